This is an optimization exercise on Yosys and OpenROAD, whose aim is small area, a short achievable clock period and few clock cycles, not a production implementation.
Only simulation tests tie the RTL to the original design; equivalence was not proved.
Runs are listed by start time; runs that overlapped did not see each other's results, and the first one shown may already differ from the original design.
Some runs may be left out. An edit can pass the tests and still lose a function that they never use.
Power and IR drop assume default switching activity.

--- run.sh ---
#!/bin/bash
# synth_recipe.tcl (not shown) runs the flow's synth.tcl, then flattens the netlist and writes it again
# the make line also repeats each setting of config.mk as NAME=value (left out here)
make -C /OpenROAD-flow-scripts/flow DESIGN_CONFIG=/design/flow/config.mk WORK_HOME=/design/flow/orfs CLKGATE_MAP_FILE= SYNTH_SCRIPT=/design/flow/synth_recipe.tcl finish
--- config.mk ---
export PLATFORM = sky130hd
export DESIGN_NAME = keyed_count_table_unit
export DESIGN_NICKNAME = keyed_count_table_unit
export VERILOG_FILES = /design/flow/design.v
export SDC_FILE = /design/flow/constraint.sdc
export NUM_CORES = 4
export LEC_CHECK = 0
export CAP_MARGIN = 20
export CORE_MARGIN = 2
export CORE_UTILIZATION = 40
export SLEW_MARGIN = 20
--- constraint.sdc ---
create_clock -name core_clock -period 5.0 [get_ports {clk}]
set_input_delay 1.0000 -clock core_clock [delete_from_list [all_inputs] [get_ports {clk}]]
set_output_delay 1.0000 -clock core_clock [all_outputs]
set_load 0.01 [all_outputs]
--- design.v ---
`timescale 1ns / 1ps
package kct_pkg;
  localparam int ROWS_DEF      = 4;
  localparam int SLOTS_DEF     = 8;
  localparam int KEY_CHARS_DEF = 8;
  localparam int KEY_FW    = 64;
  localparam int COUNT_W   = 16;
  localparam int STATUS_W  = 3;
  localparam int ROW_FW    = 2;
  localparam int SLOT_FW   = 3;
  localparam logic [COUNT_W-1:0] COUNT_MAX = '1;
  localparam logic MODE_INC = 1'b0;
  localparam logic MODE_DEC = 1'b1;
  typedef enum logic [STATUS_W-1:0] {
    ST_NEW  = 3'd0,
    ST_INC  = 3'd1,
    ST_FULL = 3'd2,
    ST_DEC  = 3'd3,
    ST_MISS = 3'd4
  } status_t;
  typedef enum logic [2:0] {
    S_CLEAR,
    S_IDLE,
    S_SCAN,
    S_UPDATE,
    S_DONE
  } state_t;
endpackage
`timescale 1ns / 1ps
import kct_pkg::*;
module keyed_count_table_unit #(
  parameter int ROWS      = kct_pkg::ROWS_DEF,
  parameter int SLOTS     = kct_pkg::SLOTS_DEF,
  parameter int KEY_CHARS = kct_pkg::KEY_CHARS_DEF
) (
  input  logic                clk,
  input  logic                rst,
  input  logic                req_valid,
  output logic                req_ready,
  input  logic                req_mode,
  input  logic [kct_pkg::KEY_FW-1:0]   req_key,
  output logic                rsp_valid,
  input  logic                rsp_ready,
  output logic [kct_pkg::STATUS_W-1:0] rsp_status,
  output logic [kct_pkg::ROW_FW-1:0]   rsp_row,
  output logic [kct_pkg::SLOT_FW-1:0]  rsp_slot,
  output logic [kct_pkg::COUNT_W-1:0]  rsp_count
);
  localparam int ENTRIES = ROWS * SLOTS;
  localparam int IDX_W   = (ENTRIES > 1) ? $clog2(ENTRIES) : 1;
  localparam int ROW_W   = (ROWS > 1) ? $clog2(ROWS) : 1;
  localparam int SLOT_W  = (SLOTS > 1) ? $clog2(SLOTS) : 1;
  localparam int KEY_W   = 8 * KEY_CHARS;
  localparam int META_W  = COUNT_W + 1;
  localparam logic [IDX_W-1:0]  IDX_LAST  = IDX_W'(ENTRIES - 1);
  localparam logic [SLOT_W-1:0] SLOT_LAST = SLOT_W'(SLOTS - 1);
  logic [KEY_W-1:0]  key_mem  [ENTRIES];
  logic [META_W-1:0] meta_mem [ENTRIES];
  kct_pkg::state_t state, state_next;
  logic [IDX_W-1:0]   iss_idx;
  logic [ROW_W-1:0]   iss_row;
  logic [SLOT_W-1:0]  iss_slot;
  logic               iss_done;
  logic               cmp_vld;
  logic               cmp_last;
  logic [IDX_W-1:0]   cmp_idx;
  logic [ROW_W-1:0]   cmp_row;
  logic [SLOT_W-1:0]  cmp_slot;
  logic [KEY_W-1:0]   rd_key;
  logic [META_W-1:0]  rd_meta;
  logic               op_mode;
  logic [KEY_W-1:0]   op_key;
  logic               hit;
  logic [IDX_W-1:0]   hit_idx;
  logic [ROW_W-1:0]   hit_row;
  logic [SLOT_W-1:0]  hit_slot;
  logic [COUNT_W-1:0] hit_cnt;
  logic               free_ok;
  logic [IDX_W-1:0]   free_idx;
  logic [ROW_W-1:0]   free_row;
  logic [SLOT_W-1:0]  free_slot;
  kct_pkg::status_t           res_status, res_status_next;
  logic [ROW_FW-1:0]  res_row, res_row_next;
  logic [SLOT_FW-1:0] res_slot, res_slot_next;
  logic [COUNT_W-1:0] res_count, res_count_next;
  logic               match;
  logic               is_free;
  logic               key_we;
  logic               meta_we;
  logic [IDX_W-1:0]   wr_idx;
  logic [META_W-1:0]  wr_meta;
  logic [COUNT_W-1:0] cnt_inc;
  logic [COUNT_W-1:0] cnt_dec;
  assign match   = cmp_vld && rd_meta[COUNT_W] && (rd_key == op_key);
  assign is_free = cmp_vld && !rd_meta[COUNT_W];
  assign cnt_inc = (hit_cnt == COUNT_MAX) ? hit_cnt : hit_cnt + COUNT_W'(1);
  assign cnt_dec = (hit_cnt != '0) ? hit_cnt - COUNT_W'(1) : '0;
  assign req_ready  = (state == S_IDLE);
  assign rsp_valid  = (state == S_DONE);
  assign rsp_status = res_status;
  assign rsp_row    = res_row;
  assign rsp_slot   = res_slot;
  assign rsp_count  = res_count;
  always_comb begin
    state_next      = state;
    key_we          = 1'b0;
    meta_we         = 1'b0;
    wr_idx          = iss_idx;
    wr_meta         = '0;
    res_status_next = res_status;
    res_row_next    = res_row;
    res_slot_next   = res_slot;
    res_count_next  = res_count;
    case (state)
      S_CLEAR: begin
        meta_we = 1'b1;
        if (iss_idx == IDX_LAST) begin
          state_next = S_IDLE;
        end
      end
      S_IDLE: begin
        if (req_valid) begin
          state_next = S_SCAN;
        end
      end
      S_SCAN: begin
        if (match || (cmp_vld && cmp_last)) begin
          state_next = S_UPDATE;
        end
      end
      S_UPDATE: begin
        state_next = S_DONE;
        if (hit) begin
          meta_we       = 1'b1;
          wr_idx        = hit_idx;
          res_row_next  = ROW_FW'(hit_row);
          res_slot_next = SLOT_FW'(hit_slot);
          if (op_mode == MODE_DEC) begin
            wr_meta         = {(cnt_dec != '0), cnt_dec};
            res_status_next = ST_DEC;
            res_count_next  = cnt_dec;
          end else begin
            wr_meta         = {1'b1, cnt_inc};
            res_status_next = ST_INC;
            res_count_next  = cnt_inc;
          end
        end else if (op_mode == MODE_INC && free_ok) begin
          key_we          = 1'b1;
          meta_we         = 1'b1;
          wr_idx          = free_idx;
          wr_meta         = {1'b1, COUNT_W'(1)};
          res_status_next = ST_NEW;
          res_row_next    = ROW_FW'(free_row);
          res_slot_next   = SLOT_FW'(free_slot);
          res_count_next  = COUNT_W'(1);
        end else begin
          res_status_next = (op_mode == MODE_DEC) ? ST_MISS : ST_FULL;
          res_row_next    = '0;
          res_slot_next   = '0;
          res_count_next  = '0;
        end
      end
      S_DONE: begin
        if (rsp_ready) begin
          state_next = S_IDLE;
        end
      end
      default: begin
        state_next = S_IDLE;
      end
    endcase
  end
  always_ff @(posedge clk) begin
    if (rst) begin
      state <= S_CLEAR;
    end else begin
      state <= state_next;
    end
  end
  always_ff @(posedge clk) begin
    rd_key  <= key_mem[iss_idx];
    rd_meta <= meta_mem[iss_idx];
    if (key_we) begin
      key_mem[wr_idx] <= op_key;
    end
    if (meta_we) begin
      meta_mem[wr_idx] <= wr_meta;
    end
  end
  always_ff @(posedge clk) begin
    if (rst) begin
      iss_idx  <= '0;
      iss_row  <= '0;
      iss_slot <= '0;
      iss_done <= 1'b0;
      cmp_vld  <= 1'b0;
      cmp_last <= 1'b0;
      hit      <= 1'b0;
      free_ok  <= 1'b0;
    end else begin
      case (state)
        S_CLEAR: begin
          if (iss_idx != IDX_LAST) begin
            iss_idx <= iss_idx + IDX_W'(1);
          end
        end
        S_IDLE: begin
          iss_idx  <= '0;
          iss_row  <= '0;
          iss_slot <= '0;
          iss_done <= 1'b0;
          cmp_vld  <= 1'b0;
          cmp_last <= 1'b0;
          hit      <= 1'b0;
          free_ok  <= 1'b0;
        end
        S_SCAN: begin
          cmp_vld  <= !iss_done;
          cmp_last <= (iss_idx == IDX_LAST);
          if (!iss_done) begin
            if (iss_idx == IDX_LAST) begin
              iss_done <= 1'b1;
            end else begin
              iss_idx <= iss_idx + IDX_W'(1);
              if (iss_slot == SLOT_LAST) begin
                iss_slot <= '0;
                iss_row  <= iss_row + ROW_W'(1);
              end else begin
                iss_slot <= iss_slot + SLOT_W'(1);
              end
            end
          end
          if (match) begin
            hit <= 1'b1;
          end
          if (is_free && !free_ok) begin
            free_ok <= 1'b1;
          end
        end
        default: begin
          cmp_vld <= 1'b0;
        end
      endcase
    end
  end
  always_ff @(posedge clk) begin
    if (state == S_IDLE && req_valid) begin
      op_mode <= req_mode;
      op_key  <= req_key[KEY_W-1:0];
    end
    if (state == S_SCAN) begin
      cmp_idx  <= iss_idx;
      cmp_row  <= iss_row;
      cmp_slot <= iss_slot;
    end
    if (state == S_SCAN && match) begin
      hit_idx  <= cmp_idx;
      hit_row  <= cmp_row;
      hit_slot <= cmp_slot;
      hit_cnt  <= rd_meta[COUNT_W-1:0];
    end
    if (state == S_SCAN && is_free && !free_ok) begin
      free_idx  <= cmp_idx;
      free_row  <= cmp_row;
      free_slot <= cmp_slot;
    end
    res_status <= res_status_next;
    res_row    <= res_row_next;
    res_slot   <= res_slot_next;
    res_count  <= res_count_next;
  end
endmodule
==> results of run 1 <==
## final timing paths
path | slack, ps | cells past startpoint | to
worst min register to register | 400 | 0 | hit_slot[1]$_DFFE_PP_
worst min-delay path | 400 | 0 | hit_slot[1]$_DFFE_PP_
worst max register to register | 790 | 10 | key_mem[7][37]$_DFFE_PP_
worst max-delay path | 790 | 10 | key_mem[7][37]$_DFFE_PP_
## critical path: cells and delay by family (launching register included)
family	cells	cell delay [ps]
AO/OA/AOI/OAI	1	290
buffers and inverters	3	830
flip-flops	1	490
AND/OR/NAND/NOR	6	2250
## layer usage
metal | share of wire | GRT usage
met1 | 0.43 | 0.275
met2 | 0.48 | 0.301
met3 | 0.066 | 0.0267
met4 | 0.019 | 0.0400
met5 | 0 | 0
## power by group through the flow
stage / clock network, W / logic [W] / registers (W)
global placement: 0 / 0.00262 / 0.0264
global route: 0.0230 / 0.00271 / 0.0259
detailed placement: 0 / 0.00261 / 0.0264
finish: 0.0217 / 0.00256 / 0.0259
floorplan: 0 / 0.00180 / 0.0263
CTS: 0.0222 / 0.00262 / 0.0259
## placed cells by master (no fill, tap or decap), types with 8 or more instances in the layout
cell and instances:
or3_1 10, nor4_1 16, clkbuf_8 15, o21ai_0 18, nor3_1 14, clkbuf_16 313, clkinv_1 61, clkinv_2 38
bufinv_16 23, clkdlybuf4s50_1 94, nand2_1 52, inv_1 13, nor2_1 35, and2_1 10, dfxtp_1 94, edfxtp_1 2727
a21oi_1 23, xnor2_1 27, clkbuf_1 71, xor2_1 41, nor2_2 33, mux4_2 810, buf_12 51, nor2_4 36
buf_4 174, clkinvlp_4 8, nand3_1 17, mux2_2 82, nand4_1 12
## per-stage QoR
stage                     cell area, µm²  worst slack [ps]  power [W]  cells  hold slack (ps)
after floorplan                   107000              -397     0.0281   4403              386
after global placement            114000               869     0.0290   8041              391
after detailed placement          114000               805     0.0290   8041              389
after CTS                         124000               778     0.0507   8579              402
after global routing              124000               467     0.0516   8582              413
final                             124000               793     0.0502   8583              399
## flip-flops by register name, indices dropped and copies added (netlist names), 5 cells and up
| name | count |
|---|---|
| key_mem | 2048 |
| meta_mem | 544 |
| op_key | 64 |
| rd_key | 64 |
| rd_meta | 17 |
| hit_cnt | 16 |
| res_count | 16 |
| cmp_idx | 5 |
| free_idx | 5 |
| hit_idx | 5 |
| iss_idx | 5 |
## cells by family (layout without fill, tap and decap cells)
family / Yosys count / count (layout) / share of synthesized area
flip-flops: 2826 / 2826 / 0.785
multiplexers: 897 / 897 / 0.180
AND/OR/NAND/NOR: 278 / 278 / 0.0127
buffers and inverters: 229 / 874 / 0.00930
AO/OA/AOI/OAI: 99 / 99 / 0.00629
XOR/XNOR: 68 / 68 / 0.00558
adder cells (fa/ha/maj): 6 / 6 / 0.000703
other: 0 / 2 / 0
## final cells by class
| cell class | count | share of cell area |
|---|---|---|
| sequential | 2826 | 0.679 |
| clock inverter | 139 | 0.0103 |
| multi-input combinational | 1348 | 0.181 |
| tap | 3533 | 0.0358 |
| inverter | 15 | 0.000456 |
| antenna | 2 | 0.0000405 |
| clock buffer | 399 | 0.0672 |
| timing repair buffer | 321 | 0.0267 |
==> summary.txt, run 1 <==
Cells and area
  • Final core occ: 0.466
  • Sequential cell area: 0.0839 mm²
  • Area occupied by multi-input gates: 0.0224 mm²
  • Share of cells above drive strength 1: 0.321
  • Layout area overhead: 15.8%
  • Final Net Count: 4,895
  • FILL cells: 21.5k

Logic synthesis
  • Share of flip-flops with an asynchronous set or reset: 0
  • Seq/Total Area, Yosys: 0.785
  • Prevailing post-synth register cell: edfxtp_1
  • Post-Syn Nets: 4,478
  • Synth top area share: 0.767
  • Top cells by count, synth: edfxtp_1, mux4_2, clkbuf_1, nor2_1, dfxtp_1
  • Ys Warns: 1
  • Dominant cell type by area after synthesis: edfxtp_1
  • Area contributors post-synth: edfxtp_1, mux4_2, dfxtp_1
  • Synthesized cell area: 0.107 mm²
  • Most frequent cell after synthesis: edfxtp_1
  • #FFs+latches synth: 2,826
  • EDFF count, synth: 2,727
  • Post-Syn Instances: 4,403
  • Distinct cells, synth: 69
  • Avg Cell Area, Syn: 24.3 µm²

Setup path
  • Crit path launch: state[0]$_SDFFE_PP0P_
  • Crit path required time: 5510 ps
  • Worst setup EP type: flop
  • Critical setup path kind: reg -> reg
  • Cell mode on critical path: buf_4
  • CP Max Fanout: 29
  • Slowest-stage cell, CP: nor2_4
  • Slowest stage delay, CP: 730 ps
  • RR Startpoint: state[0]$_SDFFE_PP0P_
  • Critical path startpoint category: flop
  • Crit-path cells: nor2b_2 -> nand2_2 -> inv_2 -> buf_4 -> and2_1 -> a222oi_1 -> nor2_1 -> nand2_1 -> nor2_4 -> buf_4
  • WP data arrival: 4720 ps

Placement
  • # port buffers: 94
  • Hpwl dp: 146,000 µm
  • Final Wtd Congestion: 0.815

Timing
  • Skew final: 104 ps
  • Tcrit/Tclk final: 0.841
  • Final Slew Violations: 0
  • Min Tclk post-route: 4210 ps
  • Unrepaired setup endpoints after global routing: no
  • Post-route setup TNS: 0 ps
  • Actual slew at the worst max-slew pin: 1080 ps
  • Final setup vio count: 0
  • Achievable Freq: 0.238 GHz
  • Rel. slew slack: 0.281
  • Hold violation count in the final report: 0

Clock tree
  • Cts hold-fix bufs: 0
  • Setup bufs post-CTS: 0
  • Cts bufs inserted: 308
  • Sink Count: 2,826
  • CTS tree: built
  • Clk pin slew, worst setup/hold paths: 50 ps
  • CTS H-tree lvls: 5
  • Clock latency at the later pin of the worst-skew pair: 930 ps
  • Post-CTS Resized: 0
  • CTS Root Cell: clkbuf_16
  • Max clock buf depth: 4

Die
  • Initial core utilization: 0.402
  • Rows: 189
  • Die Y: 521 µm
  • I/O pin cnt: 95
  • Core area: 0.265 mm²
  • Die area: 0.271 mm²
  • Die W: 521 µm

Drt
  • Antenna-violating nets left: 0
  • Final WL: 255,000 µm
  • Iter 0 DRT Violations: 5,918
  • DR WL/cell: 29.7 µm
  • Vias: 48.6k
  • DR DRC count: 0
  • Drt first pass iters: 6
  • Vias per cell: 5.66

GRT
  • Gr ovfl total: 0
  • Largest net degree at the start of global routing: 107
  • First-pass GRT wire length: 367,000 µm
  • Initial antenna violation count: 17
  • All-Layer GR Usage: 0.188
  • Vias in the first global route: 49.5k

Worst hold path
  • Min-delay src: cmp_slot[1]$_DFFE_PP_
  • Worst Hold Class: reg -> reg

Pwr
  • VDD IR-drop max: 0.000377 V
  • P_leak: 38.5 nW
  • Power Density: 406 mW/mm²
  • Comb power frac: 0.051
  • Clock power share: 0.433
  • Seq pwr share: 0.516
  • P_int: 0.0399 W
  • Switching part of the total: 0.205
  • NetSw: 0.0103 W

Status
  • Status: no timing/DRC/antenna violations

Run
  • Max Cap Viol: 0
Testbench counts, summed over its fixed seeds: cycles 91,774.
==> inputs of run 2 (changes only) <==
==> design.v (replaced) <==
`timescale 1ns / 1ps
package kct_pkg;
  localparam int ROWS_DEF      = 4;
  localparam int SLOTS_DEF     = 8;
  localparam int KEY_CHARS_DEF = 8;
  localparam int KEY_FW    = 64;
  localparam int COUNT_W   = 16;
  localparam int STATUS_W  = 3;
  localparam int ROW_FW    = 2;
  localparam int SLOT_FW   = 3;
  localparam logic [COUNT_W-1:0] COUNT_MAX = '1;
  localparam logic MODE_INC = 1'b0;
  localparam logic MODE_DEC = 1'b1;
  typedef enum logic [STATUS_W-1:0] {
    ST_NEW  = 3'd0,
    ST_INC  = 3'd1,
    ST_FULL = 3'd2,
    ST_DEC  = 3'd3,
    ST_MISS = 3'd4
  } status_t;
  typedef enum logic [2:0] {
    S_CLEAR,
    S_IDLE,
    S_SCAN,
    S_UPDATE,
    S_DONE
  } state_t;
endpackage
`timescale 1ns / 1ps
import kct_pkg::*;
module keyed_count_table_unit #(
  parameter int ROWS      = kct_pkg::ROWS_DEF,
  parameter int SLOTS     = kct_pkg::SLOTS_DEF,
  parameter int KEY_CHARS = kct_pkg::KEY_CHARS_DEF
) (
  input  logic                clk,
  input  logic                rst,
  input  logic                req_valid,
  output logic                req_ready,
  input  logic                req_mode,
  input  logic [kct_pkg::KEY_FW-1:0]   req_key,
  output logic                rsp_valid,
  input  logic                rsp_ready,
  output logic [kct_pkg::STATUS_W-1:0] rsp_status,
  output logic [kct_pkg::ROW_FW-1:0]   rsp_row,
  output logic [kct_pkg::SLOT_FW-1:0]  rsp_slot,
  output logic [kct_pkg::COUNT_W-1:0]  rsp_count
);
  localparam int ENTRIES = ROWS * SLOTS;
  localparam int IDX_W   = (ENTRIES > 1) ? $clog2(ENTRIES) : 1;
  localparam int KEY_W   = 8 * KEY_CHARS;
  logic [KEY_W-1:0]   tbl_key [ENTRIES];
  logic [COUNT_W-1:0] tbl_cnt [ENTRIES];
  logic [ENTRIES-1:0] tbl_one;    
  logic [ENTRIES-1:0] tbl_vld;
  logic [ENTRIES-1:0] vld_next;
  logic               x_vld;
  logic               x_mode;
  logic [KEY_W-1:0]   x_key;
  logic [ENTRIES-1:0] x_m;        
  logic               x_same;     
  logic               y_vld;
  logic               y_mode;
  logic [ENTRIES-1:0] y_match;    
  logic               y_hit;      
  logic [COUNT_W-1:0] y_cnt;      
  logic               y_one;      
  logic               o_vld;
  logic               busy;       
  logic [STATUS_W-1:0] o_status;
  logic [IDX_W-1:0]   o_idx;
  logic [COUNT_W-1:0] o_cnt;
  logic               exec;
  logic               adv;
  logic               load;
  logic               x_vld_next;
  logic               y_vld_next;
  logic               o_vld_next;
  logic [ENTRIES-1:0] m;
  logic [COUNT_W-1:0] m_cnt;
  logic               m_one;
  logic               fwd;
  logic [COUNT_W-1:0] new_cnt;
  logic               new_one;
  logic [ENTRIES-1:0] free_1h;
  logic               full;
  logic               alloc;
  logic [ENTRIES-1:0] alloc_1h;
  logic               freed;
  logic [ENTRIES-1:0] used_1h;
  logic [ENTRIES-1:0] keep_1h;
  logic               live;
  logic [IDX_W-1:0]   res_idx;
  logic [STATUS_W-1:0] res_status;
  logic [COUNT_W-1:0] res_cnt;
  assign exec      = y_vld && (!o_vld || rsp_ready);
  assign adv       = x_vld && (!y_vld || exec);
  assign load      = !x_vld || adv;
  assign req_ready = !busy || rsp_ready;
  assign rsp_valid  = o_vld;
  assign rsp_status = o_status;
  assign rsp_row    = o_idx[IDX_W-1:3];
  assign rsp_slot   = o_idx[2:0];
  assign rsp_count  = o_cnt;
  always_ff @(posedge clk) begin
    if (load && req_valid) begin
      x_key  <= req_key[KEY_W-1:0];
    end
    if (load) begin
      x_mode <= req_mode;
      x_same <= (x_vld || y_vld) && (x_key == req_key[KEY_W-1:0]);
      for (int i = 0; i < ENTRIES; i++) begin
        x_m[i] <= vld_next[i] && (tbl_key[i] == req_key[KEY_W-1:0]);
      end
    end
  end
  assign m = x_m;
  always_comb begin
    m_cnt = '0;
    m_one = 1'b0;
    for (int i = 0; i < ENTRIES; i++) begin
      m_cnt = m_cnt | (tbl_cnt[i] & {COUNT_W{m[i]}});
      m_one = m_one | (tbl_one[i] && m[i]);
    end
  end
  assign fwd = x_same && y_vld;
  always_ff @(posedge clk) begin
    if (adv) begin
      y_mode  <= x_mode;
      y_match <= fwd ? keep_1h : m;
      y_hit   <= fwd ? live : |m;
      y_cnt   <= fwd ? res_cnt : m_cnt;
      y_one   <= fwd ? (live && new_one) : m_one;
    end
  end
  assign new_cnt = (y_mode == MODE_DEC) ? y_cnt - COUNT_W'(1)
                 : (y_cnt == COUNT_MAX) ? y_cnt : y_cnt + COUNT_W'(1);
  assign new_one = (y_mode == MODE_DEC) ? (y_cnt == COUNT_W'(2)) : (y_cnt == '0);
  always_comb begin
    logic seen;
    seen = 1'b0;
    for (int i = 0; i < ENTRIES; i++) begin
      free_1h[i] = !tbl_vld[i] && !seen;
      seen       = seen || !tbl_vld[i];
    end
  end
  assign full     = &tbl_vld;
  assign alloc    = (y_mode == MODE_INC) && !y_hit && !full;
  assign alloc_1h = free_1h & {ENTRIES{alloc}};
  assign freed    = (y_mode == MODE_DEC) && y_one;
  assign used_1h  = y_match | alloc_1h;
  assign keep_1h  = alloc_1h | (y_match & {ENTRIES{!freed}});
  assign live     = alloc || (y_hit && !freed);
  always_comb begin
    res_idx = '0;
    for (int i = 0; i < ENTRIES; i++) begin
      res_idx = res_idx | (IDX_W'(i) & {IDX_W{used_1h[i]}});
    end
  end
  always_comb begin
    if (y_hit) begin
      res_status = (y_mode == MODE_DEC) ? ST_DEC : ST_INC;
      res_cnt    = new_cnt;
    end else if (alloc) begin
      res_status = ST_NEW;
      res_cnt    = new_cnt;
    end else begin
      res_status = (y_mode == MODE_DEC) ? ST_MISS : ST_FULL;
      res_cnt    = '0;
    end
  end
  always_comb begin
    vld_next = tbl_vld;
    if (exec) begin
      vld_next = alloc_1h | (tbl_vld & ~(y_match & {ENTRIES{freed}}));
    end
  end
  always_ff @(posedge clk) begin
    for (int i = 0; i < ENTRIES; i++) begin
      if (adv && !vld_next[i]) begin
        tbl_key[i] <= x_key;
      end
      if (exec && used_1h[i]) begin
        tbl_cnt[i] <= new_cnt;
        tbl_one[i] <= new_one;
      end
    end
  end
  always_ff @(posedge clk) begin
    if (rst) begin
      tbl_vld <= '0;
    end else begin
      tbl_vld <= vld_next;
    end
  end
  always_ff @(posedge clk) begin
    if (exec) begin
      o_status <= res_status;
      o_idx    <= res_idx;
      o_cnt    <= res_cnt;
    end
  end
  assign x_vld_next = load ? req_valid : x_vld;
  assign y_vld_next = adv ? 1'b1 : (exec ? 1'b0 : y_vld);
  assign o_vld_next = exec ? 1'b1 : (rsp_ready ? 1'b0 : o_vld);
  always_ff @(posedge clk) begin
    if (rst) begin
      x_vld <= 1'b0;
      y_vld <= 1'b0;
      o_vld <= 1'b0;
      busy  <= 1'b0;
    end else begin
      x_vld <= x_vld_next;
      y_vld <= y_vld_next;
      o_vld <= o_vld_next;
      busy  <= x_vld_next && y_vld_next && o_vld_next;
    end
  end
endmodule
--- a/config.mk
+++ b/config.mk
@@ -8,4 +8,9 @@
 export CAP_MARGIN = 20
 export CORE_MARGIN = 2
 export CORE_UTILIZATION = 40
+export CTS_CLUSTER_DIAMETER = 60
+export CTS_CLUSTER_SIZE = 30
+export PLACE_DENSITY = 0.55
+export SETUP_SLACK_MARGIN = 2.3
 export SLEW_MARGIN = 20
+export TNS_END_PERCENT = 10
==> summary.txt, run 2 <==
Status
  • Status: no timing/DRC/antenna violations (unchanged)

GRT
  • Vias in the first global route: 65.5k (was 49.5k)
  • All-Layer GR Usage: 0.337 (was 0.188)
  • Initial antenna violation count: 78 (was 17)
  • Largest net degree at the start of global routing: 65 (was 107)
  • First-pass GRT wire length: 646,000 µm (was 367,000 µm)
  • Gr ovfl total: 0 (unchanged)

Timing
  • Min Tclk post-route: 2960 ps (was 4210 ps)
  • Skew final: 102 ps (was 104 ps)
  • Final setup vio count: 0 (unchanged)
  • Achievable Freq: 0.338 GHz (was 0.238 GHz)
  • Actual slew at the worst max-slew pin: 1270 ps (was 1080 ps)
  • Unrepaired setup endpoints after global routing: yes (was no)
  • Rel. slew slack: 0.152 (was 0.281)
  • Hold violation count in the final report: 0 (unchanged)
  • Final Slew Violations: 0 (unchanged)
  • Tcrit/Tclk final: 0.591 (was 0.841)
  • Post-route setup TNS: 0 ps (unchanged)

Clock tree
  • Max clock buf depth: 4 (unchanged)
  • Sink Count: 2,801 (was 2,826)
  • Clk pin slew, worst setup/hold paths: 100 ps (was 50 ps)
  • CTS tree: built (unchanged)
  • Cts hold-fix bufs: 0 (unchanged)
  • CTS Root Cell: clkbuf_16 (unchanged)
  • Clock latency at the later pin of the worst-skew pair: 930 ps (about the same)
  • CTS H-tree lvls: 4 (was 5)
  • Cts bufs inserted: 197 (was 308)

Setup path
  • Slowest-stage cell, CP: edfxtp_1 (was nor2_4)
  • Cell mode on critical path: buf_4 (unchanged)
  • CP Max Fanout: 17 (was 29)
  • Worst setup EP type: flop (unchanged)
  • Crit path launch: y_mode$_DFFE_PP_ (was state[0]$_SDFFE_PP0P_)
  • Critical setup path kind: reg -> reg (unchanged)
  • Critical path startpoint category: flop (unchanged)
  • Slowest stage delay, CP: 470 ps (was 730 ps)
  • RR Startpoint: y_mode$_DFFE_PP_ (was state[0]$_SDFFE_PP0P_)
  • CP Buf/Inv Count: 2 (was 3)
  • CP delay by family, top: simple AND/OR/NAND/NOR gates (unchanged)
  • Crit-path cells: nand4bb_4 -> or3_4 -> buf_4 -> nor2_1 -> a31oi_1 -> nor2_2 -> buf_4 (was nor2b_2 -> nand2_2 -> inv_2 -> buf_4 -> and2_1 -> a222oi_1 -> nor2_1 -> nand2_1 -> nor2_4 -> buf_4)
  • WP data arrival: 3500 ps (was 4720 ps)
  • Crit path required time: 5540 ps (was 5510 ps)

Die
  • Die Y: 538 µm (was 521 µm)
  • Rows: 196 (was 189)
  • Die W: 538 µm (was 521 µm)
  • I/O pin cnt: 95 (unchanged)
  • Initial core utilization: 0.401 (was 0.402)
  • Core area: 0.284 mm² (was 0.265 mm²)
  • Die area: 0.290 mm² (was 0.271 mm²)

Logic synthesis
  • Seq/Total Area, Yosys: 0.734 (was 0.785)
  • Distinct cells, synth: 66 (was 69)
  • Most frequent cell after synthesis: edfxtp_1 (unchanged)
  • Share of flip-flops with an asynchronous set or reset: 0 (unchanged)
  • Dominant cell type by area after synthesis: edfxtp_1 (unchanged)
  • Post-Syn Instances: 7,001 (was 4,403)
  • Ys Warns: 3 (was 1)
  • Synth top area share: 0.727 (was 0.767)
  • Post-Syn Nets: 7,074 (was 4,478)
  • #FFs+latches synth: 2,801 (was 2,826)
  • Area contributors post-synth: edfxtp_1, xnor2_1, nand4_1 (was edfxtp_1, mux4_2, dfxtp_1)
  • EDFF count, synth: 2,765 (was 2,727)
  • Prevailing post-synth register cell: edfxtp_1 (unchanged)
  • Synthesized cell area: 0.114 mm² (was 0.107 mm²)
  • Avg Cell Area, Syn: 16.3 µm² (was 24.3 µm²)
  • Top cells by count, synth: edfxtp_1, xnor2_1, nand4_1, clkbuf_1, a22oi_1 (was edfxtp_1, mux4_2, clkbuf_1, nor2_1, dfxtp_1)

Cells and area
  • Biggest register: tbl_key (was key_mem)
  • Most frequent cells in the layout: edfxtp_1, xnor2_1, nand4_1 (was edfxtp_1, mux4_2, clkbuf_16)
  • Final Net Count: 7,546 (was 4,895)
  • Max reg flops: 2,048 (unchanged)
  • Share of cells above drive strength 1: 0.151 (was 0.321)
  • Fin area: 0.132 mm² (was 0.124 mm²)
  • Layout area overhead: 15.7% (was 15.8%)
  • Final core occ: 0.464 (was 0.466)
  • Most common cell after layout, fill and taps aside: edfxtp_1 (unchanged)
  • Regs by FF count: tbl_key (2048), tbl_cnt (512), x_key (64) (was key_mem (2048), meta_mem (544))
  • Final instance count without filler cells: 11.5k (was 8,583)

Placement
  • Final Wtd Congestion: 1.00 (was 0.815)
  • Placed Area: 0.123 mm² (was 0.114 mm²)
  • # port buffers: 94 (unchanged)
  • Hpwl dp: 279,000 µm (was 146,000 µm)
  • Placed insts: 10.9k (was 8,041)

Drt
  • Final WL: 502,000 µm (was 255,000 µm)
  • Vias: 73.1k (was 48.6k)
  • Drt first pass iters: 6 (unchanged)
  • DR WL/cell: 43.7 µm (was 29.7 µm)
  • DR DRC count: 0 (unchanged)
  • Vias per cell: 6.37 (was 5.66)
  • Iter 0 DRT Violations: 17.1k (was 5,918)
  • Antenna-violating nets left: 0 (unchanged)

Run
  • Max Cap Viol: 0 (unchanged)

Pwr
  • Total chip power: 0.0508 W (was 0.0502 W)
  • VDD IR-drop max: 0.000352 V (was 0.000377 V)
  • Power Density: 384 mW/mm² (was 406 mW/mm²)
  • P_leak: 40.3 nW (was 38.5 nW)

Worst hold path
  • Worst Hold Class: reg -> reg (unchanged)
  • Min-delay src: x_mode$_DFFE_PP_ (was cmp_slot[1]$_DFFE_PP_)
## run 2: cell count changes after synthesis, sizes merged, moves of 146 or more
cell    previous run  this run
nand4             12       570
a22oi              1       240
clkbuf           115       261
xnor2             27      1883
mux4             810         0
xor2              41       230
nor4              16       222
## run 2: worst paths after layout
kind                                                  end  slack, ps  cells past startpoint
worst max-delay path            tbl_cnt[14][11]$_DFFE_PP_       2040                      7
worst min-delay path                     y_mode$_DFFE_PP_        510                      0
worst max register to register  tbl_cnt[14][11]$_DFFE_PP_       2040                      7
worst min register to register           y_mode$_DFFE_PP_        510                      0
## run 2: logic make-up after synthesis
| group | count (synthesis) | synth area share |
|---|---|---|
| adders and majority gates | 4 | 0.000438 |
| DFF | 2801 | 0.734 |
| muxes | 8 | 0.000712 |
| buffers and inverters | 390 | 0.0129 |
| AOI/OAI and AO/OA | 445 | 0.0280 |
| and+or+nand+nor | 1240 | 0.0622 |
| xor gates and xnor gates | 2113 | 0.162 |
## run 2: what timing repair did
item	in CTS	in global routing
endpoints found under the setup margin	2742	2242
setup buffers	44	41
cloned	11	7
endpoints found under the hold margin	0	0
pin swaps	23	25
gates resized for setup	102	185
## run 2: layer usage
layer | vias up | track usage | share of wire
met3 | 1326 | 0.0645 | 0.13
met2 | 6613 | 0.526 | 0.45
li1 | 27410 | - | -
met4 | 16 | 0.180 | 0.065
met1 | 37709 | 0.447 | 0.35
met5 | - | 0 | 0.00019
## run 2: through the flow
step,hold slack [ps],worst slack (ps)
after floorplan,400,1900
after global routing,487,2000
after detailed placement,451,205
after global placement,449,286
final,506,2040
after CTS,487,2000
## run 2: where the power goes
part	total [W]	internal, W	switching [W]
logic	0.00537	0.00152	0.00384
registers	0.0275	0.0271	0.000461
clock network	0.0179	0.00840	0.00946
## run 2: layout make-up
class | count | area (µm²)
repair buffers | 634 | 6540
well taps | 3762 | 4710
clock inverters | 146 | 1890
flip-flops and latches | 2801 | 83800
clock buffers | 210 | 5010
fillers | 24481 | 152000
inverters | 20 | 81.3
diodes | 73 | 183
multi-input cells | 3819 | 29900
Testbench counts for the RTL of run 2, summed over its fixed seeds: cycles 3,224.
==> inputs of run 3 (changes only) <==
--- a/design.v
+++ b/design.v
@@ -65,6 +65,7 @@
   logic               y_hit;      
   logic [COUNT_W-1:0] y_cnt;      
   logic               y_one;      
+  logic               y_ins;      
   logic               o_vld;
   logic               busy;       
   logic [STATUS_W-1:0] o_status;
@@ -81,8 +82,10 @@
   logic               m_one;
   logic               fwd;
   logic [COUNT_W-1:0] new_cnt;
+  logic               cnt_sat;
   logic               new_one;
-  logic [ENTRIES-1:0] free_1h;
+  logic [ENTRIES-1:0] free_1h;    
+  logic [ENTRIES-1:0] free_next;
   logic               full;
   logic               alloc;
   logic [ENTRIES-1:0] alloc_1h;
@@ -131,22 +134,32 @@
       y_hit   <= fwd ? live : |m;
       y_cnt   <= fwd ? res_cnt : m_cnt;
       y_one   <= fwd ? (live && new_one) : m_one;
-    end
-  end
-  assign new_cnt = (y_mode == MODE_DEC) ? y_cnt - COUNT_W'(1)
-                 : (y_cnt == COUNT_MAX) ? y_cnt : y_cnt + COUNT_W'(1);
+      y_ins   <= (x_mode == MODE_INC) && (fwd ? !live : !(|m));
+    end
+  end
+  always_comb begin
+    logic [COUNT_W-1:0] t;
+    logic [COUNT_W:0]   carry;
+    t        = y_cnt ^ {COUNT_W{y_mode == MODE_DEC}};
+    carry[0] = 1'b1;
+    for (int b = 0; b < COUNT_W; b++) begin
+      carry[b+1] = carry[b] && t[b];
+    end
+    cnt_sat = carry[COUNT_W] && (y_mode == MODE_INC);
+    new_cnt = y_cnt ^ (carry[COUNT_W-1:0] & {COUNT_W{!cnt_sat}});
+  end
   assign new_one = (y_mode == MODE_DEC) ? (y_cnt == COUNT_W'(2)) : (y_cnt == '0);
   always_comb begin
     logic seen;
     seen = 1'b0;
     for (int i = 0; i < ENTRIES; i++) begin
-      free_1h[i] = !tbl_vld[i] && !seen;
-      seen       = seen || !tbl_vld[i];
-    end
-  end
-  assign full     = &tbl_vld;
-  assign alloc    = (y_mode == MODE_INC) && !y_hit && !full;
-  assign alloc_1h = free_1h & {ENTRIES{alloc}};
+      free_next[i] = !vld_next[i] && !seen;
+      seen         = seen || !vld_next[i];
+    end
+  end
+  assign full     = !(|free_1h);
+  assign alloc    = y_ins && !full;
+  assign alloc_1h = free_1h & {ENTRIES{y_ins}};    
   assign freed    = (y_mode == MODE_DEC) && y_one;
   assign used_1h  = y_match | alloc_1h;
   assign keep_1h  = alloc_1h | (y_match & {ENTRIES{!freed}});
@@ -189,8 +202,10 @@
   always_ff @(posedge clk) begin
     if (rst) begin
       tbl_vld <= '0;
+      free_1h <= ENTRIES'(1);
     end else begin
       tbl_vld <= vld_next;
+      free_1h <= free_next;
     end
   end
   always_ff @(posedge clk) begin
--- a/config.mk
+++ b/config.mk
@@ -11,6 +11,6 @@
 export CTS_CLUSTER_DIAMETER = 60
 export CTS_CLUSTER_SIZE = 30
 export PLACE_DENSITY = 0.55
-export SETUP_SLACK_MARGIN = 2.3
+export SETUP_SLACK_MARGIN = 2.4
 export SLEW_MARGIN = 20
 export TNS_END_PERCENT = 10
==> summary.txt, run 3 <==
Cells and area
  • Final core occ: 0.462 (was 0.464)
  • Sequential cell area: 0.0844 mm² (was 0.0838 mm²)
  • Most common cell after layout, fill and taps aside: edfxtp_1 (unchanged)
  • Biggest register: tbl_key (unchanged)
  • Area occupied by multi-input gates: 0.0303 mm² (was 0.0299 mm²)
  • FILL cells: 24.7k (was 24.5k)
  • Layout area overhead: 15.0% (was 15.7%)
  • Regs by FF count: tbl_key (2048), tbl_cnt (512), x_key (64) (unchanged)
  • Final Net Count: 7,620 (was 7,546)
  • Share of cells above drive strength 1: 0.145 (was 0.151)
  • Max reg flops: 2,048 (unchanged)
  • Most frequent cells in the layout: edfxtp_1, xnor2_1, nand4_1 (unchanged)

Run
  • Max Cap Viol: 0 (unchanged)

Timing
  • Final Slew Violations: 0 (unchanged)
  • Min Tclk post-route: 2960 ps (about the same)
  • Actual slew at the worst max-slew pin: 1220 ps (was 1270 ps)
  • Unrepaired setup endpoints after global routing: yes (unchanged)
  • Hold violation count in the final report: 0 (unchanged)
  • Post-route setup TNS: 0 ps (unchanged)
  • Tcrit/Tclk final: 0.592 (was 0.591)
  • Final setup vio count: 0 (unchanged)
  • Rel. slew slack: 0.188 (was 0.152)
  • Skew final: 102 ps (about the same)
  • Achievable Freq: 0.338 GHz (about the same)

Logic synthesis
  • Prevailing post-synth register cell: edfxtp_1 (unchanged)
  • Seq/Total Area, Yosys: 0.732 (was 0.734)
  • EDFF count, synth: 2,766 (was 2,765)
  • Dominant cell type by area after synthesis: edfxtp_1 (unchanged)
  • Area contributors post-synth: edfxtp_1, xnor2_1, nand4_1 (unchanged)
  • Post-Syn Nets: 7,173 (was 7,074)
  • Distinct cells, synth: 73 (was 66)
  • Top cells by count, synth: edfxtp_1, xnor2_1, nand4_1, xor2_1, clkbuf_1 (was edfxtp_1, xnor2_1, nand4_1, clkbuf_1, a22oi_1)
  • Synthesized cell area: 0.115 mm² (was 0.114 mm²)
  • Share of flip-flops with an asynchronous set or reset: 0 (unchanged)
  • Ys Warns: 3 (unchanged)
  • Synth top area share: 0.720 (was 0.727)
  • Most frequent cell after synthesis: edfxtp_1 (unchanged)
  • Avg Cell Area, Syn: 16.2 µm² (was 16.3 µm²)
  • #FFs+latches synth: 2,834 (was 2,801)
  • Post-Syn Instances: 7,104 (was 7,001)

Setup path
  • Slowest stage delay, CP: 520 ps (was 470 ps)
  • CP delay by family, top: simple AND/OR/NAND/NOR gates (unchanged)
  • Slowest-stage cell, CP: nand4_1 (was edfxtp_1)
  • Crit path required time: 5680 ps (was 5540 ps)
  • CP Buf/Inv Count: 3 (was 2)
  • Crit-path cells: buf_6 -> buf_4 -> buf_4 -> xnor2_1 -> nand4_1 -> nor4_1 -> nand4_1 -> nor2_1 (was nand4bb_4 -> or3_4 -> buf_4 -> nor2_1 -> a31oi_1 -> nor2_2 -> buf_4)
  • Critical setup path kind: in -> reg (was reg -> reg)
  • WP data arrival: 3630 ps (was 3500 ps)
  • RR Startpoint: y_mode$_DFFE_PP_ (unchanged)
  • CP Max Fanout: 18 (was 17)
  • Critical path startpoint category: input pin (was flop)
  • Worst setup EP type: flop (unchanged)
  • Crit path launch: req_key[3] (was y_mode$_DFFE_PP_)

GRT
  • First-pass GRT wire length: 635,000 µm (was 646,000 µm)
  • Vias in the first global route: 66.1k (was 65.5k)
  • Gr ovfl total: 0 (unchanged)
  • All-Layer GR Usage: 0.327 (was 0.337)
  • Largest net degree at the start of global routing: 65 (unchanged)
  • Initial antenna violation count: 82 (was 78)

Clock tree
  • Clock latency at the later pin of the worst-skew pair: 960 ps (was 930 ps)
  • Clk pin slew, worst setup/hold paths: 100 ps (about the same)
  • Max clock buf depth: 4 (unchanged)
  • CTS Root Cell: clkbuf_16 (unchanged)
  • Cts hold-fix bufs: 0 (unchanged)
  • CTS H-tree lvls: 4 (unchanged)
  • Sink Count: 2,834 (was 2,801)
  • CTS tree: built (unchanged)
  • Cts bufs inserted: 183 (was 197)

Placement
  • Hpwl dp: 269,000 µm (was 279,000 µm)
  • Final Wtd Congestion: 0.963 (was 1.00)
  • # port buffers: 94 (unchanged)

Drt
  • Vias per cell: 6.41 (was 6.37)
  • Final WL: 492,000 µm (was 502,000 µm)
  • DR WL/cell: 42.7 µm (was 43.7 µm)
  • Iter 0 DRT Violations: 15.3k (was 17.1k)
  • Drt first pass iters: 9 (was 6)
  • Antenna-violating nets left: 0 (unchanged)
  • Vias: 73.8k (was 73.1k)
  • DR DRC count: 0 (unchanged)

Status
  • Status: no timing/DRC/antenna violations (unchanged)

Pwr
  • Power Density: 374 mW/mm² (was 384 mW/mm²)
  • P_leak: 40.8 nW (was 40.3 nW)
  • VDD IR-drop max: 0.000292 V (was 0.000352 V)

Die
  • Initial core utilization: 0.401 (about the same)
  • Rows: 197 (was 196)
  • I/O pin cnt: 95 (unchanged)
  • Die area: 0.293 mm² (was 0.290 mm²)
  • Die Y: 541 µm (was 538 µm)
  • Die W: 541 µm (was 538 µm)
  • Core area: 0.287 mm² (was 0.284 mm²)

Worst hold path
  • Min-delay src: req_key[16] (was x_mode$_DFFE_PP_)
  • Worst Hold Class: in -> reg (was reg -> reg)
==> run 3: cell type report <==
cell class,instances,share of cell area
Sequential cell,2834,0.636
Multi-Input combinational cell,3846,0.228
Timing Repair Buffer,633,0.0477
Tap cell,3781,0.0357
Clock buffer,197,0.0354
Clock inverter,135,0.0143
Inverter,52,0.00154
Antenna cell,32,0.000604
Timing Repair inverter,1,0.0000566
==> run 3: per-stage QoR <==
stage	cells	cell area [µm²]	power [W]	hold WS, ps	worst slack [ps]
global placement	11032	124000	0.0323	527	559
global route	11480	133000	0.0505	490	2080
CTS	11413	131000	0.0494	536	2160
floorplan	7104	116000	0.0301	427	1360
finish	11511	133000	0.0496	510	2040
detailed placement	11035	124000	0.0324	537	619
==> run 3: final timing paths <==
kind	end	slack (ps)	cells after the start
hold / removal	x_key[16]$_DFFE_PP_	510	1
setup reg to reg	tbl_cnt[2][6]$_DFFE_PP_	2150	12
hold reg to reg	tbl_vld[19]$_SDFF_PP0_	570	2
setup / recovery	x_m[4]$_DFFE_PN_	2040	8
==> run 3: cells by family (layout without fill, tap and decap cells) <==
family	count (synthesis)	after routing	synth area share
AO/OA/AOI/OAI	469	469	0.0313
XOR/XNOR	2098	2098	0.159
multiplexers	2	2	0.000174
other	0	32	0
buffers and inverters	435	1018	0.0146
flip-flops	2834	2834	0.732
AND/OR/NAND/NOR	1266	1277	0.0625
==> run 3: timing repair <==
item | CTS | global route
pin swaps | 19 | 20
endpoints found under the hold margin | 0 | 0
setup buffers | 34 | 56
cloned | 12 | 10
gates resized for setup | 97 | 163
setup endpoints to repair | 2757 | 1579
==> run 3: layer usage <==
metal	wire, µm	vias up	track usage
met1	179000	38470	0.448
met5	86	-	0
met2	218000	6357	0.503
li1	-	27732	-
met4	27800	12	0.145
met3	66900	1229	0.0654
==> run 3: worst register-to-register path, stage by stage, from the launching register on <==
cell        delay (ps)
edfxtp_1           460
buf_6              160
buf_12             120
nand3b_1           260
buf_4              210
o32ai_4            150
nand4_1            150
buf_4              170
o211a_4            270
xnor2_4            160
buf_12             160
clkinvlp_4         110
buf_8              160
==> run 3: power breakdown <==
group	internal [W]	leakage (nW)	switching, W
Clock	0.00803	3.17	0.00941
Sequential	0.0270	26.5	0.000374
Combinational	0.00141	11.1	0.00332
Testbench counts for the RTL of run 3, summed over its fixed seeds: cycles 3,224.
==> inputs of run 4 (changes only) <==
--- a/config.mk
+++ b/config.mk
@@ -11,6 +11,6 @@
 export CTS_CLUSTER_DIAMETER = 60
 export CTS_CLUSTER_SIZE = 30
 export PLACE_DENSITY = 0.55
-export SETUP_SLACK_MARGIN = 2.4
+export SETUP_SLACK_MARGIN = 2.3
 export SLEW_MARGIN = 20
-export TNS_END_PERCENT = 10
+export TNS_END_PERCENT = 100
==> summary.txt, run 4 <==
Logic synthesis
  • Synthesized cell area: 0.115 mm² (unchanged)
  • Avg Cell Area, Syn: 16.2 µm² (unchanged)
  • Share of flip-flops with an asynchronous set or reset: 0 (unchanged)
  • Post-Syn Nets: 7,173 (unchanged)
  • EDFF count, synth: 2,766 (unchanged)
  • Prevailing post-synth register cell: edfxtp_1 (unchanged)
  • Synth top area share: 0.720 (unchanged)
  • Seq/Total Area, Yosys: 0.732 (unchanged)
  • Post-Syn Instances: 7,104 (unchanged)
  • Ys Warns: 3 (unchanged)
  • Dominant cell type by area after synthesis: edfxtp_1 (unchanged)
  • Area contributors post-synth: edfxtp_1, xnor2_1, nand4_1 (unchanged)
  • Most frequent cell after synthesis: edfxtp_1 (unchanged)
  • Top cells by count, synth: edfxtp_1, xnor2_1, nand4_1, xor2_1, clkbuf_1 (unchanged)
  • #FFs+latches synth: 2,834 (unchanged)
  • Distinct cells, synth: 73 (unchanged)

Cells and area
  • Final core occ: 0.470 (was 0.462)
  • Most frequent cells in the layout: edfxtp_1, xnor2_1, nand4_1 (unchanged)
  • Most common cell after layout, fill and taps aside: edfxtp_1 (unchanged)
  • Regs by FF count: tbl_key (2048), tbl_cnt (512), x_key (64) (unchanged)
  • Layout area overhead: 17.0% (was 15.0%)
  • Biggest register: tbl_key (unchanged)
  • Share of cells above drive strength 1: 0.164 (was 0.145)
  • Max reg flops: 2,048 (unchanged)
  • Final Net Count: 7,751 (was 7,620)

Die
  • Die area: 0.293 mm² (unchanged)
  • Rows: 197 (unchanged)
  • Die W: 541 µm (unchanged)
  • Initial core utilization: 0.401 (unchanged)
  • I/O pin cnt: 95 (unchanged)
  • Core area: 0.287 mm² (unchanged)
  • Die Y: 541 µm (unchanged)

Placement
  • Setup Slack @ Placement: 80.4 ps (was 619 ps)
  • # port buffers: 94 (unchanged)
  • Final Wtd Congestion: 0.927 (was 0.963)
  • Hpwl dp: 269,000 µm (about the same)

Clock tree
  • Clk pin slew, worst setup/hold paths: 90 ps (was 100 ps)
  • Max clock buf depth: 4 (unchanged)
  • CTS H-tree lvls: 4 (unchanged)
  • Sink Count: 2,834 (unchanged)
  • Clock latency at the later pin of the worst-skew pair: 940 ps (was 960 ps)
  • Cts bufs inserted: 192 (was 183)
  • CTS tree: built (unchanged)
  • CTS Root Cell: clkbuf_16 (unchanged)

Drt
  • Vias: 74.6k (was 73.8k)
  • Vias per cell: 6.40 (was 6.41)
  • Iter 0 DRT Violations: 16.4k (was 15.3k)
  • Antenna-violating nets left: 0 (unchanged)
  • DR WL/cell: 42.8 µm (was 42.7 µm)
  • DR DRC count: 0 (unchanged)
  • Final WL: 499,000 µm (was 492,000 µm)
  • Drt first pass iters: 8 (was 9)

Setup path
  • WP data arrival: 3650 ps (was 3630 ps)
  • Worst setup EP type: flop (unchanged)
  • Critical path startpoint category: input pin (unchanged)
  • Slowest stage delay, CP: 960 ps (was 520 ps)
  • Slowest-stage cell, CP: nand4_1 (unchanged)
  • Crit-path cells: buf_16 -> buf_6 -> buf_6 -> xnor2_2 -> nand4_1 -> nor4_2 -> nand4_1 -> nor2_4 (was buf_6 -> buf_4 -> buf_4 -> xnor2_1 -> nand4_1 -> nor4_1 -> nand4_1 -> nor2_1)
  • Crit path required time: 5700 ps (was 5680 ps)
  • CP Buf/Inv Count: 3 (unchanged)
  • CP delay by family, top: simple AND/OR/NAND/NOR gates (unchanged)
  • Critical setup path kind: in -> reg (unchanged)
  • CP Max Fanout: 5 (was 18)

GRT
  • First-pass GRT wire length: 641,000 µm (was 635,000 µm)
  • Vias in the first global route: 66.4k (was 66.1k)
  • Initial antenna violation count: 78 (was 82)
  • All-Layer GR Usage: 0.329 (was 0.327)
  • Largest net degree at the start of global routing: 85 (was 65)
  • Gr ovfl total: 0 (unchanged)

Timing
  • Min Tclk post-route: 2950 ps (was 2960 ps)
  • Hold violation count in the final report: 0 (unchanged)
  • Final Slew Violations: 0 (unchanged)
  • Actual slew at the worst max-slew pin: 1310 ps (was 1220 ps)
  • Final setup vio count: 0 (unchanged)
  • Worst Hold Margin: 462 ps (was 510 ps)
  • Skew final: 149 ps (was 102 ps)
  • Tcrit/Tclk final: 0.589 (was 0.592)
  • Unrepaired setup endpoints after global routing: yes (unchanged)
  • Setup slack after layout: 2050 ps (was 2040 ps)
  • Post-route setup TNS: 0 ps (unchanged)
  • Achievable Freq: 0.339 GHz (was 0.338 GHz)
  • Rel. slew slack: 0.130 (was 0.188)

Run
  • Max Cap Viol: 0 (unchanged)

Pwr
  • Power Density: 368 mW/mm² (was 374 mW/mm²)
  • VDD IR-drop max: 0.000235 V (was 0.000292 V)
  • P_leak: 41.9 nW (was 40.8 nW)

Status
  • Status: no timing/DRC/antenna violations (unchanged)

Worst hold path
  • Worst Hold Class: reg -> reg (was in -> reg)
run 4: what timing repair did:
item	CTS	global route
endpoints found under the hold margin	0	0
gates resized for setup	337	170
pin swaps	44	56
gates cloned	17	24
setup buffers	65	101
setup endpoints to repair	2756	858
hold buffers	0	0
run 4: metrics by stage:
stage	instance area, µm²	instances	total power, W
final	135000	11652	0.0497
after global routing	135000	11617	0.0506
after CTS	133000	11489	0.0494
after detailed placement	124000	11062	0.0324
after global placement	124000	11062	0.0323
after floorplan	116000	7104	0.0301
run 4: metal layers:
| metal | wire (µm) | global-route usage | vias up |
|---|---|---|---|
| met3 | 71800 | 0.0755 | 1168 |
| li1 | - | - | 28039 |
| met1 | 179000 | 0.449 | 38838 |
| met2 | 222000 | 0.504 | 6525 |
| met4 | 27100 | 0.145 | 12 |
| met5 | 109 | 0 | - |
run 4: worst paths after layout:
check	slack [ps]	start	to	cells past startpoint
max	2050	req_key[14]	x_m[28]$_DFFE_PN_	8
max reg2reg	2130	tbl_key[28][27]$_DFFE_PP_	x_m[28]$_DFFE_PN_	5
min	460	x_mode$_DFFE_PN_	y_mode$_DFFE_PP_	0
min reg2reg	460	x_mode$_DFFE_PN_	y_mode$_DFFE_PP_	0
run 4: final cells by class:
cell class	count	area (µm²)
sequential	2834	84400
clock buffer	199	4870
antenna	38	95.1
timing repair buffer	741	8190
timing repair inverter	1	7.51
multi-input combinational	3860	30700
inverter	52	213
clock inverter	146	1740
tap	3781	4730
fill	24610	152000
run 4: worst reg2reg max path, stage by stage, from the launching register on:
cell and delay [ps]:
edfxtp_1 420, xnor2_1 150, nand4_1 130, nor4_2 400, nand4_1 960, nor2_4 620
run 4: cells by family after synthesis:
kind of cell              Yosys count  synth area share
AOI/OAI and AO/OA                 469            0.0313
xor gates and xnor gates         2098             0.159
buffers and inverters             435            0.0146
DFF                              2834             0.732
muxes                               2          0.000174
and+or+nand+nor                  1266            0.0625
run 4: power breakdown:
group | internal [W] | total [W] | switching [W] | leakage (nW)
Combinational | 0.00156 | 0.00494 | 0.00338 | 12.2
Sequential | 0.0270 | 0.0274 | 0.000382 | 26.5
Clock | 0.00787 | 0.0173 | 0.00947 | 3.20
Total | 0.0365 | 0.0497 | 0.0132 | 41.9
==> inputs of run 5 (changes only) <==
--- a/design.v
+++ b/design.v
@@ -52,6 +52,10 @@
   logic [KEY_W-1:0]   tbl_key [ENTRIES];
   logic [COUNT_W-1:0] tbl_cnt [ENTRIES];
   logic [ENTRIES-1:0] tbl_one;    
+  logic [ENTRIES-1:0] w_1h;       
+  logic [COUNT_W-1:0] w_cnt;
+  logic               w_one;
+  logic               pend;
   logic [ENTRIES-1:0] tbl_vld;
   logic [ENTRIES-1:0] vld_next;
   logic               x_vld;
@@ -118,12 +122,17 @@
     end
   end
   assign m = x_m;
+  assign pend = |(m & w_1h);
   always_comb begin
     m_cnt = '0;
     m_one = 1'b0;
     for (int i = 0; i < ENTRIES; i++) begin
       m_cnt = m_cnt | (tbl_cnt[i] & {COUNT_W{m[i]}});
       m_one = m_one | (tbl_one[i] && m[i]);
+    end
+    if (pend) begin
+      m_cnt = w_cnt;
+      m_one = w_one;
     end
   end
   assign fwd = x_same && y_vld;
@@ -193,11 +202,20 @@
       if (adv && !vld_next[i]) begin
         tbl_key[i] <= x_key;
       end
-      if (exec && used_1h[i]) begin
-        tbl_cnt[i] <= new_cnt;
-        tbl_one[i] <= new_one;
+      if (w_1h[i]) begin
+        tbl_cnt[i] <= w_cnt;
+        tbl_one[i] <= w_one;
       end
     end
+  end
+  always_ff @(posedge clk) begin
+    if (rst) begin
+      w_1h <= '0;
+    end else begin
+      w_1h <= exec ? used_1h : '0;
+    end
+    w_cnt <= new_cnt;
+    w_one <= new_one;
   end
   always_ff @(posedge clk) begin
     if (rst) begin
--- a/config.mk
+++ b/config.mk
@@ -11,6 +11,6 @@
 export CTS_CLUSTER_DIAMETER = 60
 export CTS_CLUSTER_SIZE = 30
 export PLACE_DENSITY = 0.55
-export SETUP_SLACK_MARGIN = 2.3
+export SETUP_SLACK_MARGIN = 2.4
 export SLEW_MARGIN = 20
-export TNS_END_PERCENT = 100
+export TNS_END_PERCENT = 10
==> summary.txt, run 5 <==
Logic synthesis
  • Ys Warns: 3 (unchanged)
  • Prevailing post-synth register cell: edfxtp_1 (unchanged)
  • Seq/Total Area, Yosys: 0.732 (about the same)
  • Dominant cell type by area after synthesis: edfxtp_1 (unchanged)
  • Distinct cells, synth: 66 (was 73)
  • Share of flip-flops with an asynchronous set or reset: 0 (unchanged)
  • #FFs+latches synth: 2,883 (was 2,834)
  • Post-Syn Instances: 7,200 (was 7,104)
  • Synthesized cell area: 0.117 mm² (was 0.115 mm²)
  • Top cells by count, synth: edfxtp_1, xnor2_1, nand4_1, xor2_1, clkbuf_1 (unchanged)
  • Area contributors post-synth: edfxtp_1, xnor2_1, xor2_1 (was edfxtp_1, xnor2_1, nand4_1)
  • EDFF count, synth: 2,766 (unchanged)
  • Avg Cell Area, Syn: 16.2 µm² (about the same)
  • Post-Syn Nets: 7,269 (was 7,173)
  • Most frequent cell after synthesis: edfxtp_1 (unchanged)
  • Synth top area share: 0.712 (was 0.720)

Pwr
  • P_leak: 42.5 nW (was 41.9 nW)
  • Total chip power: 0.0508 W (was 0.0497 W)
  • NetSw: 0.0136 W (was 0.0132 W)
  • VDD IR-drop max: 0.000288 V (was 0.000235 V)
  • Comb power frac: 0.094 (was 0.099)
  • Switching part of the total: 0.268 (was 0.266)
  • P_int: 0.0371 W (was 0.0365 W)
  • Clock power share: 0.357 (was 0.349)
  • Power Density: 374 mW/mm² (was 368 mW/mm²)
  • Seq pwr share: 0.549 (was 0.552)

Setup path
  • Crit path required time: 5700 ps (about the same)
  • CP Max Fanout: 11 (was 5)
  • Cell mode on critical path: nand4_1
  • Worst setup EP type: flop (unchanged)
  • CP Buf/Inv Count: 2 (was 3)
  • FF-to-FF setup slack: 2250 ps (was 2130 ps)
  • WP data arrival: 3550 ps (was 3650 ps)
  • R2R cell count: 5 (unchanged)
  • Critical setup path kind: in -> reg (unchanged)
  • Slowest stage delay, CP: 900 ps (was 960 ps)
  • Critical path startpoint category: input pin (unchanged)
  • Slowest-stage cell, CP: nand4_1 (unchanged)
  • CP delay by family, top: simple AND/OR/NAND/NOR gates (unchanged)
  • Crit-path cells: buf_6 -> buf_8 -> xnor2_1 -> nand4_1 -> nor4_1 -> nand4_1 -> nor2_4 (was buf_16 -> buf_6 -> buf_6 -> xnor2_2 -> nand4_1 -> nor4_2 -> nand4_1 -> nor2_4)
  • Levels on crit path: 7 (was 8)

Cells and area
  • FILL cells: 24.8k (was 24.6k)
  • Most common cell after layout, fill and taps aside: edfxtp_1 (unchanged)
  • Biggest register: tbl_key (unchanged)
  • Final core occ: 0.467 (was 0.470)
  • Sequential cell area: 0.0854 mm² (was 0.0844 mm²)
  • Area occupied by multi-input gates: 0.0306 mm² (was 0.0307 mm²)
  • Layout area overhead: 16.4% (was 17.0%)
  • Final Net Count: 7,720 (was 7,751)
  • Regs by FF count: tbl_key (2048), tbl_cnt (512), x_key (64) (unchanged)
  • Max reg flops: 2,048 (unchanged)
  • Most frequent cells in the layout: edfxtp_1, xnor2_1, nand4_1 (unchanged)
  • Share of cells above drive strength 1: 0.145 (was 0.164)
  • Fin area: 0.136 mm² (was 0.135 mm²)

Timing
  • Rel. slew slack: 0.115 (was 0.130)
  • Actual slew at the worst max-slew pin: 1330 ps (was 1310 ps)
  • Worst Hold Margin: 492 ps (was 462 ps)
  • Min Tclk post-route: 2850 ps (was 2950 ps)
  • Final setup vio count: 0 (unchanged)
  • Hold violation count in the final report: 0 (unchanged)
  • Skew final: 126 ps (was 149 ps)
  • Tcrit/Tclk final: 0.571 (was 0.589)
  • Achievable Freq: 0.350 GHz (was 0.339 GHz)
  • Unrepaired setup endpoints after global routing: yes (unchanged)
  • Post-route setup TNS: 0 ps (unchanged)
  • Final Slew Violations: 0 (unchanged)

Clock tree
  • Sink Count: 2,883 (was 2,834)
  • Cts bufs inserted: 193 (was 192)
  • CTS H-tree lvls: 4 (unchanged)
  • Cts hold-fix bufs: 0 (unchanged)
  • Max clock buf depth: 4 (unchanged)
  • CTS tree: built (unchanged)
  • Clk pin slew, worst setup/hold paths: 100 ps (was 90 ps)
  • CTS Root Cell: clkbuf_16 (unchanged)
  • Clock latency at the later pin of the worst-skew pair: 940 ps (about the same)

GRT
  • Initial antenna violation count: 73 (was 78)
  • First-pass GRT wire length: 647,000 µm (was 641,000 µm)
  • All-Layer GR Usage: 0.331 (was 0.329)
  • Vias in the first global route: 66.8k (was 66.4k)
  • Gr ovfl total: 0 (unchanged)
  • Largest net degree at the start of global routing: 65 (was 85)

Placement
  • Placed Area: 0.125 mm² (was 0.124 mm²)
  • Final Wtd Congestion: 0.917 (was 0.927)
  • Hpwl dp: 269,000 µm (about the same)
  • # port buffers: 94 (unchanged)

Drt
  • Vias: 74.6k (about the same)
  • Vias per cell: 6.35 (was 6.40)
  • Iter 0 DRT Violations: 17.8k (was 16.4k)
  • Drt first pass iters: 6 (was 8)
  • DR WL/cell: 42.5 µm (was 42.8 µm)
  • Antenna-violating nets left: 0 (unchanged)
  • Final WL: 499,000 µm (about the same)
  • DR DRC count: 0 (unchanged)

Die
  • Die Y: 544 µm (was 541 µm)
  • Rows: 198 (was 197)
  • Initial core utilization: 0.401 (about the same)
  • Die W: 544 µm (was 541 µm)
  • Core area: 0.291 mm² (was 0.287 mm²)
  • I/O pin cnt: 95 (unchanged)
  • Die area: 0.296 mm² (was 0.293 mm²)

Status
  • Status: no timing/DRC/antenna violations (unchanged)

Worst hold path
  • Hold Crit Depth: 0 (unchanged)
  • Worst Hold Class: reg -> reg (unchanged)

Run
  • Max Cap Viol: 0 (unchanged)
==> run 5: worst register-to-register path, cell delays in order, from the launching register on <==
cell and delay (ps):
edfxtp_1 420, xnor2_2 260, nand4_1 190, nor4_4 240, nand4_1 900, nor2_4 510
==> run 5: cell families (layout without fill, tap and decap cells) <==
group | Yosys count | count (layout) | share of synthesized area
adders and majority gates | 1 | 1 | 0.0000858
other | 0 | 47 | 0
buffers and inverters | 458 | 1062 | 0.0155
and+or+nand+nor | 1252 | 1253 | 0.0610
AOI/OAI and AO/OA | 498 | 498 | 0.0324
muxes | 22 | 22 | 0.00194
xor gates and xnor gates | 2086 | 2086 | 0.157
DFF | 2883 | 2883 | 0.732
==> run 5: worst paths after layout <==
path,start,endpoint
max,req_key[43],x_m[10]$_DFFE_PN_
min,x_mode$_DFFE_PN_,y_mode$_DFFE_PP_
max reg2reg,tbl_key[10][55]$_DFFE_PP_,x_m[10]$_DFFE_PN_
min reg2reg,x_mode$_DFFE_PN_,y_mode$_DFFE_PP_
==> run 5: metrics by stage <==
step	setup slack, ps	cells
2_1_floorplan	1370	7200
3_3_place_gp	224	11209
3_5_place_dp	240	11210
4_1_cts	2200	11679
5_1_grt	2180	11707
6_report	2150	11752
==> run 5: per-layer routing <==
metal	vias to the layer above	part of all wire	global-route usage	routed length, µm
met5	-	0.00022	0	111
met4	12	0.054	0.146	27000
met3	1187	0.14	0.0760	72000
met2	6519	0.44	0.504	220000
met1	38744	0.36	0.453	179000
li1	28110	-	-	-
==> run 5: power by group through the flow <==
stage | logic [W] | registers (W) | clock network, W
5_1_grt | 0.00477 | 0.0279 | 0.0189
6_report | 0.00476 | 0.0279 | 0.0181
3_3_place_gp | 0.00430 | 0.0284 | 0
4_1_cts | 0.00456 | 0.0279 | 0.0181
3_5_place_dp | 0.00433 | 0.0284 | 0
2_1_floorplan | 0.00204 | 0.0284 | 0
==> run 5: layout make-up <==
class / count / area share
Sequential cell: 2883 / 0.629
Multi-Input combinational cell: 3860 / 0.225
Timing Repair Buffer: 634 / 0.0551
Clock buffer: 198 / 0.0363
Tap cell: 3900 / 0.0359
Clock inverter: 151 / 0.0151
Inverter: 79 / 0.00223
Antenna cell: 47 / 0.000866
==> run 5: repair_timing <==
item                                    4_1_cts  5_1_grt
pin swaps                                    36       22
resized for setup                           367      109
cloned                                       18        2
endpoints found under the setup margin     1918     1046
setup buffers                               102       23
Testbench counts for the RTL of run 5, summed over its fixed seeds: cycles 3,224.
==> inputs of run 6 (changes only) <==
--- a/config.mk
+++ b/config.mk
@@ -7,10 +7,10 @@
 export LEC_CHECK = 0
 export CAP_MARGIN = 20
 export CORE_MARGIN = 2
-export CORE_UTILIZATION = 40
+export CORE_UTILIZATION = 50
 export CTS_CLUSTER_DIAMETER = 60
 export CTS_CLUSTER_SIZE = 30
-export PLACE_DENSITY = 0.55
+export PLACE_DENSITY = 0.65
 export SETUP_SLACK_MARGIN = 2.4
 export SLEW_MARGIN = 20
 export TNS_END_PERCENT = 10
==> summary.txt, run 6 <==
Cells and area
  • Share of cells above drive strength 1: 0.124 (was 0.145)
  • Regs by FF count: tbl_key (2048), tbl_cnt (512), x_key (64) (unchanged)
  • FILL cells: 17.7k (was 24.8k)
  • Most frequent cells in the layout: edfxtp_1, xnor2_1, nand4_1 (unchanged)
  • Final Net Count: 7,587 (was 7,720)
  • Area occupied by multi-input gates: 0.0304 mm² (was 0.0306 mm²)
  • Layout area overhead: 13.1% (was 16.4%)
  • Max reg flops: 2,048 (unchanged)
  • Fin area: 0.132 mm² (was 0.136 mm²)
  • Most common cell after layout, fill and taps aside: edfxtp_1 (unchanged)
  • Sequential cell area: 0.0854 mm² (unchanged)
  • Final core occ: 0.568 (was 0.467)
  • Biggest register: tbl_key (unchanged)

Drt
  • Antenna-violating nets left: 0 (unchanged)
  • Vias: 74.5k (was 74.6k)
  • Iter 0 DRT Violations: 17.3k (was 17.8k)
  • Drt first pass iters: 6 (unchanged)
  • DR DRC count: 0 (unchanged)
  • DR WL/cell: 42.7 µm (was 42.5 µm)
  • Final WL: 460,000 µm (was 499,000 µm)
  • Vias per cell: 6.92 (was 6.35)

Timing
  • Unrepaired setup endpoints after global routing: yes (unchanged)
  • Achievable Freq: 0.336 GHz (was 0.350 GHz)
  • Rel. slew slack: 0.0892 (was 0.115)
  • Tcrit/Tclk final: 0.595 (was 0.571)
  • Min Tclk post-route: 2980 ps (was 2850 ps)
  • Final setup vio count: 0 (unchanged)
  • Hold violation count in the final report: 0 (unchanged)
  • Post-route setup TNS: 0 ps (unchanged)
  • Skew final: 76.1 ps (was 126 ps)
  • Actual slew at the worst max-slew pin: 1370 ps (was 1330 ps)
  • Final Slew Violations: 0 (unchanged)

Logic synthesis
  • Area contributors post-synth: edfxtp_1, xnor2_1, xor2_1 (unchanged)
  • Adder-Cell Fraction of Synth Area: 0.0000858 (unchanged)
  • Distinct cells, synth: 66 (unchanged)
  • Seq/Total Area, Yosys: 0.732 (unchanged)
  • Largest family of logic cells by synthesized area: XOR/XNOR gates (unchanged)
  • Ys Warns: 3 (unchanged)
  • Simple-Gate Fraction of Synth Area: 0.0610 (unchanged)
  • Post-Syn Instances: 7,200 (unchanged)
  • Post-synthesis xor/xnor area fraction: 0.157 (unchanged)
  • Top cells by count, synth: edfxtp_1, xnor2_1, nand4_1, xor2_1, clkbuf_1 (unchanged)
  • Dominant cell type by area after synthesis: edfxtp_1 (unchanged)
  • Mux cell area share after synthesis: 0.00194 (unchanged)
  • Post-synthesis compound-gate area fraction: 0.0324 (unchanged)
  • Synthesized cell area: 0.117 mm² (unchanged)
  • #FFs+latches synth: 2,883 (unchanged)
  • Post-Syn Nets: 7,269 (unchanged)
  • Share of flip-flops with an asynchronous set or reset: 0 (unchanged)
  • Avg Cell Area, Syn: 16.2 µm² (unchanged)
  • EDFF count, synth: 2,766 (unchanged)
  • Most frequent cell after synthesis: edfxtp_1 (unchanged)
  • Synth top area share: 0.712 (unchanged)
  • Prevailing post-synth register cell: edfxtp_1 (unchanged)

Clock tree
  • Clock latency at the later pin of the worst-skew pair: 910 ps (was 940 ps)
  • Clk pin slew, worst setup/hold paths: 100 ps (about the same)
  • Max clock buf depth: 3 (was 4)
  • Cts hold-fix bufs: 0 (unchanged)
  • Sink Count: 2,883 (unchanged)
  • Cts bufs inserted: 165 (was 193)
  • CTS tree: built (unchanged)
  • CTS H-tree lvls: 4 (unchanged)
  • CTS Root Cell: clkbuf_16 (unchanged)

GRT
  • Initial antenna violation count: 67 (was 73)
  • All-Layer GR Usage: 0.381 (was 0.331)
  • Largest net degree at the start of global routing: 65 (unchanged)
  • Gr ovfl total: 0 (unchanged)
  • Vias in the first global route: 66.9k (was 66.8k)
  • First-pass GRT wire length: 602,000 µm (was 647,000 µm)

Pwr
  • Seq pwr share: 0.569 (was 0.549)
  • VDD IR-drop max: 0.000306 V (was 0.000288 V)
  • Switching part of the total: 0.264 (was 0.268)
  • P_leak: 41.0 nW (was 42.5 nW)
  • NetSw: 0.0129 W (was 0.0136 W)
  • Total chip power: 0.0490 W (was 0.0508 W)
  • P_int: 0.0361 W (was 0.0371 W)
  • Power Density: 372 mW/mm² (was 374 mW/mm²)
  • Clock power share: 0.340 (was 0.357)
  • Comb power frac: 0.092 (was 0.094)

Worst hold path
  • Worst Hold Class: reg -> reg (unchanged)
  • Hold Crit Depth: 2 (was 0)

Placement
  • Final Wtd Congestion: 0.964 (was 0.917)
  • Hpwl dp: 248,000 µm (was 269,000 µm)
  • # port buffers: 94 (unchanged)
  • Placed Area: 0.123 mm² (was 0.125 mm²)

Die
  • Die W: 487 µm (was 544 µm)
  • Die area: 0.237 mm² (was 0.296 mm²)
  • Rows: 177 (was 198)
  • I/O pin cnt: 95 (unchanged)
  • Die Y: 487 µm (was 544 µm)
  • Core area: 0.232 mm² (was 0.291 mm²)
  • Initial core utilization: 0.502 (was 0.401)

Setup path
  • Crit path required time: 5700 ps (about the same)
  • Levels on crit path: 7 (unchanged)
  • R2R cell count: 6 (was 5)
  • CP Max Fanout: 24 (was 11)
  • CP Buf/Inv Count: 2 (unchanged)
  • Critical setup path kind: in -> reg (unchanged)
  • CP delay by family, top: simple AND/OR/NAND/NOR gates (unchanged)
  • Slowest stage delay, CP: 610 ps (was 900 ps)
  • Crit-path cells: buf_6 -> buf_4 -> xnor2_1 -> nand4_1 -> nor4_1 -> nand4_1 -> nor2_1 (was buf_6 -> buf_8 -> xnor2_1 -> nand4_1 -> nor4_1 -> nand4_1 -> nor2_4)
  • Slowest-stage cell, CP: nand4_1 (unchanged)
  • Worst setup EP type: flop (unchanged)
  • WP data arrival: 3680 ps (was 3550 ps)
  • Critical path startpoint category: input pin (unchanged)
  • Cell mode on critical path: nand4_1 (unchanged)

Run
  • Max Cap Viol: 0 (unchanged)

Status
  • Status: no timing/DRC/antenna violations (unchanged)
-- run 6: routing by layer --
metal / up-vias / wire length, µm / GRT usage
met2: 7587 / 203000 / 0.571
met1: 37573 / 153000 / 0.510
met3: 1521 / 75000 / 0.104
met4: 16 / 28600 / 0.198
li1: 27805 / - / -
met5: - / 114 / 0
-- run 6: stage by stage --
stage                     hold WS, ps  setup slack (ps)  instances
after detailed placement          521               621      10318
after global routing              524              2170      10708
after CTS                         546              2180      10677
final                             538              2020      10764
after global placement            505               521      10318
after floorplan                   427              1370       7200
-- run 6: power groups by stage --
stage	Combinational [W]	Clock (W)	Sequential [W]
2_1_floorplan	0.00204	0	0.0284
4_1_cts	0.00425	0.0166	0.0279
5_1_grt	0.00449	0.0174	0.0279
3_5_place_dp	0.00418	0	0.0284
3_3_place_gp	0.00413	0	0.0284
6_report	0.00450	0.0167	0.0279
-- run 6: final cells by class --
cell class	instances	share of cell area
Timing Repair Buffer	528	0.0423
Clock buffer	177	0.0325
Sequential cell	2883	0.648
Multi-Input combinational cell	3861	0.231
Clock inverter	133	0.0147
Tap cell	3043	0.0289
Inverter	79	0.00230
Antenna cell	60	0.00114
-- run 6: worst register-to-register path, delay by kind of cell (launching register included) --
family | cells | cell delay, ps
DFF | 1 | 340
xor gates and xnor gates | 1 | 220
and+or+nand+nor | 4 | 1310
buffers and inverters | 1 | 760
-- run 6: cells by family (layout without fill, tap and decap cells) --
logic type / count (synthesis) / count (layout)
AO/OA/AOI/OAI: 498 / 498
XOR/XNOR: 2086 / 2086
adder cells (fa/ha/maj): 1 / 1
buffers and inverters: 458 / 917
flip-flops: 2883 / 2883
multiplexers: 22 / 22
other: 0 / 60
AND/OR/NAND/NOR: 1252 / 1254
-- run 6: path summary, 6_finish.rpt --
check / start / to / slack, ps
worst max register to register: x_key[19]$_DFFE_PP_ / x_same$_DFFE_PN_ / 2100
worst max-delay path: req_key[6] / x_m[12]$_DFFE_PN_ / 2020
worst min register to register: free_1h[1]$_SDFF_PP0_ / w_1h[1]$_SDFF_PP0_ / 540
worst min-delay path: free_1h[1]$_SDFF_PP0_ / w_1h[1]$_SDFF_PP0_ / 540
-- run 6: timing repair --
| action | 4_1_cts | 5_1_grt |
|---|---|---|
| setup endpoints to repair | 2183 | 1017 |
| cloned | 6 | 5 |
| gates resized for setup | 119 | 155 |
| setup buffers | 43 | 22 |
| pin swaps | 17 | 23 |
==> inputs of run 7 (changes only) <==
--- a/design.v
+++ b/design.v
@@ -52,10 +52,6 @@
   logic [KEY_W-1:0]   tbl_key [ENTRIES];
   logic [COUNT_W-1:0] tbl_cnt [ENTRIES];
   logic [ENTRIES-1:0] tbl_one;    
-  logic [ENTRIES-1:0] w_1h;       
-  logic [COUNT_W-1:0] w_cnt;
-  logic               w_one;
-  logic               pend;
   logic [ENTRIES-1:0] tbl_vld;
   logic [ENTRIES-1:0] vld_next;
   logic               x_vld;
@@ -122,17 +118,12 @@
     end
   end
   assign m = x_m;
-  assign pend = |(m & w_1h);
   always_comb begin
     m_cnt = '0;
     m_one = 1'b0;
     for (int i = 0; i < ENTRIES; i++) begin
       m_cnt = m_cnt | (tbl_cnt[i] & {COUNT_W{m[i]}});
       m_one = m_one | (tbl_one[i] && m[i]);
-    end
-    if (pend) begin
-      m_cnt = w_cnt;
-      m_one = w_one;
     end
   end
   assign fwd = x_same && y_vld;
@@ -202,20 +193,11 @@
       if (adv && !vld_next[i]) begin
         tbl_key[i] <= x_key;
       end
-      if (w_1h[i]) begin
-        tbl_cnt[i] <= w_cnt;
-        tbl_one[i] <= w_one;
+      if (exec && used_1h[i]) begin
+        tbl_cnt[i] <= new_cnt;
+        tbl_one[i] <= new_one;
       end
     end
-  end
-  always_ff @(posedge clk) begin
-    if (rst) begin
-      w_1h <= '0;
-    end else begin
-      w_1h <= exec ? used_1h : '0;
-    end
-    w_cnt <= new_cnt;
-    w_one <= new_one;
   end
   always_ff @(posedge clk) begin
     if (rst) begin
==> summary.txt, run 7 <==
Worst hold path
  • Min-delay src: x_mode$_DFFE_PN_ (was free_1h[1]$_SDFF_PP0_)
  • Endpoint, Worst Hold: y_mode$_DFFE_PP_ (was w_1h[1]$_SDFF_PP0_)
  • Hold Crit Depth: 0 (was 2)
  • Worst Hold Class: reg -> reg (unchanged)

Cells and area
  • Most common cell after layout, fill and taps aside: edfxtp_1 (unchanged)
  • Regs by FF count: tbl_key (2048), tbl_cnt (512), x_key (64) (unchanged)
  • Layout area overhead: 12.9% (was 13.1%)
  • Max reg flops: 2,048 (unchanged)
  • FILL cells: 17.7k (about the same)
  • Biggest register: tbl_key (unchanged)
  • Final Net Count: 7,505 (was 7,587)
  • Most frequent cells in the layout: edfxtp_1, xnor2_1, nand4_1 (unchanged)
  • Share of cells above drive strength 1: 0.130 (was 0.124)
  • Final core occ: 0.567 (was 0.568)

Logic synthesis
  • Post-Syn Instances: 7,104 (was 7,200)
  • Synth top area share: 0.720 (was 0.712)
  • Share of flip-flops with an asynchronous set or reset: 0 (unchanged)
  • Ys Warns: 3 (unchanged)
  • Avg Cell Area, Syn: 16.2 µm² (about the same)
  • Post-Syn Nets: 7,173 (was 7,269)
  • #FFs+latches synth: 2,834 (was 2,883)
  • Most frequent cell after synthesis: edfxtp_1 (unchanged)
  • Distinct cells, synth: 73 (was 66)
  • Seq/Total Area, Yosys: 0.732 (about the same)
  • Prevailing post-synth register cell: edfxtp_1 (unchanged)
  • Area contributors post-synth: edfxtp_1, xnor2_1, nand4_1 (was edfxtp_1, xnor2_1, xor2_1)
  • Synthesized cell area: 0.115 mm² (was 0.117 mm²)
  • Dominant cell type by area after synthesis: edfxtp_1 (unchanged)
  • EDFF count, synth: 2,766 (unchanged)
  • Top cells by count, synth: edfxtp_1, xnor2_1, nand4_1, xor2_1, clkbuf_1 (unchanged)

Die
  • Rows: 176 (was 177)
  • Die area: 0.234 mm² (was 0.237 mm²)
  • Die Y: 484 µm (was 487 µm)
  • Initial core utilization: 0.502 (about the same)
  • Core area: 0.230 mm² (was 0.232 mm²)
  • I/O pin cnt: 95 (unchanged)
  • Die W: 484 µm (was 487 µm)

Setup path
  • Crit path required time: 5640 ps (was 5700 ps)
  • Crit-path cells: buf_4 -> buf_4 -> xnor2_1 -> nand4_1 -> nor4_1 -> nand4_1 -> nor2_1 (was buf_6 -> buf_4 -> xnor2_1 -> nand4_1 -> nor4_1 -> nand4_1 -> nor2_1)
  • R2R cell count: 7 (was 6)
  • Critical setup path kind: in -> reg (unchanged)
  • Reg2reg end: tbl_key[16][4]$_DFFE_PP_ (was x_same$_DFFE_PN_)
  • CP Max Fanout: 11 (was 24)
  • Slowest-stage cell, CP: nor4_1 (was nand4_1)
  • Critical path startpoint category: input pin (unchanged)
  • Slowest stage delay, CP: 560 ps (was 610 ps)
  • RR Startpoint: y_mode$_DFFE_PP_ (was x_key[19]$_DFFE_PP_)
  • Worst setup EP type: flop (unchanged)
  • FF-to-FF setup slack: 2150 ps (was 2100 ps)
  • WP data arrival: 3660 ps (was 3680 ps)

Drt
  • Iter 0 DRT Violations: 20.3k (was 17.3k)
  • DR WL/cell: 43.7 µm (was 42.7 µm)
  • Drt first pass iters: 6 (unchanged)
  • Vias: 74.4k (was 74.5k)
  • DR DRC count: 0 (unchanged)
  • Final WL: 466,000 µm (was 460,000 µm)
  • Vias per cell: 6.98 (was 6.92)
  • Antenna-violating nets left: 0 (unchanged)

Timing
  • Actual slew at the worst max-slew pin: 1290 ps (was 1370 ps)
  • Min Tclk post-route: 3020 ps (was 2980 ps)
  • Worst Hold Margin: 470 ps (was 538 ps)
  • Post-route setup TNS: 0 ps (unchanged)
  • Rel. slew slack: 0.143 (was 0.0892)
  • Unrepaired setup endpoints after global routing: yes (unchanged)
  • Tcrit/Tclk final: 0.604 (was 0.595)
  • Final Slew Violations: 0 (unchanged)
  • Skew final: 77.2 ps (was 76.1 ps)
  • Achievable Freq: 0.331 GHz (was 0.336 GHz)
  • Final setup vio count: 0 (unchanged)
  • Hold violation count in the final report: 0 (unchanged)

Pwr
  • Total chip power: 0.0485 W (was 0.0490 W)
  • VDD IR-drop max: 0.000348 V (was 0.000306 V)
  • Power Density: 373 mW/mm² (was 372 mW/mm²)
  • P_leak: 40.0 nW (was 41.0 nW)

Clock tree
  • CTS tree: built (unchanged)
  • Max clock buf depth: 3 (unchanged)
  • Clk pin slew, worst setup/hold paths: 100 ps (about the same)
  • Sink Count: 2,834 (was 2,883)
  • CTS H-tree lvls: 4 (unchanged)
  • CTS Root Cell: clkbuf_16 (unchanged)
  • Clock latency at the later pin of the worst-skew pair: 910 ps (about the same)
  • Cts bufs inserted: 167 (was 165)

GRT
  • Largest net degree at the start of global routing: 65 (unchanged)
  • Initial antenna violation count: 69 (was 67)
  • All-Layer GR Usage: 0.389 (was 0.381)
  • First-pass GRT wire length: 607,000 µm (was 602,000 µm)
  • Vias in the first global route: 66.4k (was 66.9k)
  • Gr ovfl total: 0 (unchanged)

Placement
  • # port buffers: 94 (unchanged)
  • Hpwl dp: 248,000 µm (about the same)
  • Final Wtd Congestion: 0.961 (was 0.964)

Run
  • Max Cap Viol: 0 (unchanged)

Status
  • Status: no timing/DRC/antenna violations (unchanged)
## run 7: changes by cell type after synthesis, sizes merged, moves of 22 or more
| cell | before | now |
|---|---|---|
| a22oi | 218 | 162 |
| nand4 | 522 | 555 |
| xor2 | 377 | 289 |
| xnor2 | 1709 | 1809 |
| inv | 79 | 52 |
| dfxtp | 117 | 68 |
| and2 | 6 | 28 |
| o22ai | 44 | 16 |
## run 7: logic make-up (layout without fill, tap and decap cells)
kind of cell    count (synthesis)  in the layout  synth area share
flops                        2834           2834             0.732
compound gates                469            469            0.0313
xor+xnor                     2098           2098             0.159
mux                             2              2          0.000174
simple gates                 1266           1267            0.0625
other cells                     0             55                 0
buf+inv                       435            909            0.0146
## run 7: per-layer routing
metal | vias to the layer above | share of wire | track usage
met5 | - | 0.00026 | 0.00143
met4 | 16 | 0.069 | 0.211
met3 | 1589 | 0.17 | 0.113
met2 | 7854 | 0.43 | 0.568
met1 | 37455 | 0.33 | 0.527
li1 | 27508 | - | -
## run 7: stage by stage
stage	cell area, µm²	instances	setup slack, ps
CTS	129000	10581	2130
finish	130000	10660	1980
detailed placement	122000	10218	542
global placement	122000	10217	609
global route	130000	10610	2090
floorplan	116000	7104	1360
## run 7: power breakdown
part	internal [W]	total (W)	leakage (nW)	switching, W
sequential	0.0270	0.0274	26.5	0.000369
combinational	0.00134	0.00461	10.5	0.00326
clock	0.00732	0.0165	2.99	0.00921
## run 7: layout make-up
type	count	area [µm²]	area share
Multi-Input combinational cell	3836	30100	0.231
Tap cell	3026	3790	0.0291
Sequential cell	2834	84400	0.648
Timing Repair Buffer	539	5310	0.0408
Clock inverter	136	1940	0.0149
Timing Repair inverter	6	45.0	0.000346
Clock buffer	176	4300	0.0330
Inverter	52	211	0.00162
Antenna cell	55	138	0.00106
## run 7: worst max path at each step
stage | startpoint | to | slack (ps) | cells after the start
5_1_grt | y_mode$_DFFE_PP_ | tbl_key[16][4]$_DFFE_PP_ | 2090 | 7
4_1_cts | o_status[1]$_DFFE_PN_ | rsp_status[1] | 2130 | 1
3_5_place_dp | rsp_ready | free_1h[17]$_SDFF_PP0_ | 540 | 8
2_1_floorplan | rsp_ready | tbl_key[10][0]$_DFFE_PP_ | 1360 | 6
6_report | req_key[5] | x_m[18]$_DFFE_PN_ | 1980 | 7
3_3_place_gp | rsp_ready | free_1h[17]$_SDFF_PP0_ | 610 | 8
## run 7: critical path, delay by kind of cell
family / cells / cell delay, ps
buf+inv: 2 / 890
xor+xnor: 1 / 160
simple gates: 4 / 1580
## run 7: repair_timing
| item | CTS | global route |
|---|---|---|
| hold buffers | 0 | 0 |
| setup endpoints to repair | 2887 | 1927 |
| cloned | 8 | 2 |
| gates resized for setup | 86 | 112 |
| pin swaps | 15 | 14 |
| setup buffers | 43 | 22 |
Testbench counts for the RTL of run 7, summed over its fixed seeds: cycles 3,224.
==> inputs of run 8 (changes only) <==
--- a/config.mk
+++ b/config.mk
@@ -7,10 +7,10 @@
 export LEC_CHECK = 0
 export CAP_MARGIN = 20
 export CORE_MARGIN = 2
-export CORE_UTILIZATION = 50
+export CORE_UTILIZATION = 40
 export CTS_CLUSTER_DIAMETER = 60
-export CTS_CLUSTER_SIZE = 30
-export PLACE_DENSITY = 0.65
+export CTS_CLUSTER_SIZE = 36
+export PLACE_DENSITY = 0.55
 export SETUP_SLACK_MARGIN = 2.4
 export SLEW_MARGIN = 20
 export TNS_END_PERCENT = 10
==> summary.txt, run 8 <==
Logic synthesis
  • Ys Warns: 3 (unchanged)
  • Avg Cell Area, Syn: 16.2 µm² (unchanged)
  • Synthesized cell area: 0.115 mm² (unchanged)
  • Area contributors post-synth: edfxtp_1, xnor2_1, nand4_1 (unchanged)
  • Seq/Total Area, Yosys: 0.732 (unchanged)
  • Post-Syn Nets: 7,173 (unchanged)
  • Most frequent cell after synthesis: edfxtp_1 (unchanged)
  • Prevailing post-synth register cell: edfxtp_1 (unchanged)
  • Top cells by count, synth: edfxtp_1, xnor2_1, nand4_1, xor2_1, clkbuf_1 (unchanged)
  • #FFs+latches synth: 2,834 (unchanged)
  • Dominant cell type by area after synthesis: edfxtp_1 (unchanged)
  • Share of flip-flops with an asynchronous set or reset: 0 (unchanged)
  • EDFF count, synth: 2,766 (unchanged)
  • Distinct cells, synth: 73 (unchanged)
  • Synth top area share: 0.720 (unchanged)
  • Post-Syn Instances: 7,104 (unchanged)

Cells and area
  • Regs by FF count: tbl_key (2048), tbl_cnt (512), x_key (64) (unchanged)
  • Biggest register: tbl_key (unchanged)
  • Most frequent cells in the layout: edfxtp_1, xnor2_1, nand4_1 (unchanged)
  • Share of cells above drive strength 1: 0.143 (was 0.130)
  • Fin area: 0.133 mm² (was 0.130 mm²)
  • Most common cell after layout, fill and taps aside: edfxtp_1 (unchanged)
  • Final Net Count: 7,605 (was 7,505)
  • Layout area overhead: 14.9% (was 12.9%)
  • Max reg flops: 2,048 (unchanged)

Clock tree
  • Clk pin slew, worst setup/hold paths: 100 ps (about the same)
  • Sink Count: 2,834 (unchanged)
  • Cts bufs inserted: 182 (was 167)
  • CTS tree: built (unchanged)
  • CTS Root Cell: clkbuf_16 (unchanged)
  • CTS H-tree lvls: 4 (unchanged)
  • Cts hold-fix bufs: 0 (unchanged)
  • Clock latency at the later pin of the worst-skew pair: 950 ps (was 910 ps)
  • Max clock buf depth: 4 (was 3)

GRT
  • Initial antenna violation count: 80 (was 69)
  • All-Layer GR Usage: 0.327 (was 0.389)
  • Gr ovfl total: 0 (unchanged)
  • Vias in the first global route: 66.2k (was 66.4k)
  • First-pass GRT wire length: 637,000 µm (was 607,000 µm)
  • Met1 Use GR: 0.448 (was 0.527)
  • Met3 usage: 0.0670 (was 0.113)
  • Largest net degree at the start of global routing: 65 (unchanged)
  • Most used routing layer in global routing: met2 (unchanged)
  • Met2 Use GR: 0.502 (was 0.568)

Drt
  • DR DRC count: 0 (unchanged)
  • Drt first pass iters: 8 (was 6)
  • Iter 0 DRT Violations: 15.2k (was 20.3k)
  • Antenna-violating nets left: 0 (unchanged)
  • DR WL/cell: 42.7 µm (was 43.7 µm)
  • Final WL: 491,000 µm (was 466,000 µm)
  • Vias: 73.7k (was 74.4k)
  • Vias per cell: 6.41 (was 6.98)

Setup path
  • Crit path required time: 5680 ps (was 5640 ps)
  • Critical setup path kind: in -> reg (unchanged)
  • CP Max Fanout: 18 (was 11)
  • Critical path startpoint category: input pin (unchanged)
  • R2R cell count: 10 (was 7)
  • Reg2reg end: tbl_cnt[2][6]$_DFFE_PP_ (was tbl_key[16][4]$_DFFE_PP_)
  • FF-to-FF setup slack: 2170 ps (was 2150 ps)
  • Crit path launch: req_key[3] (was req_key[5])
  • RR Startpoint: y_mode$_DFFE_PP_ (unchanged)
  • WP data arrival: 3570 ps (was 3660 ps)
  • Worst setup EP type: flop (unchanged)

Pwr
  • VDD IR-drop max: 0.000301 V (was 0.000348 V)
  • Power Density: 374 mW/mm² (was 373 mW/mm²)
  • P_leak: 40.7 nW (was 40.0 nW)

Die
  • I/O pin cnt: 95 (unchanged)
  • Die area: 0.293 mm² (was 0.234 mm²)
  • Die W: 541 µm (was 484 µm)
  • Initial core utilization: 0.401 (was 0.502)
  • Die Y: 541 µm (was 484 µm)
  • Core area: 0.287 mm² (was 0.230 mm²)
  • Rows: 197 (was 176)

Timing
  • Tcrit/Tclk final: 0.578 (was 0.604)
  • Hold violation count in the final report: 0 (unchanged)
  • Final Slew Violations: 0 (unchanged)
  • Skew final: 109 ps (was 77.2 ps)
  • Unrepaired setup endpoints after global routing: yes (unchanged)
  • Rel. slew slack: 0.202 (was 0.143)
  • Final setup vio count: 0 (unchanged)
  • Actual slew at the worst max-slew pin: 1200 ps (was 1290 ps)
  • Worst Hold Margin: 562 ps (was 470 ps)
  • Achievable Freq: 0.346 GHz (was 0.331 GHz)
  • Min Tclk post-route: 2890 ps (was 3020 ps)
  • Post-route setup TNS: 0 ps (unchanged)

Worst hold path
  • Hold Crit Depth: 1 (was 0)
  • Min-delay src: req_key[32] (was x_mode$_DFFE_PN_)
  • Worst Hold Class: in -> reg (was reg -> reg)
  • Endpoint, Worst Hold: x_key[32]$_DFFE_PP_ (was y_mode$_DFFE_PP_)

Run
  • Max Cap Viol: 0 (unchanged)

Placement
  • Hpwl dp: 269,000 µm (was 248,000 µm)
  • Final Wtd Congestion: 0.963 (was 0.961)
  • Placed Area: 0.124 mm² (was 0.122 mm²)
  • # port buffers: 94 (unchanged)

Status
  • Status: no timing/DRC/antenna violations (unchanged)
-- run 8: worst max path at each step --
stage,end,cells after the start
detailed placement,tbl_key[28][18]$_DFFE_PP_,8
CTS,rsp_slot[0],1
global placement,tbl_key[28][0]$_DFFE_PP_,8
finish,x_m[4]$_DFFE_PN_,8
global route,tbl_cnt[11][6]$_DFFE_PP_,10
floorplan,tbl_key[10][0]$_DFFE_PP_,6
-- run 8: layout make-up --
| class | count | area [µm²] |
|---|---|---|
| multi-input combinational | 3848 | 30300 |
| clock buffer | 195 | 4650 |
| antenna | 30 | 75.1 |
| clock inverter | 135 | 1930 |
| inverter | 52 | 204 |
| fill | 24703 | 155000 |
| sequential | 2834 | 84400 |
| timing repair inverter | 1 | 7.51 |
| timing repair buffer | 617 | 6140 |
| tap | 3781 | 4730 |
-- run 8: kinds of logic (layout without fill, tap and decap cells) --
| family | count (synthesis) | after routing | share of synthesized area |
|---|---|---|---|
| DFF | 2834 | 2834 | 0.732 |
| AOI/OAI and AO/OA | 469 | 469 | 0.0313 |
| other | 0 | 30 | 0 |
| muxes | 2 | 2 | 0.000174 |
| xor gates and xnor gates | 2098 | 2098 | 0.159 |
| and+or+nand+nor | 1266 | 1279 | 0.0625 |
| buffers and inverters | 435 | 1000 | 0.0146 |
-- run 8: worst max-delay path, cell delays in order --
cell,delay [ps]
buf_6,390
buf_4,440
buf_4,230
xnor2_1,120
nand4_1,110
nor4_1,400
nand4_1,450
nor2_1,360
-- run 8: metrics by stage --
step	worst slack, ps	utilization	std cells	total power (W)
4_1_cts	2150	0.457	11426	0.0494
6_report	2110	0.461	11493	0.0495
3_3_place_gp	559	0.430	11032	0.0323
2_1_floorplan	1360	-	7104	0.0301
5_1_grt	2110	0.461	11464	0.0505
3_5_place_dp	619	0.431	11035	0.0324
-- run 8: routing by layer --
metal  wire (µm)  share of wire
met5          44       0.000090
met4       27400          0.056
met3       65900           0.13
met2      219000           0.45
met1      179000           0.36
-- run 8: where the power goes --
group / internal [W] / switching [W]
registers: 0.0270 / 0.000370
logic: 0.00139 / 0.00331
clock network: 0.00813 / 0.00931
total: 0.0366 / 0.0130
-- run 8: timing repair --
| action | in CTS | in global routing |
|---|---|---|
| endpoints found under the setup margin | 2772 | 1786 |
| hold endpoints to repair | 0 | 0 |
| cloned | 15 | 3 |
| gates resized for setup | 116 | 162 |
| pin swaps | 23 | 14 |
| setup buffers | 46 | 34 |

## re-timing with driven ports
How much do the figures lean on ideal ports? The routed layouts below were timed once more, with nothing changed but the port constraints. Step 1 sets driving cells, clkbuf_16 on the clock port and buf_2 on the other inputs (assumed; they add their load-dependent delay and slew). Step 2 also shifts input and output timing later by t, the mid clock arrival at the registers, as if the neighbouring blocks saw the same clock. a / b / c = ideal ports / drivers / drivers and shift; a / b = the first two.
| run | t (ns) | slack for setup (ns) | worst hold slack (ns) | slew at the worst register clock pin (ns) | pins driven straight from the clock port |
|---|---|---|---|---|---|
| run 1 | 0.968 | 0.793 / 0.793 / 0.793 | 0.399 / 0.399 / 0.399 | 0.07 / 0.07 | 1 |
| run 2 | 0.988 | 2.044 / 1.976 / 1.169 | 0.506 / 0.499 / 0.506 | 0.11 / 0.11 | 1 |
| run 3 | 1.000 | 2.042 / 2.077 / 1.093 | 0.510 / 0.468 / 0.567 | 0.11 / 0.11 | 1 |
| run 4 | 0.961 | 2.053 / 1.945 / 0.984 | 0.462 / 0.435 / 0.462 | 0.11 / 0.11 | 1 |
| run 5 | 0.978 | 2.146 / 1.975 / 0.998 | 0.492 / 0.439 / 0.492 | 0.12 / 0.12 | 1 |
| run 6 | 0.961 | 2.023 / 2.057 / 1.096 | 0.538 / 0.501 / 0.538 | 0.12 / 0.12 | 1 |
| run 7 | 0.978 | 1.978 / 2.055 / 1.077 | 0.470 / 0.464 / 0.470 | 0.12 / 0.12 | 1 |
| run 8 | 0.994 | 2.108 / 2.080 / 1.166 | 0.562 / 0.507 / 0.574 | 0.11 / 0.11 | 1 |
After both steps every run listed still meets setup and hold. For run 5, which loses most, drivers alone change the setup slack by -0.171 ns; drivers and shift together by -1.148 ns.
